This is an optimization exercise on Yosys and OpenROAD, whose aim is small area, a short achievable clock period and few clock cycles per item, not a production implementation. Where RTL was checked, it was by simulation tests only, not by an equivalence proof against the original. The runs stand in the order in which they began. Some may have run side by side, so a run need not build on the results above it, and the first need not be the original design. The series may have gaps, and a smaller design here may also do less where the tests do not look. For runs 5 to 7, only the layout was checked, not whether the RTL still works.

**design/flow/config.mk**
```make
export PLATFORM = sky130hd
export DESIGN_NAME = mul_fu
export DESIGN_NICKNAME = mul_fu
export VERILOG_FILES = /design/flow/design.v
export SDC_FILE = /design/flow/constraint.sdc
export NUM_CORES = 4
export LEC_CHECK = 0
export CAP_MARGIN = 20
export CORE_MARGIN = 2
export CORE_UTILIZATION = 40
export SLEW_MARGIN = 20
```
**design/flow/constraint.sdc**
```tcl
create_clock -name core_clock -period 9.0 [get_ports {i_clk}]
set_input_delay 1.8000 -clock core_clock [delete_from_list [all_inputs] [get_ports {i_clk}]]
set_output_delay 1.8000 -clock core_clock [all_outputs]
set_load 0.01 [all_outputs]
```
**design/flow/design.v**
```verilog
package rv32i_types;
    localparam int PHYS_REG_W = 6;
    localparam int ROB_IDX_W  = 4;
    typedef enum logic [1:0] {
        MUL    = 2'b00,
        MULH   = 2'b01,
        MULHSU = 2'b10,
        MULHU  = 2'b11
    } mul_op_t;
    typedef enum logic [1:0] {
        S_IDLE,
        S_CALC,
        S_DONE
    } mul_state_t;
    typedef struct packed {
        logic        valid;
        logic [63:0] order;
        logic [31:0] inst;
        logic [4:0]  rs1_addr;
        logic [4:0]  rs2_addr;
        logic [31:0] rs1_rdata;
        logic [31:0] rs2_rdata;
        logic [4:0]  rd_addr;
        logic [31:0] rd_wdata;
        logic [31:0] pc_rdata;
        logic [31:0] pc_wdata;
    } rvfi_data_t;
    typedef struct packed {
        logic [PHYS_REG_W-1:0] pd_s;
        logic [ROB_IDX_W-1:0]  rob_num;
        logic [31:0]           pd_v;
        logic [31:0]           instr_pc;
        logic                  br_en;
        logic                  instr_is_br;
        logic                  br_taken;
        logic [31:0]           br_target;
        rvfi_data_t            rvfi_data;
    } fu_cdb_data_t;
endpackage
import rv32i_types::*;
module mul_datapath #(
    parameter int BITS_PER_CYCLE = 2
) (
    input  logic        i_clk,
    input  logic        i_rst,
    input  logic        i_load,
    input  logic        i_step,
    input  logic [1:0]  i_op,
    input  logic [31:0] i_rs1,
    input  logic [31:0] i_rs2,
    output logic [31:0] o_result
);
    logic        w_sign1, w_sign2;
    logic [63:0] r_mcand, r_acc;
    logic [31:0] r_mplier;
    logic        r_neg;
    logic [1:0]  r_op;
    logic [63:0] w_pp, w_acc_next, w_prod;
    always_comb begin
        w_sign1 = i_rs1[31] & (i_op != MULHU);
        w_sign2 = i_rs2[31] & ((i_op == MUL) || (i_op == MULH));
    end
    always_ff @(posedge i_clk) begin
        if (i_rst) begin
            r_mcand  <= '0;
            r_mplier <= '0;
            r_acc    <= '0;
            r_neg    <= 1'b0;
            r_op     <= MUL;
        end else if (i_load) begin
            r_mcand  <= {32'd0, (w_sign1 ? (32'd0 - i_rs1) : i_rs1)};
            r_mplier <= w_sign2 ? (32'd0 - i_rs2) : i_rs2;
            r_acc    <= '0;
            r_neg    <= w_sign1 ^ w_sign2;
            r_op     <= i_op;
        end else if (i_step) begin
            r_acc    <= w_acc_next;
            r_mcand  <= r_mcand << BITS_PER_CYCLE;
            r_mplier <= r_mplier >> BITS_PER_CYCLE;
        end
    end
    always_comb begin
        w_pp = '0;
        for (int j = 0; j < BITS_PER_CYCLE; j++) begin
            if (r_mplier[j]) w_pp = w_pp + (r_mcand << j);
        end
        w_acc_next = r_acc + w_pp;
        w_prod     = r_neg ? (64'd0 - w_acc_next) : w_acc_next;
        o_result   = (r_op == MUL) ? w_prod[31:0] : w_prod[63:32];
    end
endmodule
import rv32i_types::*;
module mul_fu #(
    parameter int BITS_PER_CYCLE = 2
) (
    input  logic         i_clk,
    input  logic         i_rst,
    input  logic         i_flush,
    input  logic         issue_valid,
    output logic         issue_ready,
    input  logic [1:0]   mul_op,
    input  logic [31:0]  rs1_v,
    input  logic [31:0]  rs2_v,
    input  logic [5:0]   pd_s,
    input  logic [3:0]   rob_num,
    input  logic [31:0]  instr_pc,
    input  logic [271:0] rvfi_in,
    output logic         fu_done,
    output logic [380:0] fu_data,
    input  logic         ack
);
    localparam int N  = 32 / BITS_PER_CYCLE;
    localparam int CW = (N > 1) ? $clog2(N) : 1;
    rv32i_types::mul_state_t r_state;
    rv32i_types::mul_state_t w_state_next;
    logic [CW-1:0] r_count;
    rv32i_types::fu_cdb_data_t r_fu_data;
    logic         w_accept, w_last;
    logic [31:0]  w_result;
    assign issue_ready = (r_state == S_IDLE) & ~i_rst;
    assign fu_done     = (r_state == S_DONE);
    assign fu_data     = r_fu_data;
    assign w_accept = issue_valid & issue_ready & ~i_flush;
    assign w_last   = (r_state == S_CALC) & (r_count == CW'(N - 1));
    always_comb begin
        w_state_next = r_state;
        case (r_state)
            S_IDLE:  if (w_accept) w_state_next = S_CALC;
            S_CALC:  if (w_last) w_state_next = S_DONE;
            S_DONE:  if (ack) w_state_next = S_IDLE;
            default: w_state_next = S_IDLE;
        endcase
        if (i_flush) w_state_next = S_IDLE;
    end
    always_ff @(posedge i_clk) begin
        if (i_rst) begin
            r_state <= S_IDLE;
            r_count <= '0;
        end else begin
            r_state <= w_state_next;
            if (w_accept) r_count <= '0;
            else if (r_state == S_CALC) r_count <= r_count + 1'b1;
        end
    end
    always_ff @(posedge i_clk) begin
        if (i_rst) begin
            r_fu_data <= '0;
        end else begin
            if (w_accept) begin
                r_fu_data.pd_s      <= pd_s;
                r_fu_data.rob_num   <= rob_num;
                r_fu_data.instr_pc  <= instr_pc;
                r_fu_data.rvfi_data <= rvfi_in;
            end
            if (w_last && !i_flush) begin
                r_fu_data.pd_v               <= w_result;
                r_fu_data.rvfi_data.rd_wdata <= w_result;
            end
        end
    end
    mul_datapath #(.BITS_PER_CYCLE(BITS_PER_CYCLE)) u_dp (
        .i_clk    (i_clk),
        .i_rst    (i_rst),
        .i_load   (w_accept),
        .i_step   (r_state == S_CALC),
        .i_op     (mul_op),
        .i_rs1    (rs1_v),
        .i_rs2    (rs2_v),
        .o_result (w_result)
    );
endmodule
```
**design/flow/run.sh**
```bash
#!/bin/bash
# synth_recipe.tcl (not shown) runs the flow's synth.tcl, then flattens the netlist and writes it again
# the make line also repeats each setting of config.mk as NAME=value (left out here)
make -C /OpenROAD-flow-scripts/flow DESIGN_CONFIG=/design/flow/config.mk WORK_HOME=/design/flow/orfs CLKGATE_MAP_FILE= SYNTH_SCRIPT=/design/flow/synth_recipe.tcl finish
```
==> run notes, run 1 <==
outcome - complete, no violations
share of post-route cells with drive strength above 1 - 5.56%
io pins - 768
slowest stage delay, CP - 0.69 ns
Fillers - 8064
Synth area leaders - dfxtp_1, nand2_1, a21oi_1
endpoints failing hold - 0
drt pass-1 iters - 8
Final setup violation count - 0
critical path class - register to register
total CTS buffers - 66
RSZ-0062 raised after global routing - false
clk slew on worst S/H paths - 0.06 ns
post-synthesis area per instance - 7.12 sq um
Critical Path End Type - register
via count - 36.9k
postcts setup bufs - 0
routed wire length per instance - 26.6 um
Port-buffer cells - 732
synthesized area - 32900 sq um
Core Area - 81800 sq um
# rows - 105
antenna viol nets, final - 0
Synth top area share - 31.3%
number of global-route vias before repair - 33.3k
Yosys top cell by area - dfxtp_1
grt total ovfl - 0
Crit-path slowest cell - a211oi_1
post-synthesis sequential area ratio - 31.3%
HPWL after DPL - 131 mm
Layout Area Growth over Synthesis - 31.2%
HP Class - register to register
Routed WL - 168 mm
CTS tree - built
Max Cap Viol - 0
Final period util - 95.0%
Critical Path Stages - 28
arrival time worst endpoint - 9.01 ns
worst-path fanout max - 20
critical path launch point type - register
WP buf/inv - 2
root buf cell - clkbuf_16
Post-synth EDFFs - 0
Remaining DRCs - 0
first-pass GRT wire length - 238 mm
initial antenna violation count - 31
Initial Util - 40.2%
Yosys warnings - 2
CTS resizes - 0
Slew @ Worst Pin - 1.03 ns
clk buf depth - 3
Final Skew - 0.0508 ns
worst hold path stage count - 2
worst skew pair latency - 0.66 ns
Layout Nets - 5643
FMAX - 117 MHz
Global Route Usage Sum - 37.8%
post-route setup TNS - 0 ns
final slew viol count - 0
ys async rst share - 0%
CTS Sinks - 515
GP Congestion - 1.11
largest net degree at the start of global routing - 168
Synth cell types - 109
hold_buf cts - 0
H-tree levels - 3
vias per cell - 5.87
CP delay by family, top - compound AO/OA/AOI/OAI gates
#FFs+latches synth - 515
max_slew headroom - 31.0%
die height - 291 um
worst path required time - 9.46 ns
Die X - 291 um
Syn Inst Count - 4623
worst hold slack - 0.453 ns
area of the multi-input gates - 21000 sq um
Post-synth top flop - dfxtp_1
Worst Reg2Reg Path Length in Cells - 28
register area - 10300 sq um
DIE AREA - 84600 sq um
Starting DRT DRC Count - 3837
Final min period - 8.55 ns
## synthesized netlist by cell type, drive strengths merged, types with 54 or more instances
| cell type | number |
|---|---|
| buf | 82 |
| clkbuf | 290 |
| nor2 | 316 |
| nand2 | 1185 |
| inv | 58 |
| ha | 108 |
| o21ai | 177 |
| xor2 | 91 |
| and2 | 54 |
| xnor2 | 111 |
| a311oi | 74 |
| a21o | 73 |
| nand3 | 74 |
| dfxtp | 515 |
| nor3 | 72 |
| a21oi | 610 |
## routing by layer
layer | wire, um | global-route usage, % | vias to the layer above | part of all wire (%)
li1 | - | - | 17238 | -
met1 | 71600 | 50.5 | 17774 | 43
met2 | 71300 | 55.7 | 1674 | 43
met3 | 20200 | 15.5 | 208 | 12
met4 | 4460 | 10.6 | 8 | 2.7
met5 | 47 | 0 | - | 0.028
## layout by cell type, fill, tap and decap left out, drive strengths merged, types with 59 or more instances in the layout
cell           count
nand2           1185
a21o              73
buf               64
o21ai            177
xnor2            111
nand3             74
ha               108
nor3              72
a21oi            610
clkbuf            83
inv               59
xor2              91
a311oi            74
nor2             316
clkdlybuf4s50    731
dfxtp            515
## layout make-up
type | count | share of cell area [%]
Clock buffer | 83 | 4.27
Tap cell | 1070 | 3.10
Antenna cell | 19 | 0.110
Clock inverter | 37 | 1.43
Timing Repair Buffer | 795 | 18.1
Multi-Input combinational cell | 3710 | 48.6
Inverter | 60 | 0.521
Sequential cell | 515 | 23.9
## state kept, by name, indices dropped and copies added, names as in the netlist
name,cells
u_dp.r_acc,64
u_dp.r_op,2
u_dp.r_mcand,64
r_state,2
r_count,4
u_dp.r_mplier,32
u_dp.r_neg,1
r_fu_data,346
## worst paths after layout
kind / slack (ns) / from / endpoint
setup / recovery: 0.45 / u_dp.r_mplier[0]$_SDFFE_PP0P_ / r_fu_data[366]$_SDFFE_PP0P_
hold / removal: 0.45 / r_fu_data[111]$_SDFFE_PP0P_ / r_fu_data[111]$_SDFFE_PP0P_
setup reg to reg: 0.45 / u_dp.r_mplier[0]$_SDFFE_PP0P_ / r_fu_data[366]$_SDFFE_PP0P_
hold reg to reg: 0.45 / r_fu_data[111]$_SDFFE_PP0P_ / r_fu_data[111]$_SDFFE_PP0P_
## worst register-to-register path, delay by kind of cell (launching register included)
family	cells	cell delay [ns]
AOI/OAI and AO/OA	9	2.96
and+or+nand+nor	11	2.91
adders and majority gates	3	1.08
DFF	1	0.42
xor gates and xnor gates	2	0.41
buffers and inverters	2	0.31
muxes	1	0.28
## per-stage QoR
step | utilization [%] | area [sq um] | cells | worst slack [ns]
2_1_floorplan | - | 33100 | 4657 | 0.0519
3_3_place_gp | 49.7 | 40700 | 6150 | 0.973
3_5_place_dp | 49.7 | 40700 | 6150 | 0.774
4_1_cts | 52.7 | 43200 | 6270 | 0.651
5_1_grt | 52.8 | 43200 | 6285 | 0.0319
6_report | 52.8 | 43200 | 6289 | 0.451
## kinds of logic after synthesis
group	share of synthesized area [%]
flops	31.3
simple gates	26.5
other cells	0.0114
mux	1.86
xor+xnor	5.39
compound gates	25.2
buf+inv	5.49
fa+ha+maj	4.22
Testbench counts, summed over its fixed seeds: cycles 36,864, ops 2,048.
Power of run 1 is not shown: the default activity estimate is doubtful for this run.
--- run 2: outline of the changes from run 1 ---
design/flow/design.v: 171 -> 1991 lines; modules unchanged: 0
  mul_datapath: edited, 51 -> 1892 lines, shown in part
  mul_fa: new, 4 lines
  mul_ha: new, 4 lines
  mul_fu: edited, 79 -> 52 lines
  code outside the modules changed too, not shown
==> module mul_datapath, changes in run 2, first 52 of 1934 lines <==
@@ -1,8 +1,4 @@
-module mul_datapath #(
-    parameter int BITS_PER_CYCLE = 2
-) (
+module mul_datapath (
     input  logic        i_clk,
-    input  logic        i_rst,
-    input  logic        i_load,
-    input  logic        i_step,
+    input  logic        i_en,
     input  logic [1:0]  i_op,
@@ -12,40 +8,1885 @@
 );
-    logic        w_sign1, w_sign2;
-    logic [63:0] r_mcand, r_acc;
-    logic [31:0] r_mplier;
-    logic        r_neg;
-    logic [1:0]  r_op;
-    logic [63:0] w_pp, w_acc_next, w_prod;
-    always_comb begin
-        w_sign1 = i_rs1[31] & (i_op != MULHU);
-        w_sign2 = i_rs2[31] & ((i_op == MUL) || (i_op == MULH));
-    end
-    always_ff @(posedge i_clk) begin
-        if (i_rst) begin
-            r_mcand  <= '0;
-            r_mplier <= '0;
-            r_acc    <= '0;
-            r_neg    <= 1'b0;
-            r_op     <= MUL;
-        end else if (i_load) begin
-            r_mcand  <= {32'd0, (w_sign1 ? (32'd0 - i_rs1) : i_rs1)};
-            r_mplier <= w_sign2 ? (32'd0 - i_rs2) : i_rs2;
-            r_acc    <= '0;
-            r_neg    <= w_sign1 ^ w_sign2;
-            r_op     <= i_op;
-        end else if (i_step) begin
-            r_acc    <= w_acc_next;
-            r_mcand  <= r_mcand << BITS_PER_CYCLE;
-            r_mplier <= r_mplier >> BITS_PER_CYCLE;
-        end
-    end
-    always_comb begin
-        w_pp = '0;
-        for (int j = 0; j < BITS_PER_CYCLE; j++) begin
-            if (r_mplier[j]) w_pp = w_pp + (r_mcand << j);
-        end
-        w_acc_next = r_acc + w_pp;
-        w_prod     = r_neg ? (64'd0 - w_acc_next) : w_acc_next;
-        o_result   = (r_op == MUL) ? w_prod[31:0] : w_prod[63:32];
+    wire        w_sa = i_rs1[31] & (i_op != 2'b11);
+    wire        w_sb = i_rs2[31] & ~i_op[1];
==> module mul_fa as of run 2 <==
module mul_fa (input logic a, input logic b, input logic c, output logic s, output logic co);
    assign s  = a ^ b ^ c;
    assign co = (a & b) | (a & c) | (b & c);
endmodule
==> module mul_ha as of run 2 <==
module mul_ha (input logic a, input logic b, output logic s, output logic co);
    assign s  = a ^ b;
    assign co = a & b;
endmodule
==> module mul_fu as of run 2 <==
module mul_fu (
    input  logic         i_clk,
    input  logic         i_rst,
    input  logic         i_flush,
    input  logic         issue_valid,
    output logic         issue_ready,
    input  logic [1:0]   mul_op,
    input  logic [31:0]  rs1_v,
    input  logic [31:0]  rs2_v,
    input  logic [5:0]   pd_s,
    input  logic [3:0]   rob_num,
    input  logic [31:0]  instr_pc,
    input  logic [271:0] rvfi_in,
    output logic         fu_done,
    output logic [380:0] fu_data,
    input  logic         ack
);
    logic         r_valid;
    logic         w_load;
    logic [5:0]   r_pd_s;
    logic [3:0]   r_rob_num;
    logic [31:0]  r_instr_pc;
    logic [175:0] r_rvfi_hi;    
    logic [63:0]  r_rvfi_lo;    
    logic [31:0]  w_result;
    assign w_load      = ~r_valid | ack;
    assign issue_ready = w_load;
    assign fu_done     = r_valid;
    always_ff @(posedge i_clk) begin
        if (i_rst | i_flush) r_valid <= 1'b0;
        else if (w_load) r_valid <= issue_valid;
    end
    always_ff @(posedge i_clk) begin
        if (w_load) begin
            r_pd_s     <= pd_s;
            r_rob_num  <= rob_num;
            r_instr_pc <= instr_pc;
            r_rvfi_hi  <= rvfi_in[271:96];
            r_rvfi_lo  <= rvfi_in[63:0];
        end
    end
    mul_datapath u_dp (
        .i_clk    (i_clk),
        .i_en     (w_load),
        .i_op     (mul_op),
        .i_rs1    (rs1_v),
        .i_rs2    (rs2_v),
        .o_result (w_result)
    );
    assign fu_data = {r_pd_s, r_rob_num, w_result, r_instr_pc, 3'b000, 32'd0,
                      r_rvfi_hi, w_result, r_rvfi_lo};
endmodule
--- a/design/flow/config.mk
+++ b/design/flow/config.mk
@@ -7,5 +7,7 @@
 export LEC_CHECK = 0
+export ABC_AREA = 1
 export CAP_MARGIN = 20
 export CORE_MARGIN = 2
-export CORE_UTILIZATION = 40
+export CORE_UTILIZATION = 60
 export SLEW_MARGIN = 20
+export SYNTH_HIERARCHICAL = 1
==> run notes, run 2 <==
io pins - 768
first-pass GRT wire length - 232 mm
Synth top area share - 34.5%
postcts setup bufs - 0
hold_buf cts - 0
Synth cell types - 39
final slew viol count - 0
commonest non-fill, non-tap cell in the layout - clkdlybuf4s50_1
arrival time worst endpoint - 6.49 ns
worst-path fanout max - 17
number of global-route vias before repair - 33.8k
Final Skew - 0.0220 ns
Final period util - 68.2%
largest family of logic cells by synthesized area - adder cells
drt pass-1 iters - 9
endpoints failing hold - 0
outcome - complete, no violations
ys async rst share - 0%
FMAX - 163 MHz
critical path class - input port to register
Starting DRT DRC Count - 5876
xor/xnor share of the synthesized area - 10.7%
max_slew headroom - 21.7%
commonest cells in the netlist - nand2_1, xor2_1, o22ai_1
post-synthesis adder-cell area fraction - 26.8%
Core Area - 67400 sq um
critical path cell sequence - clkdlybuf4s50_1 > inv_1 > buf_4 > o22ai_1 > xor2_1 > fa_1 > fa_1 > fa_1 > fa_1 > fa_1
max reg flops - 188
crit-path most repeated cell - fa_1
Synth area leaders - edfxtp_1, fa_1, xor2_1
Final setup violation count - 0
#FFs+latches synth - 472
initial antenna violation count - 30
worst path required time - 9.35 ns
grt total ovfl - 0
H-tree levels - 2
largest net degree at the start of global routing - 177
worst skew pair latency - 0.65 ns
CP delay by family, top - adder cells
CTS resizes - 0
RSZ-0062 raised after global routing - false
root buf cell - clkbuf_16
die height - 265 um
Die X - 265 um
DIE AREA - 70400 sq um
via count - 35.4k
largest register by flop count - u_dp.r_s
Layout Nets - 5480
Critical Path End Type - register
Global Route Usage Sum - 46.4%
Syn Inst Count - 3950
HPWL after DPL - 124 mm
clk slew on worst S/H paths - 0.06 ns
routed wire length per instance - 30.4 um
share of post-route cells with drive strength above 1 - 6.35%
Yosys warnings - 8
vias per cell - 6.50
Fillers - 4890
synthesized area - 40900 sq um
Remaining DRCs - 0
clk buf depth - 3
simple-gate share of the synthesized area - 9.76%
WP buf/inv - 3
compound-cell area share of the yosys netlist - 10.5%
Routed WL - 166 mm
Critical Path Stages - 10
Max Cap Viol - 0
Yosys top cell by area - edfxtp_1
critical path launch point type - input port
Worst Reg2Reg Path Length in Cells - 3
Post-synth EDFFs - 471
GP Congestion - 1.04
antenna viol nets, final - 0
CTS Sinks - 472
top-count cell post-synth - nand2_1
Post-synth top flop - edfxtp_1
Final min period - 6.14 ns
CTS tree - built
Crit-path slowest cell - inv_1
post-synthesis area per instance - 10.4 sq um
Largest regs - u_dp.r_s: 188 flops, r_rvfi_hi: 176 flops, r_rvfi_lo: 64 flops
Initial Util - 60.8%
most frequent cells in the layout - clkdlybuf4s50_1, nand2_1, xor2_1
worst hold path stage count - 2
total CTS buffers - 52
Slew @ Worst Pin - 1.17 ns
Port-buffer cells - 700
post-synthesis mux area share - 0%
post-synthesis sequential area ratio - 34.6%
Layout Area Growth over Synthesis - 22.1%
slowest stage delay, CP - 0.72 ns
# rows - 95
post-route setup TNS - 0 ns
HP Class - register to register
[run 2: cell count changes in the layout (fill, tap and decap cells not counted), sizes merged, moves of 57 or more]
cell | previous run | this run
nor3 | 72 | 15
nand2 | 1185 | 699
o21ai | 177 | 37
dfxtp | 515 | 1
a311oi | 74 | 0
a21o | 73 | 0
a21oi | 610 | 131
inv | 59 | 382
xor2 | 91 | 498
nor2 | 316 | 162
xnor2 | 111 | 1
o22ai | 20 | 485
edfxtp | 0 | 471
fa | 2 | 481
[run 2: area by class of cell]
type / count / area (sq um) / area share [%]
Multi-Input combinational cell: 2804 / 23900 / 47.9
Sequential cell: 472 / 14200 / 28.3
Timing Repair Buffer: 792 / 7650 / 15.3
Inverter: 383 / 1440 / 2.88
Clock buffer: 57 / 1320 / 2.64
Tap cell: 873 / 1090 / 2.18
Clock inverter: 40 / 337 / 0.673
Antenna cell: 22 / 55.1 / 0.110
[run 2: Yosys stat by module, one instance, submodules excluded]
module / times used / flops+latches / area, sq um
mul_ha: 46 / 0 / 12.5
mul_fa: 481 / 0 / 20.0
mul_fu: 1 / 283 / 9030
mul_datapath: 1 / 189 / 21700
[run 2: cell families after synthesis]
group | Yosys count
AOI/OAI and AO/OA | 698
xor gates and xnor gates | 499
adders and majority gates | 590
buffers and inverters | 723
DFF | 472
other | 2
and+or+nand+nor | 966
[run 2: per-stage QoR]
stage	cells	worst slack, ns	hold slack (ns)	util (%)	instance area, sq um
2_1_floorplan	3999	2.18	1.90	-	41100
3_3_place_gp	5324	2.37	0.787	71.6	48300
3_5_place_dp	5324	2.46	0.792	71.6	48300
4_1_cts	5421	2.98	0.806	74.1	49900
5_1_grt	5433	2.73	0.847	74.1	50000
6_report	5443	2.86	0.816	74.2	50000
[run 2: routing by layer]
layer | track usage (%) | part of all wire, % | routed length (um)
met1 | 59.2 | 35 | 57400
met2 | 66.6 | 42 | 69500
met3 | 24.6 | 18 | 30300
met4 | 17.1 | 4.8 | 8020
met5 | 4.71 | 0.16 | 264
[run 2: worst register-to-register path: stages, from the launching register on]
cell and delay (ns):
dfxtp_1 0.38, nand2_8 0.30, buf_4 0.81, buf_4 0.96
[run 2: worst paths after layout]
check,slack (ns),end,startpoint
hold reg to reg,0.82,r_valid$_SDFFE_PP0P_,r_valid$_SDFFE_PP0P_
setup reg to reg,6.11,u_dp.r_s[133]$_DFFE_PP_,r_valid$_SDFFE_PP0P_
setup / recovery,2.86,u_dp.r_s[102]$_DFFE_PP_,rs1_v[24]
hold / removal,0.82,r_valid$_SDFFE_PP0P_,r_valid$_SDFFE_PP0P_
Testbench counts for the RTL of run 2, summed over its fixed seeds: cycles 2,056, ops 2,048.
Power of run 2 is not shown: the default activity estimate is doubtful for this run.
==> inputs of run 3 (changes only) <==
==> design/flow/flow/run.sh (new file) <==
#!/bin/bash
# The standard layout (standard.sh, standard synthesis included), with
# the port buffers that global placement inserts made plain buf_1 cells instead
# of the delay cell the resizer picks by default. Every port still gets one.
set -euo pipefail
export BUFFER_PORTS_ARGS="-buffer_cell sky130_fd_sc_hd__buf_1"
bash standard.sh > standard_flow.log 2>&1
==> design/flow/standard.sh (new file) <==
#!/bin/bash
# synth_recipe.tcl (not shown) runs the flow's synth.tcl, then flattens the netlist and writes it again
# the make line also repeats each setting of config.mk as NAME=value (left out here)
make -C /OpenROAD-flow-scripts/flow DESIGN_CONFIG=/design/flow/config.mk WORK_HOME=/design/flow/orfs CLKGATE_MAP_FILE= SYNTH_SCRIPT=/design/flow/synth_recipe.tcl "${@:-finish}"
removed: design/flow/run.sh
==> run notes, run 3 <==
met3 Usage GRT - 24.4%
critical path cell sequence - clkbuf_2 > buf_4 > nor2_1 > a21oi_2 > o22ai_1 > xor2_1 > fa_1 > fa_1 > fa_1 > fa_1 > fa_1
Initial Util - 60.8%
Fillers - 5539
max_slew headroom - 18.2%
Critical Path End Type - register
first-pass GRT wire length - 230 mm
synthesized area - 40900 sq um
postcts setup bufs - 0
critical path class - input port to register
clk slew on worst S/H paths - 0.06 ns
most frequent cells in the layout - buf_1, nand2_1, xor2_1
clk buf depth - 3
via count - 34.9k
H-tree levels - 2
commonest non-fill, non-tap cell in the layout - buf_1
Post-synth top flop - edfxtp_1
Global Route Usage Sum - 46.4%
Final min period - 6.39 ns
Final setup violation count - 0
routed wire length per instance - 30.5 um
Crit-path slowest cell - a21oi_2
RSZ-0062 raised after global routing - false
total CTS buffers - 53
post-synthesis sequential area ratio - 34.6%
drt pass-1 iters - 10
final slew viol count - 0
outcome - complete, no violations
Remaining DRCs - 0
Die X - 265 um
Starting DRT DRC Count - 5427
Synth area leaders - edfxtp_1, fa_1, xor2_1
CTS Sinks - 472
worst-path fanout max - 24
WP buf/inv - 2
HP Class - register to register
Layout Area Growth over Synthesis - 11.8%
CP delay by family, top - adder cells
DIE AREA - 70400 sq um
io pins - 768
area of the multi-input gates - 23900 sq um
worst path required time - 9.37 ns
slowest stage delay, CP - 0.89 ns
post-synthesis area per instance - 10.4 sq um
largest net degree at the start of global routing - 157
HPWL after DPL - 125 mm
CTS tree - built
critical path launch point type - input port
Core Area - 67400 sq um
hold_buf cts - 0
Port-buffer cells - 700
die height - 265 um
Syn Inst Count - 3950
antenna viol nets, final - 0
Layout Nets - 5481
largest register by flop count - u_dp.r_s
Post-synth EDFFs - 471
Most Crowded Layer GR - met2
# rows - 95
Routed WL - 166 mm
Max Cap Viol - 0
register area - 14200 sq um
Final Skew - 0.0158 ns
vias per cell - 6.40
root buf cell - clkbuf_16
crit-path most repeated cell - fa_1
GP Congestion - 1.02
Final period util - 71.0%
Yosys warnings - 8
#FFs+latches synth - 472
worst skew pair latency - 0.65 ns
Largest regs - u_dp.r_s: 188 flops, r_rvfi_hi: 176 flops, r_rvfi_lo: 64 flops
GR Util met1 - 61.2%
ys async rst share - 0%
Slew @ Worst Pin - 1.23 ns
Yosys top cell by area - edfxtp_1
Synth cell types - 39
top-count cell post-synth - nand2_1
Synth top area share - 34.5%
arrival time worst endpoint - 6.76 ns
post-route setup TNS - 0 ns
grt total ovfl - 0
commonest cells in the netlist - nand2_1, xor2_1, o22ai_1
FMAX - 156 MHz
max reg flops - 188
GR Layer Usage met2 - 64.0%
CTS resizes - 0
initial antenna violation count - 40
number of global-route vias before repair - 33.0k
endpoints failing hold - 0
share of post-route cells with drive strength above 1 - 6.26%
[run 3: worst paths after layout]
path	startpoint	end	slack, ns	cells past startpoint
min	r_valid$_SDFFE_PP0P_	r_rvfi_hi[21]$_DFFE_PP_	0.82	1
max reg2reg	r_valid$_SDFFE_PP0P_	r_rvfi_hi[81]$_DFFE_PP_	6.22	3
max	rs2_v[9]	u_dp.r_s[99]$_DFFE_PP_	2.61	11
min reg2reg	r_valid$_SDFFE_PP0P_	r_rvfi_hi[21]$_DFFE_PP_	0.82	1
[run 3: final cells by class]
class / instances / share of cell area (%)
clock inverters: 32 / 0.888
flip-flops and latches: 472 / 30.9
diodes: 23 / 0.126
multi-input cells: 2804 / 52.2
clock buffers: 67 / 3.01
well taps: 873 / 2.39
inverters: 383 / 3.14
repair buffers: 792 / 7.32
[run 3: logic make-up after synthesis]
group / Yosys count / share of synthesized area, %
simple gates: 966 / 9.76
buf+inv: 723 / 7.61
compound gates: 698 / 10.5
fa+ha+maj: 590 / 26.8
xor+xnor: 499 / 10.7
flops: 472 / 34.6
other cells: 2 / 0.0183
[run 3: stage by stage]
| step | util [%] | setup slack (ns) | hold slack (ns) | instance area [sq um] | cells |
|---|---|---|---|---|---|
| after global placement | 65.2 | 2.24 | 0.803 | 43900 | 5324 |
| after floorplan | - | 2.18 | 1.90 | 41100 | 3999 |
| final | 67.9 | 2.61 | 0.825 | 45800 | 5446 |
| after detailed placement | 65.2 | 2.19 | 0.805 | 43900 | 5324 |
| after CTS | 67.9 | 2.87 | 0.817 | 45700 | 5423 |
| after global routing | 67.9 | 2.55 | 0.833 | 45800 | 5436 |
[run 3: routing by layer]
layer | routed length [um] | vias to the layer above
met5 | 189 | -
met4 | 8280 | 20
met2 | 67400 | 3062
li1 | - | 14306
met3 | 29800 | 582
met1 | 60200 | 16880
[run 3: per-module statistics from Yosys, one instance, submodules excluded]
module,area (sq um),flip-flops and latches
mul_fa,20.0,0
mul_datapath,21700,189
mul_fu,9030,283
mul_ha,12.5,0
Power of run 3 is not shown: the default activity estimate is doubtful for this run.
==> inputs of run 4 (changes only) <==
--- a/design/flow/config.mk
+++ b/design/flow/config.mk
@@ -11,2 +11,4 @@
 export CORE_UTILIZATION = 60
+export CTS_BUF_LIST = sky130_fd_sc_hd__clkbuf_4 sky130_fd_sc_hd__clkbuf_8
+export SETUP_SLACK_MARGIN = 4
 export SLEW_MARGIN = 20
==> run notes, run 4 <==
via count - 36.2k
H-tree levels - 3
most frequent cells in the layout - buf_1, xor2_1, edfxtp_1
Max Cap Viol - 0
largest register by flop count - u_dp.r_s
Synth top area share - 34.5%
first-pass GRT wire length - 236 mm
post-route setup TNS - 0 ns
Cells after DPL - 5317
Die X - 265 um
worst path required time - 7.20 ns
clk buf depth - 3
total CTS buffers - 80
FMAX - 190 MHz
post-synthesis sequential area ratio - 34.6%
Synth area leaders - edfxtp_1, fa_1, xor2_1
post-synthesis area per instance - 10.4 sq um
CTS Sinks - 472
worst skew pair latency - 0.71 ns
Slew @ Worst Pin - 1.08 ns
endpoints failing hold - 0
Layout Area Growth over Synthesis - 23.4%
HPWL after DPL - 122 mm
top-count cell post-synth - nand2_1
Core Area - 67400 sq um
clk slew on worst S/H paths - 0.06 ns
Final setup violation count - 0
root buf cell - clkbuf_8
Finished Layout Cells - 5605
worst-path fanout max - 4
final slew viol count - 0
die height - 265 um
Synth cell types - 39
#FFs+latches synth - 472
Largest regs - u_dp.r_s: 188 flops, r_rvfi_hi: 176 flops, r_rvfi_lo: 64 flops
Initial Util - 60.8%
outcome - complete, no violations
Post-synth top flop - edfxtp_1
Final Skew - 0.0602 ns
critical path class - register to primary output
io pins - 768
Yosys top cell by area - edfxtp_1
arrival time worst endpoint - 3.45 ns
commonest non-fill, non-tap cell in the layout - buf_1
RSZ-0062 raised after global routing - true
Routed WL - 173 mm
hold_buf cts - 0
routed wire length per instance - 30.9 um
number of global-route vias before repair - 34.4k
drt pass-1 iters - 6
max_slew headroom - 27.8%
largest net degree at the start of global routing - 156
initial antenna violation count - 33
share of post-route cells with drive strength above 1 - 22.8%
GP Congestion - 1.01
critical path launch point type - register
Syn Inst Count - 3950
ys async rst share - 0%
Final min period - 5.25 ns
Starting DRT DRC Count - 5285
grt total ovfl - 0
Layout Nets - 5627
post-layout util - 75.0%
Port-buffer cells - 700
Yosys warnings - 8
Remaining DRCs - 0
Fillers - 4754
Final period util - 58.3%
Post-synth EDFFs - 471
CTS tree - built
# rows - 95
commonest cells in the netlist - nand2_1, xor2_1, o22ai_1
DIE AREA - 70400 sq um
vias per cell - 6.47
synthesized area - 40900 sq um
max reg flops - 188
Global Route Usage Sum - 47.1%
HP Class - register to register
antenna viol nets, final - 0
Critical Path End Type - primary output
run 4: worst max-delay path, stage by stage (launching register included):
cell	delay [ns]
edfxtp_1	0.43
fa_2	0.71
ha_4	0.27
nand2_2	0.06
nand2_1	0.09
inv_1	0.08
nand2_2	0.06
nand2_2	0.06
nand2_2	0.07
a21oi_2	0.13
nand2_2	0.12
nand2_2	0.11
nand2_1	0.06
nand2_1	0.07
nand3_2	0.12
nand2_4	0.16
buf_6	0.11
run 4: area by class of cell:
type | instances | area (sq um) | share of cell area (%)
Clock buffer | 101 | 1260 | 2.49
Timing Repair Buffer | 905 | 5100 | 10.1
Tap cell | 873 | 1090 | 2.16
Inverter | 383 | 1500 | 2.97
Clock inverter | 38 | 349 | 0.691
Antenna cell | 23 | 57.6 | 0.114
Sequential cell | 472 | 14200 | 28.0
Multi-Input combinational cell | 2810 | 27000 | 53.4
run 4: per-layer routing:
metal / vias to the layer above / wire (um) / part of all wire (%) / track usage [%]
li1: 14639 / - / - / -
met1: 17568 / 60200 / 35 / 61.0
met2: 3310 / 71600 / 41 / 65.7
met3: 706 / 30700 / 18 / 23.6
met4: 22 / 10300 / 5.9 / 21.7
met5: - / 496 / 0.29 / 6.31
run 4: cells by family (layout without fill, tap and decap cells):
family / count (synthesis) / after routing / share of synthesized area [%]
AO/OA/AOI/OAI: 698 / 700 / 10.5
XOR/XNOR: 499 / 499 / 10.7
adder cells (fa/ha/maj): 590 / 590 / 26.8
buffers and inverters: 723 / 1427 / 7.61
flip-flops: 472 / 472 / 34.6
other: 2 / 74 / 0.0183
AND/OR/NAND/NOR: 966 / 970 / 9.76
run 4: final timing paths:
kind	from	endpoint	slack, ns	cells after the start
worst max-delay path	u_dp.r_s[50]$_DFFE_PP_	fu_data[95]	3.75	16
worst min-delay path	r_valid$_SDFFE_PP0P_	r_rob_num[1]$_DFFE_PP_	0.83	1
worst max register to register	r_valid$_SDFFE_PP0P_	r_instr_pc[26]$_DFFE_PP_	6.07	4
worst min register to register	r_valid$_SDFFE_PP0P_	r_rob_num[1]$_DFFE_PP_	0.83	1
run 4: per-module statistics from Yosys, one instance, submodules excluded:
module	flops+latches	cells inside
mul_fu	283	358
mul_datapath	189	3065
mul_ha	0	1
mul_fa	0	1
run 4: stage by stage:
step           instance area [sq um]  hold slack (ns)  setup slack (ns)
6_report                       50500            0.834              3.75
5_1_grt                        50500            0.839              3.68
4_1_cts                        48500            0.815              3.80
3_5_place_dp                   44400            0.816              2.33
3_3_place_gp                   44400            0.804              2.37
2_1_floorplan                  42000             1.90              3.51
run 4: timing repair:
action | 4_1_cts | 5_1_grt
setup buffers | 56 | 58
setup endpoints to repair | 159 | 99
pin swaps | 98 | 169
gates cloned | 2 | 10
resized for setup | 506 | 390
Power of run 4 is not shown: the default activity estimate is doubtful for this run.
==> inputs of run 5 (changes only) <==
--- a/design/flow/design.v
+++ b/design/flow/design.v
@@ -1608,7 +1608,131 @@
     mul_ha u_ha1092 (.a(1'b1), .b(p590), .s(s1092), .co(c1092));
+    wire s1093, c1093;
+    mul_ha u_ha1093 (.a(p74), .b(p5), .s(s1093), .co(c1093));
+    wire s1094, c1094;
+    mul_ha u_ha1094 (.a(p6), .b(p41), .s(s1094), .co(c1094));
+    wire s1095, c1095;
+    mul_fa u_fa1095 (.a(p42), .b(p77), .c(s1034), .s(s1095), .co(c1095));
+    wire s1096, c1096;
+    mul_fa u_fa1096 (.a(p78), .b(c1034), .c(s1035), .s(s1096), .co(c1096));
+    wire s1097, c1097;
+    mul_fa u_fa1097 (.a(c1035), .b(s928), .c(s1036), .s(s1097), .co(c1097));
+    wire s1098, c1098;
+    mul_fa u_fa1098 (.a(s929), .b(c1036), .c(s1037), .s(s1098), .co(c1098));
+    wire s1099, c1099;
+    mul_fa u_fa1099 (.a(s930), .b(c1037), .c(s1038), .s(s1099), .co(c1099));
+    wire s1100, c1100;
+    mul_fa u_fa1100 (.a(s932), .b(c1038), .c(s1039), .s(s1100), .co(c1100));
+    wire s1101, c1101;
+    mul_fa u_fa1101 (.a(s935), .b(c1039), .c(s1040), .s(s1101), .co(c1101));
+    wire s1102, c1102;
+    mul_fa u_fa1102 (.a(s937), .b(c1040), .c(s1041), .s(s1102), .co(c1102));
+    wire s1103, c1103;
+    mul_fa u_fa1103 (.a(s939), .b(c1041), .c(s1042), .s(s1103), .co(c1103));
+    wire s1104, c1104;
+    mul_fa u_fa1104 (.a(s941), .b(c1042), .c(s1043), .s(s1104), .co(c1104));
+    wire s1105, c1105;
+    mul_fa u_fa1105 (.a(s943), .b(c1043), .c(s1044), .s(s1105), .co(c1105));
+    wire s1106, c1106;
+    mul_fa u_fa1106 (.a(s945), .b(c1044), .c(s1045), .s(s1106), .co(c1106));
+    wire s1107, c1107;
+    mul_fa u_fa1107 (.a(s947), .b(c1045), .c(s1046), .s(s1107), .co(c1107));
+    wire s1108, c1108;
+    mul_fa u_fa1108 (.a(s949), .b(c1046), .c(s1047), .s(s1108), .co(c1108));
+    wire s1109, c1109;
+    mul_fa u_fa1109 (.a(s951), .b(c1047), .c(s1048), .s(s1109), .co(c1109));
+    wire s1110, c1110;
+    mul_fa u_fa1110 (.a(s953), .b(c1048), .c(s1049), .s(s1110), .co(c1110));
+    wire s1111, c1111;
+    mul_fa u_fa1111 (.a(s955), .b(c1049), .c(s1050), .s(s1111), .co(c1111));
+    wire s1112, c1112;
+    mul_fa u_fa1112 (.a(s957), .b(c1050), .c(s1051), .s(s1112), .co(c1112));
+    wire s1113, c1113;
+    mul_fa u_fa1113 (.a(s959), .b(c1051), .c(s1052), .s(s1113), .co(c1113));
+    wire s1114, c1114;
+    mul_fa u_fa1114 (.a(s961), .b(c1052), .c(s1053), .s(s1114), .co(c1114));
+    wire s1115, c1115;
+    mul_fa u_fa1115 (.a(s963), .b(c1053), .c(s1054), .s(s1115), .co(c1115));
+    wire s1116, c1116;
+    mul_fa u_fa1116 (.a(s965), .b(c1054), .c(s1055), .s(s1116), .co(c1116));
+    wire s1117, c1117;
+    mul_fa u_fa1117 (.a(s967), .b(c1055), .c(s1056), .s(s1117), .co(c1117));
+    wire s1118, c1118;
+    mul_fa u_fa1118 (.a(s969), .b(c1056), .c(s1057), .s(s1118), .co(c1118));
+    wire s1119, c1119;
+    mul_fa u_fa1119 (.a(s971), .b(c1057), .c(s1058), .s(s1119), .co(c1119));
+    wire s1120, c1120;
+    mul_fa u_fa1120 (.a(s973), .b(c1058), .c(s1059), .s(s1120), .co(c1120));
+    wire s1121, c1121;
+    mul_fa u_fa1121 (.a(s975), .b(c1059), .c(s1060), .s(s1121), .co(c1121));
+    wire s1122, c1122;
+    mul_fa u_fa1122 (.a(s977), .b(c1060), .c(s1061), .s(s1122), .co(c1122));
+    wire s1123, c1123;
+    mul_fa u_fa1123 (.a(s979), .b(c1061), .c(s1062), .s(s1123), .co(c1123));
+    wire s1124, c1124;
+    mul_fa u_fa1124 (.a(s981), .b(c1062), .c(s1063), .s(s1124), .co(c1124));
+    wire s1125, c1125;
+    mul_fa u_fa1125 (.a(s983), .b(c1063), .c(s1064), .s(s1125), .co(c1125));
+    wire s1126, c1126;
+    mul_fa u_fa1126 (.a(s985), .b(c1064), .c(s1065), .s(s1126), .co(c1126));
+    wire s1127, c1127;
+    mul_fa u_fa1127 (.a(s987), .b(c1065), .c(s1066), .s(s1127), .co(c1127));
+    wire s1128, c1128;
+    mul_fa u_fa1128 (.a(s989), .b(c1066), .c(s1067), .s(s1128), .co(c1128));
+    wire s1129, c1129;
+    mul_fa u_fa1129 (.a(s991), .b(c1067), .c(s1068), .s(s1129), .co(c1129));
+    wire s1130, c1130;
+    mul_fa u_fa1130 (.a(s993), .b(c1068), .c(s1069), .s(s1130), .co(c1130));
+    wire s1131, c1131;
+    mul_fa u_fa1131 (.a(s995), .b(c1069), .c(s1070), .s(s1131), .co(c1131));
+    wire s1132, c1132;
+    mul_fa u_fa1132 (.a(s997), .b(c1070), .c(s1071), .s(s1132), .co(c1132));
+    wire s1133, c1133;
+    mul_fa u_fa1133 (.a(s999), .b(c1071), .c(s1072), .s(s1133), .co(c1133));
+    wire s1134, c1134;
+    mul_fa u_fa1134 (.a(s1001), .b(c1072), .c(s1073), .s(s1134), .co(c1134));
+    wire s1135, c1135;
+    mul_fa u_fa1135 (.a(c1001), .b(s1074), .c(c1073), .s(s1135), .co(c1135));
+    wire s1136, c1136;
+    mul_fa u_fa1136 (.a(c1003), .b(s1075), .c(c1074), .s(s1136), .co(c1136));
+    wire s1137, c1137;
+    mul_fa u_fa1137 (.a(s1007), .b(c1075), .c(s1076), .s(s1137), .co(c1137));
+    wire s1138, c1138;
+    mul_fa u_fa1138 (.a(s1009), .b(c1076), .c(s1077), .s(s1138), .co(c1138));
+    wire s1139, c1139;
+    mul_fa u_fa1139 (.a(s1011), .b(c1077), .c(s1078), .s(s1139), .co(c1139));
+    wire s1140, c1140;
+    mul_fa u_fa1140 (.a(s1013), .b(c1078), .c(s1079), .s(s1140), .co(c1140));
+    wire s1141, c1141;
+    mul_fa u_fa1141 (.a(s1015), .b(c1079), .c(s1080), .s(s1141), .co(c1141));
+    wire s1142, c1142;
+    mul_fa u_fa1142 (.a(s1017), .b(c1080), .c(s1081), .s(s1142), .co(c1142));
+    wire s1143, c1143;
+    mul_fa u_fa1143 (.a(c1017), .b(s1082), .c(c1081), .s(s1143), .co(c1143));
+    wire s1144, c1144;
+    mul_fa u_fa1144 (.a(c1019), .b(s1083), .c(c1082), .s(s1144), .co(c1144));
+    wire s1145, c1145;
+    mul_fa u_fa1145 (.a(s1023), .b(c1083), .c(s1084), .s(s1145), .co(c1145));
+    wire s1146, c1146;
+    mul_fa u_fa1146 (.a(s1025), .b(c1084), .c(s1085), .s(s1146), .co(c1146));
+    wire s1147, c1147;
+    mul_fa u_fa1147 (.a(s1027), .b(c1085), .c(s1086), .s(s1147), .co(c1147));
+    wire s1148, c1148;
+    mul_fa u_fa1148 (.a(c1027), .b(s1087), .c(c1086), .s(s1148), .co(c1148));
+    wire s1149, c1149;
+    mul_fa u_fa1149 (.a(c1029), .b(s1088), .c(c1087), .s(s1149), .co(c1149));
+    wire s1150, c1150;
+    mul_fa u_fa1150 (.a(s1032), .b(c1088), .c(s1089), .s(s1150), .co(c1150));
+    wire s1151, c1151;
+    mul_fa u_fa1151 (.a(c1032), .b(s1090), .c(c1089), .s(s1151), .co(c1151));
+    wire s1152, c1152;
+    mul_fa u_fa1152 (.a(c1033), .b(s1091), .c(c1090), .s(s1152), .co(c1152));
+    wire s1153, c1153;
+    mul_fa u_fa1153 (.a(p625), .b(s1092), .c(c1091), .s(s1153), .co(c1153));
+    wire s1154, c1154;
+    mul_fa u_fa1154 (.a(p591), .b(p626), .c(c1092), .s(s1154), .co(c1154));
     logic r_hi;
-    logic [187:0] r_s;
+    logic [126:0] r_s;
     always_ff @(posedge i_clk) if (i_en) begin
         r_hi <= (i_op != 2'b00);
-        r_s <= {p626, p591, c1092, p625, s1092, c1091, c1033, s1091, c1090, c1032, s1090, c1089, s1032, s1089, c1088, c1029, s1088, c1087, c1027, s1087, c1086, s1027, s1086, c1085, s1025, s1085, c1084, s1023, s1084, c1083, c1019, s1083, c1082, c1017, s1082, c1081, s1017, s1081, c1080, s1015, s1080, c1079, s1013, s1079, c1078, s1011, s1078, c1077, s1009, s1077, c1076, s1007, s1076, c1075, c1003, s1075, c1074, c1001, s1074, c1073, s1001, s1073, c1072, s999, s1072, c1071, s997, s1071, c1070, s995, s1070, c1069, s993, s1069, c1068, s991, s1068, c1067, s989, s1067, c1066, s987, s1066, c1065, s985, s1065, c1064, s983, s1064, c1063, s981, s1063, c1062, s979, s1062, c1061, s977, s1061, c1060, s975, s1060, c1059, s973, s1059, c1058, s971, s1058, c1057, s969, s1057, c1056, s967, s1056, c1055, s965, s1055, c1054, s963, s1054, c1053, s961, s1053, c1052, s959, s1052, c1051, s957, s1051, c1050, s955, s1050, c1049, s953, s1049, c1048, s951, s1048, c1047, s949, s1047, c1046, s947, s1046, c1045, s945, s1045, c1044, s943, s1044, c1043, s941, s1043, c1042, s939, s1042, c1041, s937, s1041, c1040, s935, s1040, c1039, s932, s1039, c1038, s930, s1038, c1037, s929, s1037, c1036, s928, s1036, c1035, p78, s1035, c1034, p77, p42, s1034, p41, p6, p40, p5, p74, p4, p3, p37};
+        r_s <= {s1154, c1153, s1153, c1152, s1152, c1151, s1151, c1150, s1150, c1149, s1149, c1148, s1148, c1147, s1147, c1146, s1146, c1145, s1145, c1144, s1144, c1143, s1143, c1142, s1142, c1141, s1141, c1140, s1140, c1139, s1139, c1138, s1138, c1137, s1137, c1136, s1136, c1135, s1135, c1134, s1134, c1133, s1133, c1132, s1132, c1131, s1131, c1130, s1130, c1129, s1129, c1128, s1128, c1127, s1127, c1126, s1126, c1125, s1125, c1124, s1124, c1123, s1123, c1122, s1122, c1121, s1121, c1120, s1120, c1119, s1119, c1118, s1118, c1117, s1117, c1116, s1116, c1115, s1115, c1114, s1114, c1113, s1113, c1112, s1112, c1111, s1111, c1110, s1110, c1109, s1109, c1108, s1108, c1107, s1107, c1106, s1106, c1105, s1105, c1104, s1104, c1103, s1103, c1102, s1102, c1101, s1101, c1100, s1100, c1099, s1099, c1098, s1098, c1097, s1097, c1096, s1096, c1095, s1095, c1094, s1094, c1093, p40, s1093, p4, p3, p37};
     end
@@ -1741,189 +1865,4 @@
     wire r_s126 = r_s[126];
-    wire r_s127 = r_s[127];
-    wire r_s128 = r_s[128];
-    wire r_s129 = r_s[129];
-    wire r_s130 = r_s[130];
-    wire r_s131 = r_s[131];
-    wire r_s132 = r_s[132];
-    wire r_s133 = r_s[133];
-    wire r_s134 = r_s[134];
-    wire r_s135 = r_s[135];
-    wire r_s136 = r_s[136];
-    wire r_s137 = r_s[137];
-    wire r_s138 = r_s[138];
-    wire r_s139 = r_s[139];
-    wire r_s140 = r_s[140];
-    wire r_s141 = r_s[141];
-    wire r_s142 = r_s[142];
-    wire r_s143 = r_s[143];
-    wire r_s144 = r_s[144];
-    wire r_s145 = r_s[145];
-    wire r_s146 = r_s[146];
-    wire r_s147 = r_s[147];
-    wire r_s148 = r_s[148];
-    wire r_s149 = r_s[149];
-    wire r_s150 = r_s[150];
-    wire r_s151 = r_s[151];
-    wire r_s152 = r_s[152];
-    wire r_s153 = r_s[153];
-    wire r_s154 = r_s[154];
-    wire r_s155 = r_s[155];
-    wire r_s156 = r_s[156];
-    wire r_s157 = r_s[157];
-    wire r_s158 = r_s[158];
-    wire r_s159 = r_s[159];
-    wire r_s160 = r_s[160];
-    wire r_s161 = r_s[161];
-    wire r_s162 = r_s[162];
-    wire r_s163 = r_s[163];
-    wire r_s164 = r_s[164];
-    wire r_s165 = r_s[165];
-    wire r_s166 = r_s[166];
-    wire r_s167 = r_s[167];
-    wire r_s168 = r_s[168];
-    wire r_s169 = r_s[169];
-    wire r_s170 = r_s[170];
-    wire r_s171 = r_s[171];
-    wire r_s172 = r_s[172];
-    wire r_s173 = r_s[173];
-    wire r_s174 = r_s[174];
-    wire r_s175 = r_s[175];
-    wire r_s176 = r_s[176];
-    wire r_s177 = r_s[177];
-    wire r_s178 = r_s[178];
-    wire r_s179 = r_s[179];
-    wire r_s180 = r_s[180];
-    wire r_s181 = r_s[181];
-    wire r_s182 = r_s[182];
-    wire r_s183 = r_s[183];
-    wire r_s184 = r_s[184];
-    wire r_s185 = r_s[185];
-    wire r_s186 = r_s[186];
-    wire r_s187 = r_s[187];
-    wire s1093, c1093;
-    mul_ha u_ha1093 (.a(r_s3), .b(r_s4), .s(s1093), .co(c1093));
-    wire s1094, c1094;
-    mul_ha u_ha1094 (.a(r_s6), .b(r_s7), .s(s1094), .co(c1094));
-    wire s1095, c1095;
-    mul_fa u_fa1095 (.a(r_s8), .b(r_s9), .c(r_s10), .s(s1095), .co(c1095));
-    wire s1096, c1096;
-    mul_fa u_fa1096 (.a(r_s11), .b(r_s12), .c(r_s13), .s(s1096), .co(c1096));
-    wire s1097, c1097;
-    mul_fa u_fa1097 (.a(r_s14), .b(r_s15), .c(r_s16), .s(s1097), .co(c1097));
-    wire s1098, c1098;
-    mul_fa u_fa1098 (.a(r_s17), .b(r_s18), .c(r_s19), .s(s1098), .co(c1098));
-    wire s1099, c1099;
-    mul_fa u_fa1099 (.a(r_s20), .b(r_s21), .c(r_s22), .s(s1099), .co(c1099));
-    wire s1100, c1100;
-    mul_fa u_fa1100 (.a(r_s23), .b(r_s24), .c(r_s25), .s(s1100), .co(c1100));
-    wire s1101, c1101;
-    mul_fa u_fa1101 (.a(r_s26), .b(r_s27), .c(r_s28), .s(s1101), .co(c1101));
-    wire s1102, c1102;
-    mul_fa u_fa1102 (.a(r_s29), .b(r_s30), .c(r_s31), .s(s1102), .co(c1102));
-    wire s1103, c1103;
-    mul_fa u_fa1103 (.a(r_s32), .b(r_s33), .c(r_s34), .s(s1103), .co(c1103));
-    wire s1104, c1104;
-    mul_fa u_fa1104 (.a(r_s35), .b(r_s36), .c(r_s37), .s(s1104), .co(c1104));
-    wire s1105, c1105;
-    mul_fa u_fa1105 (.a(r_s38), .b(r_s39), .c(r_s40), .s(s1105), .co(c1105));
-    wire s1106, c1106;
-    mul_fa u_fa1106 (.a(r_s41), .b(r_s42), .c(r_s43), .s(s1106), .co(c1106));
-    wire s1107, c1107;
-    mul_fa u_fa1107 (.a(r_s44), .b(r_s45), .c(r_s46), .s(s1107), .co(c1107));
-    wire s1108, c1108;
-    mul_fa u_fa1108 (.a(r_s47), .b(r_s48), .c(r_s49), .s(s1108), .co(c1108));
-    wire s1109, c1109;
-    mul_fa u_fa1109 (.a(r_s50), .b(r_s51), .c(r_s52), .s(s1109), .co(c1109));
-    wire s1110, c1110;
-    mul_fa u_fa1110 (.a(r_s53), .b(r_s54), .c(r_s55), .s(s1110), .co(c1110));
-    wire s1111, c1111;
-    mul_fa u_fa1111 (.a(r_s56), .b(r_s57), .c(r_s58), .s(s1111), .co(c1111));
-    wire s1112, c1112;
-    mul_fa u_fa1112 (.a(r_s59), .b(r_s60), .c(r_s61), .s(s1112), .co(c1112));
-    wire s1113, c1113;
-    mul_fa u_fa1113 (.a(r_s62), .b(r_s63), .c(r_s64), .s(s1113), .co(c1113));
-    wire s1114, c1114;
-    mul_fa u_fa1114 (.a(r_s65), .b(r_s66), .c(r_s67), .s(s1114), .co(c1114));
-    wire s1115, c1115;
-    mul_fa u_fa1115 (.a(r_s68), .b(r_s69), .c(r_s70), .s(s1115), .co(c1115));
-    wire s1116, c1116;
-    mul_fa u_fa1116 (.a(r_s71), .b(r_s72), .c(r_s73), .s(s1116), .co(c1116));
-    wire s1117, c1117;
-    mul_fa u_fa1117 (.a(r_s74), .b(r_s75), .c(r_s76), .s(s1117), .co(c1117));
-    wire s1118, c1118;
-    mul_fa u_fa1118 (.a(r_s77), .b(r_s78), .c(r_s79), .s(s1118), .co(c1118));
-    wire s1119, c1119;
-    mul_fa u_fa1119 (.a(r_s80), .b(r_s81), .c(r_s82), .s(s1119), .co(c1119));
-    wire s1120, c1120;
-    mul_fa u_fa1120 (.a(r_s83), .b(r_s84), .c(r_s85), .s(s1120), .co(c1120));
-    wire s1121, c1121;
-    mul_fa u_fa1121 (.a(r_s86), .b(r_s87), .c(r_s88), .s(s1121), .co(c1121));
-    wire s1122, c1122;
-    mul_fa u_fa1122 (.a(r_s89), .b(r_s90), .c(r_s91), .s(s1122), .co(c1122));
-    wire s1123, c1123;
-    mul_fa u_fa1123 (.a(r_s92), .b(r_s93), .c(r_s94), .s(s1123), .co(c1123));
-    wire s1124, c1124;
-    mul_fa u_fa1124 (.a(r_s95), .b(r_s96), .c(r_s97), .s(s1124), .co(c1124));
-    wire s1125, c1125;
-    mul_fa u_fa1125 (.a(r_s98), .b(r_s99), .c(r_s100), .s(s1125), .co(c1125));
-    wire s1126, c1126;
-    mul_fa u_fa1126 (.a(r_s101), .b(r_s102), .c(r_s103), .s(s1126), .co(c1126));
-    wire s1127, c1127;
-    mul_fa u_fa1127 (.a(r_s104), .b(r_s105), .c(r_s106), .s(s1127), .co(c1127));
-    wire s1128, c1128;
-    mul_fa u_fa1128 (.a(r_s107), .b(r_s108), .c(r_s109), .s(s1128), .co(c1128));
-    wire s1129, c1129;
-    mul_fa u_fa1129 (.a(r_s110), .b(r_s111), .c(r_s112), .s(s1129), .co(c1129));
-    wire s1130, c1130;
-    mul_fa u_fa1130 (.a(r_s113), .b(r_s114), .c(r_s115), .s(s1130), .co(c1130));
-    wire s1131, c1131;
-    mul_fa u_fa1131 (.a(r_s116), .b(r_s117), .c(r_s118), .s(s1131), .co(c1131));
-    wire s1132, c1132;
-    mul_fa u_fa1132 (.a(r_s119), .b(r_s120), .c(r_s121), .s(s1132), .co(c1132));
-    wire s1133, c1133;
-    mul_fa u_fa1133 (.a(r_s122), .b(r_s123), .c(r_s124), .s(s1133), .co(c1133));
-    wire s1134, c1134;
-    mul_fa u_fa1134 (.a(r_s125), .b(r_s126), .c(r_s127), .s(s1134), .co(c1134));
-    wire s1135, c1135;
-    mul_fa u_fa1135 (.a(r_s128), .b(r_s129), .c(r_s130), .s(s1135), .co(c1135));
-    wire s1136, c1136;
-    mul_fa u_fa1136 (.a(r_s131), .b(r_s132), .c(r_s133), .s(s1136), .co(c1136));
-    wire s1137, c1137;
-    mul_fa u_fa1137 (.a(r_s134), .b(r_s135), .c(r_s136), .s(s1137), .co(c1137));
-    wire s1138, c1138;
-    mul_fa u_fa1138 (.a(r_s137), .b(r_s138), .c(r_s139), .s(s1138), .co(c1138));
-    wire s1139, c1139;
-    mul_fa u_fa1139 (.a(r_s140), .b(r_s141), .c(r_s142), .s(s1139), .co(c1139));
-    wire s1140, c1140;
-    mul_fa u_fa1140 (.a(r_s143), .b(r_s144), .c(r_s145), .s(s1140), .co(c1140));
-    wire s1141, c1141;
-    mul_fa u_fa1141 (.a(r_s146), .b(r_s147), .c(r_s148), .s(s1141), .co(c1141));
-    wire s1142, c1142;
-    mul_fa u_fa1142 (.a(r_s149), .b(r_s150), .c(r_s151), .s(s1142), .co(c1142));
-    wire s1143, c1143;
-    mul_fa u_fa1143 (.a(r_s152), .b(r_s153), .c(r_s154), .s(s1143), .co(c1143));
-    wire s1144, c1144;
-    mul_fa u_fa1144 (.a(r_s155), .b(r_s156), .c(r_s157), .s(s1144), .co(c1144));
-    wire s1145, c1145;
-    mul_fa u_fa1145 (.a(r_s158), .b(r_s159), .c(r_s160), .s(s1145), .co(c1145));
-    wire s1146, c1146;
-    mul_fa u_fa1146 (.a(r_s161), .b(r_s162), .c(r_s163), .s(s1146), .co(c1146));
-    wire s1147, c1147;
-    mul_fa u_fa1147 (.a(r_s164), .b(r_s165), .c(r_s166), .s(s1147), .co(c1147));
-    wire s1148, c1148;
-    mul_fa u_fa1148 (.a(r_s167), .b(r_s168), .c(r_s169), .s(s1148), .co(c1148));
-    wire s1149, c1149;
-    mul_fa u_fa1149 (.a(r_s170), .b(r_s171), .c(r_s172), .s(s1149), .co(c1149));
-    wire s1150, c1150;
-    mul_fa u_fa1150 (.a(r_s173), .b(r_s174), .c(r_s175), .s(s1150), .co(c1150));
-    wire s1151, c1151;
-    mul_fa u_fa1151 (.a(r_s176), .b(r_s177), .c(r_s178), .s(s1151), .co(c1151));
-    wire s1152, c1152;
-    mul_fa u_fa1152 (.a(r_s179), .b(r_s180), .c(r_s181), .s(s1152), .co(c1152));
-    wire s1153, c1153;
-    mul_fa u_fa1153 (.a(r_s182), .b(r_s183), .c(r_s184), .s(s1153), .co(c1153));
-    wire s1154, c1154;
-    mul_fa u_fa1154 (.a(r_s185), .b(r_s186), .c(r_s187), .s(s1154), .co(c1154));
-    wire [63:0] w_x = {c1153, c1152, c1151, c1150, c1149, c1148, c1147, c1146, c1145, c1144, c1143, c1142, c1141, c1140, c1139, c1138, c1137, c1136, c1135, c1134, c1133, c1132, c1131, c1130, c1129, c1128, c1127, c1126, c1125, c1124, c1123, c1122, c1121, c1120, c1119, c1118, c1117, c1116, c1115, c1114, c1113, c1112, c1111, c1110, c1109, c1108, c1107, c1106, c1105, c1104, c1103, c1102, c1101, c1100, c1099, c1098, c1097, c1096, c1095, c1094, c1093, s1093, r_s2, r_s0};
-    wire [63:0] w_y = {s1154, s1153, s1152, s1151, s1150, s1149, s1148, s1147, s1146, s1145, s1144, s1143, s1142, s1141, s1140, s1139, s1138, s1137, s1136, s1135, s1134, s1133, s1132, s1131, s1130, s1129, s1128, s1127, s1126, s1125, s1124, s1123, s1122, s1121, s1120, s1119, s1118, s1117, s1116, s1115, s1114, s1113, s1112, s1111, s1110, s1109, s1108, s1107, s1106, s1105, s1104, s1103, s1102, s1101, s1100, s1099, s1098, s1097, s1096, s1095, s1094, r_s5, 1'b0, r_s1};
+    wire [63:0] w_x = {r_s125, r_s123, r_s121, r_s119, r_s117, r_s115, r_s113, r_s111, r_s109, r_s107, r_s105, r_s103, r_s101, r_s99, r_s97, r_s95, r_s93, r_s91, r_s89, r_s87, r_s85, r_s83, r_s81, r_s79, r_s77, r_s75, r_s73, r_s71, r_s69, r_s67, r_s65, r_s63, r_s61, r_s59, r_s57, r_s55, r_s53, r_s51, r_s49, r_s47, r_s45, r_s43, r_s41, r_s39, r_s37, r_s35, r_s33, r_s31, r_s29, r_s27, r_s25, r_s23, r_s21, r_s19, r_s17, r_s15, r_s13, r_s11, r_s9, r_s7, r_s5, r_s3, r_s2, r_s0};
+    wire [63:0] w_y = {r_s126, r_s124, r_s122, r_s120, r_s118, r_s116, r_s114, r_s112, r_s110, r_s108, r_s106, r_s104, r_s102, r_s100, r_s98, r_s96, r_s94, r_s92, r_s90, r_s88, r_s86, r_s84, r_s82, r_s80, r_s78, r_s76, r_s74, r_s72, r_s70, r_s68, r_s66, r_s64, r_s62, r_s60, r_s58, r_s56, r_s54, r_s52, r_s50, r_s48, r_s46, r_s44, r_s42, r_s40, r_s38, r_s36, r_s34, r_s32, r_s30, r_s28, r_s26, r_s24, r_s22, r_s20, r_s18, r_s16, r_s14, r_s12, r_s10, r_s8, r_s6, r_s4, 1'b0, r_s1};
     wire [63:0] w_sum = w_x + w_y;
==> run notes, run 5 <==
outcome - complete, no violations
die height - 259 um
synthesized area - 39100 sq um
GP Congestion - 1.01
Yosys top cell by area - edfxtp_1
post-route setup TNS - 0 ns
max reg flops - 176
# rows - 93
drt pass-1 iters - 9
via count - 35.8k
io pins - 768
FMAX - 180 MHz
worst-path fanout max - 11
Die X - 259 um
ys async rst share - 0%
Core Area - 64500 sq um
arrival time worst endpoint - 5.95 ns
worst path required time - 9.37 ns
critical path cell sequence - buf_2 > nand2_8 > nand2_4 > a211oi_1 > a21oi_1 > fa_1 > fa_1 > fa_2 > fa_2 > fa_2
worst hold path stage count - 1
share of post-route cells with drive strength above 1 - 19.3%
hold path startpoint - r_valid$_SDFFE_PP0P_
Post-synth top flop - edfxtp_1
HPWL after DPL - 109 mm
#FFs+latches synth - 411
Max Cap Viol - 0
post-synthesis area per instance - 10.1 sq um
Slew @ Worst Pin - 1.07 ns
Final period util - 61.9%
DIE AREA - 67300 sq um
Initial Util - 60.7%
slowest stage delay, CP - 0.64 ns
commonest non-fill, non-tap cell in the layout - buf_1
Starting DRT DRC Count - 5817
Synth top area share - 31.5%
Routed WL - 164 mm
RR Startpoint - r_valid$_SDFFE_PP0P_
crit-path most repeated cell - fa_2
commonest cells in the netlist - nand2_1, xor2_1, o22ai_1
Worst Reg2Reg Path Length in Cells - 4
max_slew headroom - 28.5%
most frequent cells in the layout - buf_1, nand2_1, xor2_1
RSZ-0062 raised after global routing - true
endpoints failing hold - 0
grt total ovfl - 0
largest net degree at the start of global routing - 84
initial antenna violation count - 28
r2r endpoint - r_rvfi_lo[48]$_DFFE_PP_
top-count cell post-synth - nand2_1
total CTS buffers - 70
largest register by flop count - r_rvfi_hi
post-synthesis sequential area ratio - 31.5%
Remaining DRCs - 0
hold_buf cts - 0
Synth cell types - 39
Final Skew - 0.0377 ns
vias per cell - 6.40
root buf cell - clkbuf_8
final slew viol count - 0
Layout Nets - 5651
Synth area leaders - edfxtp_1, fa_1, xor2_1
Global Route Usage Sum - 47.8%
critical path class - input port to register
antenna viol nets, final - 0
Final min period - 5.57 ns
Syn Inst Count - 3889
Layout Area Growth over Synthesis - 24.0%
critical path launch point type - input port
Post-synth EDFFs - 410
clk slew on worst S/H paths - 0.06 ns
first-pass GRT wire length - 231 mm
Final setup violation count - 0
CTS Sinks - 411
number of global-route vias before repair - 34.7k
HP Class - register to register
H-tree levels - 3
clk buf depth - 3
end point of the worst hold path - r_rvfi_hi[49]$_DFFE_PP_
worst skew pair latency - 0.68 ns
routed wire length per instance - 29.4 um
Port-buffer cells - 700
Crit-path slowest cell - a211oi_1
Yosys warnings - 8
Critical Path End Type - register
setup slack, reg-to-reg - 5.41 ns
CTS tree - built
Largest regs - r_rvfi_hi: 176 flops, u_dp.r_s: 127 flops, r_rvfi_lo: 64 flops
## run 5: worst max-delay path by stage
stage	startpoint	slack, ns	to	cells after the start
floorplan	rs2_v[19]	3.39	u_dp.r_s[72]$_DFFE_PP_	12
global placement	rs2_v[13]	1.80	u_dp.r_s[72]$_DFFE_PP_	12
detailed placement	rs2_v[13]	1.75	u_dp.r_s[76]$_DFFE_PP_	12
global route	mul_op[0]	3.49	u_dp.r_s[84]$_DFFE_PP_	10
finish	mul_op[0]	3.43	u_dp.r_s[86]$_DFFE_PP_	10
CTS	rs2_v[4]	3.74	u_dp.r_s[72]$_DFFE_PP_	12
## run 5: timing repair
action | CTS | global route
setup endpoints to repair | 92 | 98
setup buffers | 160 | 22
pin swaps | 109 | 51
gates resized for setup | 342 | 116
cloned | 38 | 1
## run 5: kinds of logic (layout without fill, tap and decap cells)
family / count (synthesis) / in the layout / synth area share [%]
AOI/OAI and AO/OA: 698 / 705 / 11.0
buffers and inverters: 723 / 1495 / 7.97
other: 2 / 60 / 0.0192
xor gates and xnor gates: 499 / 499 / 11.2
DFF: 411 / 411 / 31.5
adders and majority gates: 590 / 590 / 28.1
and+or+nand+nor: 966 / 979 / 10.2
## run 5: critical path: cells and delay by family
family                   cells  cell delay (ns)
AND/OR/NAND/NOR              2             0.37
buffers and inverters        1             0.17
AO/OA/AOI/OAI                2             1.02
adder cells (fa/ha/maj)      5             2.56
## run 5: modules after synthesis, one instance, submodules excluded
module	copies in the design	flip-flops and latches	cells	area [sq um]
mul_fa	481	0	1	20.0
mul_fu	1	283	358	9030
mul_datapath	1	128	3004	19900
mul_ha	46	0	1	12.5
## run 5: final cells by class
type                       count  area (sq um)
antenna                        9          22.5
clock buffer                  91          1120
clock inverter                35           277
fill                        4519         15900
inverter                     383          1540
multi-input combinational   2824         26000
sequential                   411         12300
tap                          855          1070
timing repair buffer         980          6130
timing repair inverter         6          42.5
## run 5: per-stage QoR
step | hold WS (ns) | util, % | instances | cell area, sq um | setup slack (ns)
final | 0.922 | 75.3 | 5594 | 48500 | 3.43
after global routing | 0.969 | 75.2 | 5588 | 48500 | 3.49
after CTS | 0.948 | 74.2 | 5562 | 47800 | 3.74
after detailed placement | 0.933 | 66.4 | 5238 | 42800 | 1.75
after global placement | 0.932 | 66.4 | 5238 | 42800 | 1.80
after floorplan | 1.90 | - | 3938 | 40800 | 3.39
## run 5: routing by layer
layer / vias to the layer above / routed length, um / share of wire (%) / global-route usage (%)
met1: 16858 / 55600 / 34 / 58.7
li1: 14554 / - / - / -
met4: 32 / 13100 / 8.0 / 28.1
met2: 3372 / 67600 / 41 / 67.4
met5: - / 230 / 0.14 / 0.142
met3: 962 / 27800 / 17 / 24.5
Power of run 5 is not shown: the default activity estimate is doubtful for this run.
==> inputs of run 6 (changes only) <==
--- a/design/flow/config.mk
+++ b/design/flow/config.mk
@@ -10,4 +10,5 @@
 export CORE_MARGIN = 2
-export CORE_UTILIZATION = 60
+export CORE_UTILIZATION = 70
 export CTS_BUF_LIST = sky130_fd_sc_hd__clkbuf_4 sky130_fd_sc_hd__clkbuf_8
+export PLACE_DENSITY = 0.72
 export SETUP_SLACK_MARGIN = 4
==> run notes, run 6 <==
HPWL after DPL - 114 mm
Port-buffer cells - 700
Post-synth top flop - edfxtp_1
grt total ovfl - 108
total CTS buffers - 70
#FFs+latches synth - 411
clk buf depth - 3
GP Congestion - 1.03
synthesized area - 39100 sq um
CTS Sinks - 411
post-synthesis sequential area ratio - 31.5%
Post-synth EDFFs - 410
Yosys top cell by area - edfxtp_1
# rows - 86
H-tree levels - 3
outcome - stopped before the end
Failed at - global routing (5_1_grt)
Global Route Usage Sum - 73.7%
post-synthesis area per instance - 10.1 sq um
io pins - 768
die height - 240 um
Synth area leaders - edfxtp_1, fa_1, xor2_1
ys async rst share - 0%
Tool Error - [ERROR GRT-0116] Global routing finished with congestion. Check the congestion regions in the DRC Viewer.
commonest cells in the netlist - nand2_1, xor2_1, o22ai_1
Initial Util - 70.9%
Syn Inst Count - 3889
Synth top area share - 31.5%
top-count cell post-synth - nand2_1
first-pass GRT wire length - 300 mm
largest net degree at the start of global routing - 130
Die X - 240 um
Cells after DPL - 5129
hold_buf cts - 0
Yosys warnings - 8
Synth cell types - 39
number of global-route vias before repair - 44.5k
root buf cell - clkbuf_8
-- run 6: routing by layer --
| metal | GRT usage [%] | GRT overflow |
|---|---|---|
| met1 | 76.0 | 9 |
| met4 | 64.5 | 43 |
| met2 | 88.8 | 29 |
| met3 | 59.8 | 27 |
| met5 | 45.4 | 0 |
-- run 6: per-module statistics from Yosys, one instance, submodules excluded --
module | copies in the design | flip-flops and latches
mul_datapath | 1 | 128
mul_fu | 1 | 283
mul_ha | 46 | 0
mul_fa | 481 | 0
-- run 6: per-stage QoR --
| step | setup slack (ns) | utilization [%] | area, sq um | hold WS (ns) |
|---|---|---|---|---|
| after CTS | 3.74 | 86.5 | 47800 | 0.944 |
| after detailed placement | 2.02 | 77.3 | 42700 | 0.933 |
| after global placement | 2.08 | 77.3 | 42700 | 0.917 |
| after floorplan | 3.39 | - | 40800 | 1.90 |
-- run 6: cells by family after synthesis --
kind of cell	count (synthesis)	synth area share, %
flops	411	31.5
xor+xnor	499	11.2
other cells	2	0.0192
compound gates	698	11.0
buf+inv	723	7.97
fa+ha+maj	590	28.1
simple gates	966	10.2
-- run 6: timing repair --
item / in CTS
setup endpoints to repair: 104
cloned: 23
setup buffers: 188
gates resized for setup: 339
pin swaps: 120
-- run 6: worst max-delay path by stage --
| stage | endpoint | cells after the start | slack [ns] | start |
|---|---|---|---|---|
| after CTS | u_dp.r_s[76]$_DFFE_PP_ | 14 | 3.74 | rs2_v[5] |
| after global placement | u_dp.r_s[72]$_DFFE_PP_ | 11 | 2.08 | rs2_v[13] |
| after detailed placement | u_dp.r_s[72]$_DFFE_PP_ | 11 | 2.02 | rs2_v[13] |
| after floorplan | u_dp.r_s[72]$_DFFE_PP_ | 12 | 3.39 | rs2_v[19] |
==> inputs of run 7 (changes only) <==
--- a/design/flow/design.v
+++ b/design/flow/design.v
@@ -1867,3 +1867,246 @@
     wire [63:0] w_y = {r_s126, r_s124, r_s122, r_s120, r_s118, r_s116, r_s114, r_s112, r_s110, r_s108, r_s106, r_s104, r_s102, r_s100, r_s98, r_s96, r_s94, r_s92, r_s90, r_s88, r_s86, r_s84, r_s82, r_s80, r_s78, r_s76, r_s74, r_s72, r_s70, r_s68, r_s66, r_s64, r_s62, r_s60, r_s58, r_s56, r_s54, r_s52, r_s50, r_s48, r_s46, r_s44, r_s42, r_s40, r_s38, r_s36, r_s34, r_s32, r_s30, r_s28, r_s26, r_s24, r_s22, r_s20, r_s18, r_s16, r_s14, r_s12, r_s10, r_s8, r_s6, r_s4, 1'b0, r_s1};
-    wire [63:0] w_sum = w_x + w_y;
+    wire [63:0] w_g0 = w_x & w_y;
+    wire [63:0] w_p0 = w_x ^ w_y;
+    wire pg1 = w_g0[1] | (w_p0[1] & w_g0[0]);
+    wire pp1 = w_p0[1] & w_p0[0];
+    wire pg2 = w_g0[3] | (w_p0[3] & w_g0[2]);
+    wire pp2 = w_p0[3] & w_p0[2];
+    wire pg3 = w_g0[5] | (w_p0[5] & w_g0[4]);
+    wire pp3 = w_p0[5] & w_p0[4];
+    wire pg4 = w_g0[7] | (w_p0[7] & w_g0[6]);
+    wire pp4 = w_p0[7] & w_p0[6];
+    wire pg5 = w_g0[9] | (w_p0[9] & w_g0[8]);
+    wire pp5 = w_p0[9] & w_p0[8];
+    wire pg6 = w_g0[11] | (w_p0[11] & w_g0[10]);
+    wire pp6 = w_p0[11] & w_p0[10];
+    wire pg7 = w_g0[13] | (w_p0[13] & w_g0[12]);
+    wire pp7 = w_p0[13] & w_p0[12];
+    wire pg8 = w_g0[15] | (w_p0[15] & w_g0[14]);
+    wire pp8 = w_p0[15] & w_p0[14];
+    wire pg9 = w_g0[17] | (w_p0[17] & w_g0[16]);
+    wire pp9 = w_p0[17] & w_p0[16];
+    wire pg10 = w_g0[19] | (w_p0[19] & w_g0[18]);
+    wire pp10 = w_p0[19] & w_p0[18];
+    wire pg11 = w_g0[21] | (w_p0[21] & w_g0[20]);
+    wire pp11 = w_p0[21] & w_p0[20];
+    wire pg12 = w_g0[23] | (w_p0[23] & w_g0[22]);
+    wire pp12 = w_p0[23] & w_p0[22];
+    wire pg13 = w_g0[25] | (w_p0[25] & w_g0[24]);
+    wire pp13 = w_p0[25] & w_p0[24];
+    wire pg14 = w_g0[27] | (w_p0[27] & w_g0[26]);
+    wire pp14 = w_p0[27] & w_p0[26];
+    wire pg15 = w_g0[29] | (w_p0[29] & w_g0[28]);
+    wire pp15 = w_p0[29] & w_p0[28];
+    wire pg16 = w_g0[31] | (w_p0[31] & w_g0[30]);
+    wire pp16 = w_p0[31] & w_p0[30];
+    wire pg17 = w_g0[33] | (w_p0[33] & w_g0[32]);
+    wire pp17 = w_p0[33] & w_p0[32];
+    wire pg18 = w_g0[35] | (w_p0[35] & w_g0[34]);
+    wire pp18 = w_p0[35] & w_p0[34];
+    wire pg19 = w_g0[37] | (w_p0[37] & w_g0[36]);
+    wire pp19 = w_p0[37] & w_p0[36];
+    wire pg20 = w_g0[39] | (w_p0[39] & w_g0[38]);
+    wire pp20 = w_p0[39] & w_p0[38];
+    wire pg21 = w_g0[41] | (w_p0[41] & w_g0[40]);
+    wire pp21 = w_p0[41] & w_p0[40];
+    wire pg22 = w_g0[43] | (w_p0[43] & w_g0[42]);
+    wire pp22 = w_p0[43] & w_p0[42];
+    wire pg23 = w_g0[45] | (w_p0[45] & w_g0[44]);
+    wire pp23 = w_p0[45] & w_p0[44];
+    wire pg24 = w_g0[47] | (w_p0[47] & w_g0[46]);
+    wire pp24 = w_p0[47] & w_p0[46];
+    wire pg25 = w_g0[49] | (w_p0[49] & w_g0[48]);
+    wire pp25 = w_p0[49] & w_p0[48];
+    wire pg26 = w_g0[51] | (w_p0[51] & w_g0[50]);
+    wire pp26 = w_p0[51] & w_p0[50];
+    wire pg27 = w_g0[53] | (w_p0[53] & w_g0[52]);
+    wire pp27 = w_p0[53] & w_p0[52];
+    wire pg28 = w_g0[55] | (w_p0[55] & w_g0[54]);
+    wire pp28 = w_p0[55] & w_p0[54];
+    wire pg29 = w_g0[57] | (w_p0[57] & w_g0[56]);
+    wire pp29 = w_p0[57] & w_p0[56];
+    wire pg30 = w_g0[59] | (w_p0[59] & w_g0[58]);
+    wire pp30 = w_p0[59] & w_p0[58];
+    wire pg31 = w_g0[61] | (w_p0[61] & w_g0[60]);
+    wire pp31 = w_p0[61] & w_p0[60];
+    wire pg32 = w_g0[63] | (w_p0[63] & w_g0[62]);
+    wire pp32 = w_p0[63] & w_p0[62];
+    wire pg33 = pg2 | (pp2 & pg1);
+    wire pp33 = pp2 & pp1;
+    wire pg34 = pg4 | (pp4 & pg3);
+    wire pp34 = pp4 & pp3;
+    wire pg35 = pg6 | (pp6 & pg5);
+    wire pp35 = pp6 & pp5;
+    wire pg36 = pg8 | (pp8 & pg7);
+    wire pp36 = pp8 & pp7;
+    wire pg37 = pg10 | (pp10 & pg9);
+    wire pp37 = pp10 & pp9;
+    wire pg38 = pg12 | (pp12 & pg11);
+    wire pp38 = pp12 & pp11;
+    wire pg39 = pg14 | (pp14 & pg13);
+    wire pp39 = pp14 & pp13;
+    wire pg40 = pg16 | (pp16 & pg15);
+    wire pp40 = pp16 & pp15;
+    wire pg41 = pg18 | (pp18 & pg17);
+    wire pp41 = pp18 & pp17;
+    wire pg42 = pg20 | (pp20 & pg19);
+    wire pp42 = pp20 & pp19;
+    wire pg43 = pg22 | (pp22 & pg21);
+    wire pp43 = pp22 & pp21;
+    wire pg44 = pg24 | (pp24 & pg23);
+    wire pp44 = pp24 & pp23;
+    wire pg45 = pg26 | (pp26 & pg25);
+    wire pp45 = pp26 & pp25;
+    wire pg46 = pg28 | (pp28 & pg27);
+    wire pp46 = pp28 & pp27;
+    wire pg47 = pg30 | (pp30 & pg29);
+    wire pp47 = pp30 & pp29;
+    wire pg48 = pg32 | (pp32 & pg31);
+    wire pp48 = pp32 & pp31;
+    wire pg49 = pg34 | (pp34 & pg33);
+    wire pp49 = pp34 & pp33;
+    wire pg50 = pg36 | (pp36 & pg35);
+    wire pp50 = pp36 & pp35;
+    wire pg51 = pg38 | (pp38 & pg37);
+    wire pp51 = pp38 & pp37;
+    wire pg52 = pg40 | (pp40 & pg39);
+    wire pp52 = pp40 & pp39;
+    wire pg53 = pg42 | (pp42 & pg41);
+    wire pp53 = pp42 & pp41;
+    wire pg54 = pg44 | (pp44 & pg43);
+    wire pp54 = pp44 & pp43;
+    wire pg55 = pg46 | (pp46 & pg45);
+    wire pp55 = pp46 & pp45;
+    wire pg56 = pg48 | (pp48 & pg47);
+    wire pp56 = pp48 & pp47;
+    wire pg57 = pg50 | (pp50 & pg49);
+    wire pp57 = pp50 & pp49;
+    wire pg58 = pg52 | (pp52 & pg51);
+    wire pp58 = pp52 & pp51;
+    wire pg59 = pg54 | (pp54 & pg53);
+    wire pp59 = pp54 & pp53;
+    wire pg60 = pg56 | (pp56 & pg55);
+    wire pp60 = pp56 & pp55;
+    wire pg61 = pg58 | (pp58 & pg57);
+    wire pp61 = pp58 & pp57;
+    wire pg62 = pg60 | (pp60 & pg59);
+    wire pp62 = pp60 & pp59;
+    wire pg63 = pg62 | (pp62 & pg61);
+    wire pp63 = pp62 & pp61;
+    wire pg64 = pg59 | (pp59 & pg61);
+    wire pp64 = pp59 & pp61;
+    wire pg65 = pg51 | (pp51 & pg57);
+    wire pp65 = pp51 & pp57;
+    wire pg66 = pg53 | (pp53 & pg61);
+    wire pp66 = pp53 & pp61;
+    wire pg67 = pg55 | (pp55 & pg64);
+    wire pp67 = pp55 & pp64;
+    wire pg68 = pg35 | (pp35 & pg49);
+    wire pp68 = pp35 & pp49;
+    wire pg69 = pg37 | (pp37 & pg57);
+    wire pp69 = pp37 & pp57;
+    wire pg70 = pg39 | (pp39 & pg65);
+    wire pp70 = pp39 & pp65;
+    wire pg71 = pg41 | (pp41 & pg61);
+    wire pp71 = pp41 & pp61;
+    wire pg72 = pg43 | (pp43 & pg66);
+    wire pp72 = pp43 & pp66;
+    wire pg73 = pg45 | (pp45 & pg64);
+    wire pp73 = pp45 & pp64;
+    wire pg74 = pg47 | (pp47 & pg67);
+    wire pp74 = pp47 & pp67;
+    wire pg75 = pg3 | (pp3 & pg33);
+    wire pp75 = pp3 & pp33;
+    wire pg76 = pg5 | (pp5 & pg49);
+    wire pp76 = pp5 & pp49;
+    wire pg77 = pg7 | (pp7 & pg68);
+    wire pp77 = pp7 & pp68;
+    wire pg78 = pg9 | (pp9 & pg57);
+    wire pp78 = pp9 & pp57;
+    wire pg79 = pg11 | (pp11 & pg69);
+    wire pp79 = pp11 & pp69;
+    wire pg80 = pg13 | (pp13 & pg65);
+    wire pp80 = pp13 & pp65;
+    wire pg81 = pg15 | (pp15 & pg70);
+    wire pp81 = pp15 & pp70;
+    wire pg82 = pg17 | (pp17 & pg61);
+    wire pp82 = pp17 & pp61;
+    wire pg83 = pg19 | (pp19 & pg71);
+    wire pp83 = pp19 & pp71;
+    wire pg84 = pg21 | (pp21 & pg66);
+    wire pp84 = pp21 & pp66;
+    wire pg85 = pg23 | (pp23 & pg72);
+    wire pp85 = pp23 & pp72;
+    wire pg86 = pg25 | (pp25 & pg64);
+    wire pp86 = pp25 & pp64;
+    wire pg87 = pg27 | (pp27 & pg73);
+    wire pp87 = pp27 & pp73;
+    wire pg88 = pg29 | (pp29 & pg67);
+    wire pp88 = pp29 & pp67;
+    wire pg89 = pg31 | (pp31 & pg74);
+    wire pp89 = pp31 & pp74;
+    wire pg90 = w_g0[2] | (w_p0[2] & pg1);
+    wire pp90 = w_p0[2] & pp1;
+    wire pg91 = w_g0[4] | (w_p0[4] & pg33);
+    wire pp91 = w_p0[4] & pp33;
+    wire pg92 = w_g0[6] | (w_p0[6] & pg75);
+    wire pp92 = w_p0[6] & pp75;
+    wire pg93 = w_g0[8] | (w_p0[8] & pg49);
+    wire pp93 = w_p0[8] & pp49;
+    wire pg94 = w_g0[10] | (w_p0[10] & pg76);
+    wire pp94 = w_p0[10] & pp76;
+    wire pg95 = w_g0[12] | (w_p0[12] & pg68);
+    wire pp95 = w_p0[12] & pp68;
+    wire pg96 = w_g0[14] | (w_p0[14] & pg77);
+    wire pp96 = w_p0[14] & pp77;
+    wire pg97 = w_g0[16] | (w_p0[16] & pg57);
+    wire pp97 = w_p0[16] & pp57;
+    wire pg98 = w_g0[18] | (w_p0[18] & pg78);
+    wire pp98 = w_p0[18] & pp78;
+    wire pg99 = w_g0[20] | (w_p0[20] & pg69);
+    wire pp99 = w_p0[20] & pp69;
+    wire pg100 = w_g0[22] | (w_p0[22] & pg79);
+    wire pp100 = w_p0[22] & pp79;
+    wire pg101 = w_g0[24] | (w_p0[24] & pg65);
+    wire pp101 = w_p0[24] & pp65;
+    wire pg102 = w_g0[26] | (w_p0[26] & pg80);
+    wire pp102 = w_p0[26] & pp80;
+    wire pg103 = w_g0[28] | (w_p0[28] & pg70);
+    wire pp103 = w_p0[28] & pp70;
+    wire pg104 = w_g0[30] | (w_p0[30] & pg81);
+    wire pp104 = w_p0[30] & pp81;
+    wire pg105 = w_g0[32] | (w_p0[32] & pg61);
+    wire pp105 = w_p0[32] & pp61;
+    wire pg106 = w_g0[34] | (w_p0[34] & pg82);
+    wire pp106 = w_p0[34] & pp82;
+    wire pg107 = w_g0[36] | (w_p0[36] & pg71);
+    wire pp107 = w_p0[36] & pp71;
+    wire pg108 = w_g0[38] | (w_p0[38] & pg83);
+    wire pp108 = w_p0[38] & pp83;
+    wire pg109 = w_g0[40] | (w_p0[40] & pg66);
+    wire pp109 = w_p0[40] & pp66;
+    wire pg110 = w_g0[42] | (w_p0[42] & pg84);
+    wire pp110 = w_p0[42] & pp84;
+    wire pg111 = w_g0[44] | (w_p0[44] & pg72);
+    wire pp111 = w_p0[44] & pp72;
+    wire pg112 = w_g0[46] | (w_p0[46] & pg85);
+    wire pp112 = w_p0[46] & pp85;
+    wire pg113 = w_g0[48] | (w_p0[48] & pg64);
+    wire pp113 = w_p0[48] & pp64;
+    wire pg114 = w_g0[50] | (w_p0[50] & pg86);
+    wire pp114 = w_p0[50] & pp86;
+    wire pg115 = w_g0[52] | (w_p0[52] & pg73);
+    wire pp115 = w_p0[52] & pp73;
+    wire pg116 = w_g0[54] | (w_p0[54] & pg87);
+    wire pp116 = w_p0[54] & pp87;
+    wire pg117 = w_g0[56] | (w_p0[56] & pg67);
+    wire pp117 = w_p0[56] & pp67;
+    wire pg118 = w_g0[58] | (w_p0[58] & pg88);
+    wire pp118 = w_p0[58] & pp88;
+    wire pg119 = w_g0[60] | (w_p0[60] & pg74);
+    wire pp119 = w_p0[60] & pp74;
+    wire pg120 = w_g0[62] | (w_p0[62] & pg89);
+    wire pp120 = w_p0[62] & pp89;
+    wire [63:0] w_cy = {pg120, pg89, pg119, pg74, pg118, pg88, pg117, pg67, pg116, pg87, pg115, pg73, pg114, pg86, pg113, pg64, pg112, pg85, pg111, pg72, pg110, pg84, pg109, pg66, pg108, pg83, pg107, pg71, pg106, pg82, pg105, pg61, pg104, pg81, pg103, pg70, pg102, pg80, pg101, pg65, pg100, pg79, pg99, pg69, pg98, pg78, pg97, pg57, pg96, pg77, pg95, pg68, pg94, pg76, pg93, pg49, pg92, pg75, pg91, pg33, pg90, pg1, w_g0[0], 1'b0};
+    wire [63:0] w_sum = w_p0 ^ w_cy;
     assign o_result = r_hi ? w_sum[63:32] : w_sum[31:0];
--- a/design/flow/config.mk
+++ b/design/flow/config.mk
@@ -10,5 +10,4 @@
 export CORE_MARGIN = 2
-export CORE_UTILIZATION = 70
+export CORE_UTILIZATION = 60
 export CTS_BUF_LIST = sky130_fd_sc_hd__clkbuf_4 sky130_fd_sc_hd__clkbuf_8
-export PLACE_DENSITY = 0.72
 export SETUP_SLACK_MARGIN = 4
==> run notes, run 7 <==
synthesized area - 36000 sq um
number of global-route vias before repair - 41.2k
Synth area leaders - edfxtp_1, fa_1, xor2_1
Tool Error - [ERROR GRT-0116] Global routing finished with congestion. Check the congestion regions in the DRC Viewer.
first-pass GRT wire length - 326 mm
GP Congestion - 1.18
# rows - 89
die height - 249 um
Post-synth EDFFs - 410
Synth top area share - 34.2%
commonest cells in the netlist - fa_1, xor2_1, o22ai_1
post-synthesis sequential area ratio - 34.2%
clk buf depth - 3
CTS Sinks - 411
grt total ovfl - 154
top-count cell post-synth - fa_1
Failed at - global routing (5_1_grt)
H-tree levels - 3
outcome - stopped before the end
Initial Util - 60.9%
#FFs+latches synth - 411
Area after DPL - 39800 sq um
Die X - 249 um
Yosys warnings - 8
io pins - 768
Post-synth top flop - edfxtp_1
ys async rst share - 0%
post-synthesis area per instance - 12.2 sq um
largest net degree at the start of global routing - 141
root buf cell - clkbuf_8
Global Route Usage Sum - 76.5%
total CTS buffers - 71
Synth cell types - 43
Yosys top cell by area - edfxtp_1
HPWL after DPL - 121 mm
Syn Inst Count - 2957
Port-buffer cells - 700
## run 7: cell types whose count changed after synthesis, moves of 17 or more
cell | before | now
inv_1 | 370 | 114
nor2_2 | 18 | 1
a21oi_1 | 116 | 83
nand3_1 | 68 | 11
fa_1 | 481 | 512
buf_2 | 113 | 75
clkbuf_1 | 125 | 166
nand2_1 | 679 | 163
nor2_1 | 142 | 65
xnor2_1 | 1 | 22
## run 7: repair_timing
item,CTS
setup buffers,163
pin swaps,145
gates cloned,33
setup endpoints to repair,154
gates resized for setup,519
hold buffers,0
## run 7: per-stage QoR
stage	setup WS, ns	std cells	hold WS, ns
after global placement	2.08	4221	1.08
after floorplan	3.37	3006	1.90
after detailed placement	1.99	4221	1.08
after CTS	3.22	4539	1.09
## run 7: cell families after synthesis
logic type	after synthesis	share of synthesized area [%]
other	2	0.0209
adder cells (fa/ha/maj)	620	32.2
multiplexers	5	0.139
flip-flops	411	34.2
AO/OA/AOI/OAI	662	11.5
buffers and inverters	459	5.74
XOR/XNOR	527	12.8
AND/OR/NAND/NOR	271	3.36
## run 7: metal layers
layer	GRT overflow	global-route usage, %
met5	3	53.8
met4	61	63.6
met3	16	67.6
met2	65	88.2
met1	9	79.6
## run 7: per-module statistics from Yosys, one instance, submodules excluded
module        cells  flops+latches  area, sq um
mul_fa            1              0         20.0
mul_datapath   2072            128        16800
mul_ha            1              0         12.5
mul_fu          358            283         9030
## run 7: worst max-delay path by stage
stage,startpoint,depth (start not counted),end,slack [ns]
after floorplan,rs2_v[11],12,u_dp.r_s[80]$_DFFE_PP_,3.37
after detailed placement,rs2_v[3],11,u_dp.r_s[72]$_DFFE_PP_,1.99
after global placement,rs2_v[3],11,u_dp.r_s[72]$_DFFE_PP_,2.08
after CTS,u_dp.r_s[36]$_DFFE_PP_,23,fu_data[95],3.22
==> inputs of run 8 (changes only) <==
--- a/design/flow/design.v
+++ b/design/flow/design.v
@@ -1609,5 +1609,5 @@
     wire s1093, c1093;
-    mul_ha u_ha1093 (.a(p74), .b(p5), .s(s1093), .co(c1093));
+    mul_fa u_fa1093 (.a(p74), .b(p5), .c(p40), .s(s1093), .co(c1093));
     wire s1094, c1094;
-    mul_ha u_ha1094 (.a(p6), .b(p41), .s(s1094), .co(c1094));
+    mul_fa u_fa1094 (.a(p6), .b(p41), .c(c1093), .s(s1094), .co(c1094));
     wire s1095, c1095;
@@ -1656,83 +1656,7 @@
     mul_fa u_fa1116 (.a(s965), .b(c1054), .c(s1055), .s(s1116), .co(c1116));
-    wire s1117, c1117;
-    mul_fa u_fa1117 (.a(s967), .b(c1055), .c(s1056), .s(s1117), .co(c1117));
-    wire s1118, c1118;
-    mul_fa u_fa1118 (.a(s969), .b(c1056), .c(s1057), .s(s1118), .co(c1118));
-    wire s1119, c1119;
-    mul_fa u_fa1119 (.a(s971), .b(c1057), .c(s1058), .s(s1119), .co(c1119));
-    wire s1120, c1120;
-    mul_fa u_fa1120 (.a(s973), .b(c1058), .c(s1059), .s(s1120), .co(c1120));
-    wire s1121, c1121;
-    mul_fa u_fa1121 (.a(s975), .b(c1059), .c(s1060), .s(s1121), .co(c1121));
-    wire s1122, c1122;
-    mul_fa u_fa1122 (.a(s977), .b(c1060), .c(s1061), .s(s1122), .co(c1122));
-    wire s1123, c1123;
-    mul_fa u_fa1123 (.a(s979), .b(c1061), .c(s1062), .s(s1123), .co(c1123));
-    wire s1124, c1124;
-    mul_fa u_fa1124 (.a(s981), .b(c1062), .c(s1063), .s(s1124), .co(c1124));
-    wire s1125, c1125;
-    mul_fa u_fa1125 (.a(s983), .b(c1063), .c(s1064), .s(s1125), .co(c1125));
-    wire s1126, c1126;
-    mul_fa u_fa1126 (.a(s985), .b(c1064), .c(s1065), .s(s1126), .co(c1126));
-    wire s1127, c1127;
-    mul_fa u_fa1127 (.a(s987), .b(c1065), .c(s1066), .s(s1127), .co(c1127));
-    wire s1128, c1128;
-    mul_fa u_fa1128 (.a(s989), .b(c1066), .c(s1067), .s(s1128), .co(c1128));
-    wire s1129, c1129;
-    mul_fa u_fa1129 (.a(s991), .b(c1067), .c(s1068), .s(s1129), .co(c1129));
-    wire s1130, c1130;
-    mul_fa u_fa1130 (.a(s993), .b(c1068), .c(s1069), .s(s1130), .co(c1130));
-    wire s1131, c1131;
-    mul_fa u_fa1131 (.a(s995), .b(c1069), .c(s1070), .s(s1131), .co(c1131));
-    wire s1132, c1132;
-    mul_fa u_fa1132 (.a(s997), .b(c1070), .c(s1071), .s(s1132), .co(c1132));
-    wire s1133, c1133;
-    mul_fa u_fa1133 (.a(s999), .b(c1071), .c(s1072), .s(s1133), .co(c1133));
-    wire s1134, c1134;
-    mul_fa u_fa1134 (.a(s1001), .b(c1072), .c(s1073), .s(s1134), .co(c1134));
-    wire s1135, c1135;
-    mul_fa u_fa1135 (.a(c1001), .b(s1074), .c(c1073), .s(s1135), .co(c1135));
-    wire s1136, c1136;
-    mul_fa u_fa1136 (.a(c1003), .b(s1075), .c(c1074), .s(s1136), .co(c1136));
-    wire s1137, c1137;
-    mul_fa u_fa1137 (.a(s1007), .b(c1075), .c(s1076), .s(s1137), .co(c1137));
-    wire s1138, c1138;
-    mul_fa u_fa1138 (.a(s1009), .b(c1076), .c(s1077), .s(s1138), .co(c1138));
-    wire s1139, c1139;
-    mul_fa u_fa1139 (.a(s1011), .b(c1077), .c(s1078), .s(s1139), .co(c1139));
-    wire s1140, c1140;
-    mul_fa u_fa1140 (.a(s1013), .b(c1078), .c(s1079), .s(s1140), .co(c1140));
-    wire s1141, c1141;
-    mul_fa u_fa1141 (.a(s1015), .b(c1079), .c(s1080), .s(s1141), .co(c1141));
-    wire s1142, c1142;
-    mul_fa u_fa1142 (.a(s1017), .b(c1080), .c(s1081), .s(s1142), .co(c1142));
-    wire s1143, c1143;
-    mul_fa u_fa1143 (.a(c1017), .b(s1082), .c(c1081), .s(s1143), .co(c1143));
-    wire s1144, c1144;
-    mul_fa u_fa1144 (.a(c1019), .b(s1083), .c(c1082), .s(s1144), .co(c1144));
-    wire s1145, c1145;
-    mul_fa u_fa1145 (.a(s1023), .b(c1083), .c(s1084), .s(s1145), .co(c1145));
-    wire s1146, c1146;
-    mul_fa u_fa1146 (.a(s1025), .b(c1084), .c(s1085), .s(s1146), .co(c1146));
-    wire s1147, c1147;
-    mul_fa u_fa1147 (.a(s1027), .b(c1085), .c(s1086), .s(s1147), .co(c1147));
-    wire s1148, c1148;
-    mul_fa u_fa1148 (.a(c1027), .b(s1087), .c(c1086), .s(s1148), .co(c1148));
-    wire s1149, c1149;
-    mul_fa u_fa1149 (.a(c1029), .b(s1088), .c(c1087), .s(s1149), .co(c1149));
-    wire s1150, c1150;
-    mul_fa u_fa1150 (.a(s1032), .b(c1088), .c(s1089), .s(s1150), .co(c1150));
-    wire s1151, c1151;
-    mul_fa u_fa1151 (.a(c1032), .b(s1090), .c(c1089), .s(s1151), .co(c1151));
-    wire s1152, c1152;
-    mul_fa u_fa1152 (.a(c1033), .b(s1091), .c(c1090), .s(s1152), .co(c1152));
-    wire s1153, c1153;
-    mul_fa u_fa1153 (.a(p625), .b(s1092), .c(c1091), .s(s1153), .co(c1153));
-    wire s1154, c1154;
-    mul_fa u_fa1154 (.a(p591), .b(p626), .c(c1092), .s(s1154), .co(c1154));
     logic r_hi;
-    logic [126:0] r_s;
+    logic [163:0] r_s;
     always_ff @(posedge i_clk) if (i_en) begin
         r_hi <= (i_op != 2'b00);
-        r_s <= {s1154, c1153, s1153, c1152, s1152, c1151, s1151, c1150, s1150, c1149, s1149, c1148, s1148, c1147, s1147, c1146, s1146, c1145, s1145, c1144, s1144, c1143, s1143, c1142, s1142, c1141, s1141, c1140, s1140, c1139, s1139, c1138, s1138, c1137, s1137, c1136, s1136, c1135, s1135, c1134, s1134, c1133, s1133, c1132, s1132, c1131, s1131, c1130, s1130, c1129, s1129, c1128, s1128, c1127, s1127, c1126, s1126, c1125, s1125, c1124, s1124, c1123, s1123, c1122, s1122, c1121, s1121, c1120, s1120, c1119, s1119, c1118, s1118, c1117, s1117, c1116, s1116, c1115, s1115, c1114, s1114, c1113, s1113, c1112, s1112, c1111, s1111, c1110, s1110, c1109, s1109, c1108, s1108, c1107, s1107, c1106, s1106, c1105, s1105, c1104, s1104, c1103, s1103, c1102, s1102, c1101, s1101, c1100, s1100, c1099, s1099, c1098, s1098, c1097, s1097, c1096, s1096, c1095, s1095, c1094, s1094, c1093, p40, s1093, p4, p3, p37};
+        r_s <= {p626, p591, c1092, p625, s1092, c1091, c1033, s1091, c1090, c1032, s1090, c1089, s1032, s1089, c1088, c1029, s1088, c1087, c1027, s1087, c1086, s1027, s1086, c1085, s1025, s1085, c1084, s1023, s1084, c1083, c1019, s1083, c1082, c1017, s1082, c1081, s1017, s1081, c1080, s1015, s1080, c1079, s1013, s1079, c1078, s1011, s1078, c1077, s1009, s1077, c1076, s1007, s1076, c1075, c1003, s1075, c1074, c1001, s1074, c1073, s1001, s1073, c1072, s999, s1072, c1071, s997, s1071, c1070, s995, s1070, c1069, s993, s1069, c1068, s991, s1068, c1067, s989, s1067, c1066, s987, s1066, c1065, s985, s1065, c1064, s983, s1064, c1063, s981, s1063, c1062, s979, s1062, c1061, s977, s1061, c1060, s975, s1060, c1059, s973, s1059, c1058, s971, s1058, c1057, s969, s1057, c1056, c1116, s967, s1056, c1055, s1116, c1115, s1115, c1114, s1114, c1113, s1113, c1112, s1112, c1111, s1111, c1110, s1110, c1109, s1109, c1108, s1108, c1107, s1107, c1106, s1106, c1105, s1105, c1104, s1104, c1103, s1103, c1102, s1102, c1101, s1101, c1100, s1100, c1099, s1099, c1098, s1098, c1097, s1097, c1096, s1096, c1095, s1095, c1094, s1094, s1093, p4, p3, p37};
     end
@@ -1865,248 +1789,118 @@
     wire r_s126 = r_s[126];
-    wire [63:0] w_x = {r_s125, r_s123, r_s121, r_s119, r_s117, r_s115, r_s113, r_s111, r_s109, r_s107, r_s105, r_s103, r_s101, r_s99, r_s97, r_s95, r_s93, r_s91, r_s89, r_s87, r_s85, r_s83, r_s81, r_s79, r_s77, r_s75, r_s73, r_s71, r_s69, r_s67, r_s65, r_s63, r_s61, r_s59, r_s57, r_s55, r_s53, r_s51, r_s49, r_s47, r_s45, r_s43, r_s41, r_s39, r_s37, r_s35, r_s33, r_s31, r_s29, r_s27, r_s25, r_s23, r_s21, r_s19, r_s17, r_s15, r_s13, r_s11, r_s9, r_s7, r_s5, r_s3, r_s2, r_s0};
-    wire [63:0] w_y = {r_s126, r_s124, r_s122, r_s120, r_s118, r_s116, r_s114, r_s112, r_s110, r_s108, r_s106, r_s104, r_s102, r_s100, r_s98, r_s96, r_s94, r_s92, r_s90, r_s88, r_s86, r_s84, r_s82, r_s80, r_s78, r_s76, r_s74, r_s72, r_s70, r_s68, r_s66, r_s64, r_s62, r_s60, r_s58, r_s56, r_s54, r_s52, r_s50, r_s48, r_s46, r_s44, r_s42, r_s40, r_s38, r_s36, r_s34, r_s32, r_s30, r_s28, r_s26, r_s24, r_s22, r_s20, r_s18, r_s16, r_s14, r_s12, r_s10, r_s8, r_s6, r_s4, 1'b0, r_s1};
-    wire [63:0] w_g0 = w_x & w_y;
-    wire [63:0] w_p0 = w_x ^ w_y;
-    wire pg1 = w_g0[1] | (w_p0[1] & w_g0[0]);
-    wire pp1 = w_p0[1] & w_p0[0];
-    wire pg2 = w_g0[3] | (w_p0[3] & w_g0[2]);
-    wire pp2 = w_p0[3] & w_p0[2];
-    wire pg3 = w_g0[5] | (w_p0[5] & w_g0[4]);
-    wire pp3 = w_p0[5] & w_p0[4];
-    wire pg4 = w_g0[7] | (w_p0[7] & w_g0[6]);
-    wire pp4 = w_p0[7] & w_p0[6];
-    wire pg5 = w_g0[9] | (w_p0[9] & w_g0[8]);
-    wire pp5 = w_p0[9] & w_p0[8];
-    wire pg6 = w_g0[11] | (w_p0[11] & w_g0[10]);
-    wire pp6 = w_p0[11] & w_p0[10];
-    wire pg7 = w_g0[13] | (w_p0[13] & w_g0[12]);
-    wire pp7 = w_p0[13] & w_p0[12];
-    wire pg8 = w_g0[15] | (w_p0[15] & w_g0[14]);
-    wire pp8 = w_p0[15] & w_p0[14];
-    wire pg9 = w_g0[17] | (w_p0[17] & w_g0[16]);
-    wire pp9 = w_p0[17] & w_p0[16];
-    wire pg10 = w_g0[19] | (w_p0[19] & w_g0[18]);
-    wire pp10 = w_p0[19] & w_p0[18];
-    wire pg11 = w_g0[21] | (w_p0[21] & w_g0[20]);
-    wire pp11 = w_p0[21] & w_p0[20];
-    wire pg12 = w_g0[23] | (w_p0[23] & w_g0[22]);
-    wire pp12 = w_p0[23] & w_p0[22];
-    wire pg13 = w_g0[25] | (w_p0[25] & w_g0[24]);
-    wire pp13 = w_p0[25] & w_p0[24];
-    wire pg14 = w_g0[27] | (w_p0[27] & w_g0[26]);
-    wire pp14 = w_p0[27] & w_p0[26];
-    wire pg15 = w_g0[29] | (w_p0[29] & w_g0[28]);
-    wire pp15 = w_p0[29] & w_p0[28];
-    wire pg16 = w_g0[31] | (w_p0[31] & w_g0[30]);
-    wire pp16 = w_p0[31] & w_p0[30];
-    wire pg17 = w_g0[33] | (w_p0[33] & w_g0[32]);
-    wire pp17 = w_p0[33] & w_p0[32];
-    wire pg18 = w_g0[35] | (w_p0[35] & w_g0[34]);
-    wire pp18 = w_p0[35] & w_p0[34];
-    wire pg19 = w_g0[37] | (w_p0[37] & w_g0[36]);
-    wire pp19 = w_p0[37] & w_p0[36];
-    wire pg20 = w_g0[39] | (w_p0[39] & w_g0[38]);
-    wire pp20 = w_p0[39] & w_p0[38];
-    wire pg21 = w_g0[41] | (w_p0[41] & w_g0[40]);
-    wire pp21 = w_p0[41] & w_p0[40];
-    wire pg22 = w_g0[43] | (w_p0[43] & w_g0[42]);
-    wire pp22 = w_p0[43] & w_p0[42];
-    wire pg23 = w_g0[45] | (w_p0[45] & w_g0[44]);
-    wire pp23 = w_p0[45] & w_p0[44];
-    wire pg24 = w_g0[47] | (w_p0[47] & w_g0[46]);
-    wire pp24 = w_p0[47] & w_p0[46];
-    wire pg25 = w_g0[49] | (w_p0[49] & w_g0[48]);
-    wire pp25 = w_p0[49] & w_p0[48];
-    wire pg26 = w_g0[51] | (w_p0[51] & w_g0[50]);
-    wire pp26 = w_p0[51] & w_p0[50];
-    wire pg27 = w_g0[53] | (w_p0[53] & w_g0[52]);
-    wire pp27 = w_p0[53] & w_p0[52];
-    wire pg28 = w_g0[55] | (w_p0[55] & w_g0[54]);
-    wire pp28 = w_p0[55] & w_p0[54];
-    wire pg29 = w_g0[57] | (w_p0[57] & w_g0[56]);
-    wire pp29 = w_p0[57] & w_p0[56];
-    wire pg30 = w_g0[59] | (w_p0[59] & w_g0[58]);
-    wire pp30 = w_p0[59] & w_p0[58];
-    wire pg31 = w_g0[61] | (w_p0[61] & w_g0[60]);
-    wire pp31 = w_p0[61] & w_p0[60];
-    wire pg32 = w_g0[63] | (w_p0[63] & w_g0[62]);
-    wire pp32 = w_p0[63] & w_p0[62];
-    wire pg33 = pg2 | (pp2 & pg1);
-    wire pp33 = pp2 & pp1;
-    wire pg34 = pg4 | (pp4 & pg3);
-    wire pp34 = pp4 & pp3;
-    wire pg35 = pg6 | (pp6 & pg5);
-    wire pp35 = pp6 & pp5;
-    wire pg36 = pg8 | (pp8 & pg7);
-    wire pp36 = pp8 & pp7;
-    wire pg37 = pg10 | (pp10 & pg9);
-    wire pp37 = pp10 & pp9;
-    wire pg38 = pg12 | (pp12 & pg11);
-    wire pp38 = pp12 & pp11;
-    wire pg39 = pg14 | (pp14 & pg13);
-    wire pp39 = pp14 & pp13;
-    wire pg40 = pg16 | (pp16 & pg15);
-    wire pp40 = pp16 & pp15;
-    wire pg41 = pg18 | (pp18 & pg17);
-    wire pp41 = pp18 & pp17;
-    wire pg42 = pg20 | (pp20 & pg19);
-    wire pp42 = pp20 & pp19;
-    wire pg43 = pg22 | (pp22 & pg21);
-    wire pp43 = pp22 & pp21;
-    wire pg44 = pg24 | (pp24 & pg23);
-    wire pp44 = pp24 & pp23;
-    wire pg45 = pg26 | (pp26 & pg25);
-    wire pp45 = pp26 & pp25;
-    wire pg46 = pg28 | (pp28 & pg27);
-    wire pp46 = pp28 & pp27;
-    wire pg47 = pg30 | (pp30 & pg29);
-    wire pp47 = pp30 & pp29;
-    wire pg48 = pg32 | (pp32 & pg31);
-    wire pp48 = pp32 & pp31;
-    wire pg49 = pg34 | (pp34 & pg33);
-    wire pp49 = pp34 & pp33;
-    wire pg50 = pg36 | (pp36 & pg35);
-    wire pp50 = pp36 & pp35;
-    wire pg51 = pg38 | (pp38 & pg37);
-    wire pp51 = pp38 & pp37;
-    wire pg52 = pg40 | (pp40 & pg39);
-    wire pp52 = pp40 & pp39;
-    wire pg53 = pg42 | (pp42 & pg41);
-    wire pp53 = pp42 & pp41;
-    wire pg54 = pg44 | (pp44 & pg43);
-    wire pp54 = pp44 & pp43;
-    wire pg55 = pg46 | (pp46 & pg45);
-    wire pp55 = pp46 & pp45;
-    wire pg56 = pg48 | (pp48 & pg47);
-    wire pp56 = pp48 & pp47;
-    wire pg57 = pg50 | (pp50 & pg49);
-    wire pp57 = pp50 & pp49;
-    wire pg58 = pg52 | (pp52 & pg51);
-    wire pp58 = pp52 & pp51;
-    wire pg59 = pg54 | (pp54 & pg53);
-    wire pp59 = pp54 & pp53;
-    wire pg60 = pg56 | (pp56 & pg55);
-    wire pp60 = pp56 & pp55;
-    wire pg61 = pg58 | (pp58 & pg57);
-    wire pp61 = pp58 & pp57;
-    wire pg62 = pg60 | (pp60 & pg59);
-    wire pp62 = pp60 & pp59;
-    wire pg63 = pg62 | (pp62 & pg61);
-    wire pp63 = pp62 & pp61;
-    wire pg64 = pg59 | (pp59 & pg61);
-    wire pp64 = pp59 & pp61;
-    wire pg65 = pg51 | (pp51 & pg57);
-    wire pp65 = pp51 & pp57;
-    wire pg66 = pg53 | (pp53 & pg61);
-    wire pp66 = pp53 & pp61;
-    wire pg67 = pg55 | (pp55 & pg64);
-    wire pp67 = pp55 & pp64;
-    wire pg68 = pg35 | (pp35 & pg49);
-    wire pp68 = pp35 & pp49;
-    wire pg69 = pg37 | (pp37 & pg57);
-    wire pp69 = pp37 & pp57;
-    wire pg70 = pg39 | (pp39 & pg65);
-    wire pp70 = pp39 & pp65;
-    wire pg71 = pg41 | (pp41 & pg61);
-    wire pp71 = pp41 & pp61;
-    wire pg72 = pg43 | (pp43 & pg66);
-    wire pp72 = pp43 & pp66;
-    wire pg73 = pg45 | (pp45 & pg64);
-    wire pp73 = pp45 & pp64;
-    wire pg74 = pg47 | (pp47 & pg67);
-    wire pp74 = pp47 & pp67;
-    wire pg75 = pg3 | (pp3 & pg33);
-    wire pp75 = pp3 & pp33;
-    wire pg76 = pg5 | (pp5 & pg49);
-    wire pp76 = pp5 & pp49;
-    wire pg77 = pg7 | (pp7 & pg68);
-    wire pp77 = pp7 & pp68;
-    wire pg78 = pg9 | (pp9 & pg57);
-    wire pp78 = pp9 & pp57;
-    wire pg79 = pg11 | (pp11 & pg69);
-    wire pp79 = pp11 & pp69;
-    wire pg80 = pg13 | (pp13 & pg65);
-    wire pp80 = pp13 & pp65;
-    wire pg81 = pg15 | (pp15 & pg70);
-    wire pp81 = pp15 & pp70;
-    wire pg82 = pg17 | (pp17 & pg61);
-    wire pp82 = pp17 & pp61;
-    wire pg83 = pg19 | (pp19 & pg71);
-    wire pp83 = pp19 & pp71;
-    wire pg84 = pg21 | (pp21 & pg66);
-    wire pp84 = pp21 & pp66;
-    wire pg85 = pg23 | (pp23 & pg72);
-    wire pp85 = pp23 & pp72;
-    wire pg86 = pg25 | (pp25 & pg64);
-    wire pp86 = pp25 & pp64;
-    wire pg87 = pg27 | (pp27 & pg73);
-    wire pp87 = pp27 & pp73;
-    wire pg88 = pg29 | (pp29 & pg67);
-    wire pp88 = pp29 & pp67;
-    wire pg89 = pg31 | (pp31 & pg74);
-    wire pp89 = pp31 & pp74;
-    wire pg90 = w_g0[2] | (w_p0[2] & pg1);
-    wire pp90 = w_p0[2] & pp1;
-    wire pg91 = w_g0[4] | (w_p0[4] & pg33);
-    wire pp91 = w_p0[4] & pp33;
-    wire pg92 = w_g0[6] | (w_p0[6] & pg75);
-    wire pp92 = w_p0[6] & pp75;
-    wire pg93 = w_g0[8] | (w_p0[8] & pg49);
-    wire pp93 = w_p0[8] & pp49;
-    wire pg94 = w_g0[10] | (w_p0[10] & pg76);
-    wire pp94 = w_p0[10] & pp76;
-    wire pg95 = w_g0[12] | (w_p0[12] & pg68);
-    wire pp95 = w_p0[12] & pp68;
-    wire pg96 = w_g0[14] | (w_p0[14] & pg77);
-    wire pp96 = w_p0[14] & pp77;
-    wire pg97 = w_g0[16] | (w_p0[16] & pg57);
-    wire pp97 = w_p0[16] & pp57;
-    wire pg98 = w_g0[18] | (w_p0[18] & pg78);
-    wire pp98 = w_p0[18] & pp78;
-    wire pg99 = w_g0[20] | (w_p0[20] & pg69);
-    wire pp99 = w_p0[20] & pp69;
-    wire pg100 = w_g0[22] | (w_p0[22] & pg79);
-    wire pp100 = w_p0[22] & pp79;
-    wire pg101 = w_g0[24] | (w_p0[24] & pg65);
-    wire pp101 = w_p0[24] & pp65;
-    wire pg102 = w_g0[26] | (w_p0[26] & pg80);
-    wire pp102 = w_p0[26] & pp80;
-    wire pg103 = w_g0[28] | (w_p0[28] & pg70);
-    wire pp103 = w_p0[28] & pp70;
-    wire pg104 = w_g0[30] | (w_p0[30] & pg81);
-    wire pp104 = w_p0[30] & pp81;
-    wire pg105 = w_g0[32] | (w_p0[32] & pg61);
-    wire pp105 = w_p0[32] & pp61;
-    wire pg106 = w_g0[34] | (w_p0[34] & pg82);
-    wire pp106 = w_p0[34] & pp82;
-    wire pg107 = w_g0[36] | (w_p0[36] & pg71);
-    wire pp107 = w_p0[36] & pp71;
-    wire pg108 = w_g0[38] | (w_p0[38] & pg83);
-    wire pp108 = w_p0[38] & pp83;
-    wire pg109 = w_g0[40] | (w_p0[40] & pg66);
-    wire pp109 = w_p0[40] & pp66;
-    wire pg110 = w_g0[42] | (w_p0[42] & pg84);
-    wire pp110 = w_p0[42] & pp84;
-    wire pg111 = w_g0[44] | (w_p0[44] & pg72);
-    wire pp111 = w_p0[44] & pp72;
-    wire pg112 = w_g0[46] | (w_p0[46] & pg85);
-    wire pp112 = w_p0[46] & pp85;
-    wire pg113 = w_g0[48] | (w_p0[48] & pg64);
-    wire pp113 = w_p0[48] & pp64;
-    wire pg114 = w_g0[50] | (w_p0[50] & pg86);
-    wire pp114 = w_p0[50] & pp86;
-    wire pg115 = w_g0[52] | (w_p0[52] & pg73);
-    wire pp115 = w_p0[52] & pp73;
-    wire pg116 = w_g0[54] | (w_p0[54] & pg87);
-    wire pp116 = w_p0[54] & pp87;
-    wire pg117 = w_g0[56] | (w_p0[56] & pg67);
-    wire pp117 = w_p0[56] & pp67;
-    wire pg118 = w_g0[58] | (w_p0[58] & pg88);
-    wire pp118 = w_p0[58] & pp88;
-    wire pg119 = w_g0[60] | (w_p0[60] & pg74);
-    wire pp119 = w_p0[60] & pp74;
-    wire pg120 = w_g0[62] | (w_p0[62] & pg89);
-    wire pp120 = w_p0[62] & pp89;
-    wire [63:0] w_cy = {pg120, pg89, pg119, pg74, pg118, pg88, pg117, pg67, pg116, pg87, pg115, pg73, pg114, pg86, pg113, pg64, pg112, pg85, pg111, pg72, pg110, pg84, pg109, pg66, pg108, pg83, pg107, pg71, pg106, pg82, pg105, pg61, pg104, pg81, pg103, pg70, pg102, pg80, pg101, pg65, pg100, pg79, pg99, pg69, pg98, pg78, pg97, pg57, pg96, pg77, pg95, pg68, pg94, pg76, pg93, pg49, pg92, pg75, pg91, pg33, pg90, pg1, w_g0[0], 1'b0};
-    wire [63:0] w_sum = w_p0 ^ w_cy;
+    wire r_s127 = r_s[127];
+    wire r_s128 = r_s[128];
+    wire r_s129 = r_s[129];
+    wire r_s130 = r_s[130];
+    wire r_s131 = r_s[131];
+    wire r_s132 = r_s[132];
+    wire r_s133 = r_s[133];
+    wire r_s134 = r_s[134];
+    wire r_s135 = r_s[135];
+    wire r_s136 = r_s[136];
+    wire r_s137 = r_s[137];
+    wire r_s138 = r_s[138];
+    wire r_s139 = r_s[139];
+    wire r_s140 = r_s[140];
+    wire r_s141 = r_s[141];
+    wire r_s142 = r_s[142];
+    wire r_s143 = r_s[143];
+    wire r_s144 = r_s[144];
+    wire r_s145 = r_s[145];
+    wire r_s146 = r_s[146];
+    wire r_s147 = r_s[147];
+    wire r_s148 = r_s[148];
+    wire r_s149 = r_s[149];
+    wire r_s150 = r_s[150];
+    wire r_s151 = r_s[151];
+    wire r_s152 = r_s[152];
+    wire r_s153 = r_s[153];
+    wire r_s154 = r_s[154];
+    wire r_s155 = r_s[155];
+    wire r_s156 = r_s[156];
+    wire r_s157 = r_s[157];
+    wire r_s158 = r_s[158];
+    wire r_s159 = r_s[159];
+    wire r_s160 = r_s[160];
+    wire r_s161 = r_s[161];
+    wire r_s162 = r_s[162];
+    wire r_s163 = r_s[163];
+    wire s1117, c1117;
+    mul_fa u_fa1117 (.a(r_s49), .b(r_s50), .c(r_s51), .s(s1117), .co(c1117));
+    wire s1118, c1118;
+    mul_fa u_fa1118 (.a(r_s53), .b(r_s54), .c(r_s55), .s(s1118), .co(c1118));
+    wire s1119, c1119;
+    mul_fa u_fa1119 (.a(r_s56), .b(r_s57), .c(r_s58), .s(s1119), .co(c1119));
+    wire s1120, c1120;
+    mul_fa u_fa1120 (.a(r_s59), .b(r_s60), .c(r_s61), .s(s1120), .co(c1120));
+    wire s1121, c1121;
+    mul_fa u_fa1121 (.a(r_s62), .b(r_s63), .c(r_s64), .s(s1121), .co(c1121));
+    wire s1122, c1122;
+    mul_fa u_fa1122 (.a(r_s65), .b(r_s66), .c(r_s67), .s(s1122), .co(c1122));
+    wire s1123, c1123;
+    mul_fa u_fa1123 (.a(r_s68), .b(r_s69), .c(r_s70), .s(s1123), .co(c1123));
+    wire s1124, c1124;
+    mul_fa u_fa1124 (.a(r_s71), .b(r_s72), .c(r_s73), .s(s1124), .co(c1124));
+    wire s1125, c1125;
+    mul_fa u_fa1125 (.a(r_s74), .b(r_s75), .c(r_s76), .s(s1125), .co(c1125));
+    wire s1126, c1126;
+    mul_fa u_fa1126 (.a(r_s77), .b(r_s78), .c(r_s79), .s(s1126), .co(c1126));
+    wire s1127, c1127;
+    mul_fa u_fa1127 (.a(r_s80), .b(r_s81), .c(r_s82), .s(s1127), .co(c1127));
+    wire s1128, c1128;
+    mul_fa u_fa1128 (.a(r_s83), .b(r_s84), .c(r_s85), .s(s1128), .co(c1128));
+    wire s1129, c1129;
+    mul_fa u_fa1129 (.a(r_s86), .b(r_s87), .c(r_s88), .s(s1129), .co(c1129));
+    wire s1130, c1130;
+    mul_fa u_fa1130 (.a(r_s89), .b(r_s90), .c(r_s91), .s(s1130), .co(c1130));
+    wire s1131, c1131;
+    mul_fa u_fa1131 (.a(r_s92), .b(r_s93), .c(r_s94), .s(s1131), .co(c1131));
+    wire s1132, c1132;
+    mul_fa u_fa1132 (.a(r_s95), .b(r_s96), .c(r_s97), .s(s1132), .co(c1132));
+    wire s1133, c1133;
+    mul_fa u_fa1133 (.a(r_s98), .b(r_s99), .c(r_s100), .s(s1133), .co(c1133));
+    wire s1134, c1134;
+    mul_fa u_fa1134 (.a(r_s101), .b(r_s102), .c(r_s103), .s(s1134), .co(c1134));
+    wire s1135, c1135;
+    mul_fa u_fa1135 (.a(r_s104), .b(r_s105), .c(r_s106), .s(s1135), .co(c1135));
+    wire s1136, c1136;
+    mul_fa u_fa1136 (.a(r_s107), .b(r_s108), .c(r_s109), .s(s1136), .co(c1136));
+    wire s1137, c1137;
+    mul_fa u_fa1137 (.a(r_s110), .b(r_s111), .c(r_s112), .s(s1137), .co(c1137));
+    wire s1138, c1138;
+    mul_fa u_fa1138 (.a(r_s113), .b(r_s114), .c(r_s115), .s(s1138), .co(c1138));
+    wire s1139, c1139;
+    mul_fa u_fa1139 (.a(r_s116), .b(r_s117), .c(r_s118), .s(s1139), .co(c1139));
+    wire s1140, c1140;
+    mul_fa u_fa1140 (.a(r_s119), .b(r_s120), .c(r_s121), .s(s1140), .co(c1140));
+    wire s1141, c1141;
+    mul_fa u_fa1141 (.a(r_s122), .b(r_s123), .c(r_s124), .s(s1141), .co(c1141));
+    wire s1142, c1142;
+    mul_fa u_fa1142 (.a(r_s125), .b(r_s126), .c(r_s127), .s(s1142), .co(c1142));
+    wire s1143, c1143;
+    mul_fa u_fa1143 (.a(r_s128), .b(r_s129), .c(r_s130), .s(s1143), .co(c1143));
+    wire s1144, c1144;
+    mul_fa u_fa1144 (.a(r_s131), .b(r_s132), .c(r_s133), .s(s1144), .co(c1144));
+    wire s1145, c1145;
+    mul_fa u_fa1145 (.a(r_s134), .b(r_s135), .c(r_s136), .s(s1145), .co(c1145));
+    wire s1146, c1146;
+    mul_fa u_fa1146 (.a(r_s137), .b(r_s138), .c(r_s139), .s(s1146), .co(c1146));
+    wire s1147, c1147;
+    mul_fa u_fa1147 (.a(r_s140), .b(r_s141), .c(r_s142), .s(s1147), .co(c1147));
+    wire s1148, c1148;
+    mul_fa u_fa1148 (.a(r_s143), .b(r_s144), .c(r_s145), .s(s1148), .co(c1148));
+    wire s1149, c1149;
+    mul_fa u_fa1149 (.a(r_s146), .b(r_s147), .c(r_s148), .s(s1149), .co(c1149));
+    wire s1150, c1150;
+    mul_fa u_fa1150 (.a(r_s149), .b(r_s150), .c(r_s151), .s(s1150), .co(c1150));
+    wire s1151, c1151;
+    mul_fa u_fa1151 (.a(r_s152), .b(r_s153), .c(r_s154), .s(s1151), .co(c1151));
+    wire s1152, c1152;
+    mul_fa u_fa1152 (.a(r_s155), .b(r_s156), .c(r_s157), .s(s1152), .co(c1152));
+    wire s1153, c1153;
+    mul_fa u_fa1153 (.a(r_s158), .b(r_s159), .c(r_s160), .s(s1153), .co(c1153));
+    wire s1154, c1154;
+    mul_fa u_fa1154 (.a(r_s161), .b(r_s162), .c(r_s163), .s(s1154), .co(c1154));
+    wire [63:0] w_x = {c1153, c1152, c1151, c1150, c1149, c1148, c1147, c1146, c1145, c1144, c1143, c1142, c1141, c1140, c1139, c1138, c1137, c1136, c1135, c1134, c1133, c1132, c1131, c1130, c1129, c1128, c1127, c1126, c1125, c1124, c1123, c1122, c1121, c1120, c1119, c1118, c1117, s1117, r_s47, r_s45, r_s43, r_s41, r_s39, r_s37, r_s35, r_s33, r_s31, r_s29, r_s27, r_s25, r_s23, r_s21, r_s19, r_s17, r_s15, r_s13, r_s11, r_s9, r_s7, r_s5, r_s4, r_s3, r_s2, r_s0};
+    wire [63:0] w_y = {s1154, s1153, s1152, s1151, s1150, s1149, s1148, s1147, s1146, s1145, s1144, s1143, s1142, s1141, s1140, s1139, s1138, s1137, s1136, s1135, s1134, s1133, s1132, s1131, s1130, s1129, s1128, s1127, s1126, s1125, s1124, s1123, s1122, s1121, s1120, s1119, s1118, r_s52, r_s48, r_s46, r_s44, r_s42, r_s40, r_s38, r_s36, r_s34, r_s32, r_s30, r_s28, r_s26, r_s24, r_s22, r_s20, r_s18, r_s16, r_s14, r_s12, r_s10, r_s8, r_s6, 1'b0, 1'b0, 1'b0, r_s1};
+    wire [63:0] w_sum = w_x + w_y;
     assign o_result = r_hi ? w_sum[63:32] : w_sum[31:0];
==> run notes, run 8 <==
grt total ovfl - 0
worst skew pair latency - 0.72 ns
Post-synth top flop - edfxtp_1
root buf cell - clkbuf_8
Global Route Usage Sum - 48.6%
Critical Path End Type - primary output
slowest stage delay, CP - 0.72 ns
post-synthesis sequential area ratio - 33.5%
Synth cell types - 42
RR Startpoint - r_valid$_SDFFE_PP0P_
Largest regs - r_rvfi_hi: 176 flops, u_dp.r_s: 164 flops, r_rvfi_lo: 64 flops
number of global-route vias before repair - 34.7k
DIE AREA - 69000 sq um
max_slew headroom - 29.9%
Crit-path slowest cell - fa_2
area of the multi-input gates - 26500 sq um
first-pass GRT wire length - 240 mm
final slew viol count - 0
hold path startpoint - r_valid$_SDFFE_PP0P_
Yosys top cell by area - edfxtp_1
initial antenna violation count - 30
endpoints failing hold - 0
Routed WL - 177 mm
largest net degree at the start of global routing - 185
critical path class - register to primary output
synthesized area - 40200 sq um
max reg flops - 176
vias per cell - 6.66
Remaining DRCs - 0
H-tree levels - 3
share of post-route cells with drive strength above 1 - 22.1%
clk buf depth - 3
RSZ-0062 raised after global routing - true
via count - 37.1k
CTS Sinks - 448
Die X - 263 um
top-count cell post-synth - nand2_1
FMAX - 190 MHz
commonest non-fill, non-tap cell in the layout - buf_1
post-route setup TNS - 0 ns
worst path required time - 7.20 ns
CTS tree - built
die height - 263 um
Yosys warnings - 8
Port-buffer cells - 700
Core Area - 66000 sq um
io pins - 768
clk slew on worst S/H paths - 0.07 ns
HPWL after DPL - 121 mm
Final period util - 58.5%
WP buf/inv - 2
commonest cells in the netlist - nand2_1, xor2_1, o22ai_1
Layout Nets - 5604
drt pass-1 iters - 8
routed wire length per instance - 31.7 um
Final Skew - 0.0356 ns
critical path launch point type - register
largest register by flop count - r_rvfi_hi
register area - 13400 sq um
Initial Util - 60.9%
Synth top area share - 33.4%
Layout Area Growth over Synthesis - 24.1%
Final min period - 5.26 ns
antenna viol nets, final - 0
# rows - 94
HP Class - register to register
total CTS buffers - 78
Fillers - 4505
Final setup violation count - 0
CP delay by family, top - adder cells
Max Cap Viol - 0
ys async rst share - 0%
crit-path most repeated cell - nand2_2
#FFs+latches synth - 448
worst-path fanout max - 4
Worst Setup SP - u_dp.r_s[100]$_DFFE_PP_
Synth area leaders - edfxtp_1, fa_1, xor2_1
outcome - complete, no violations
arrival time worst endpoint - 3.46 ns
critical path cell sequence - fa_2 > ha_4 > nand2_1 > nand2_2 > inv_1 > nand2_2 > a21oi_2 > nand2_2 > a21oi_4 > nand2_2 > nand2_1 > nand3_1 > nand2_2 > buf_6
Post-synth EDFFs - 447
hold_buf cts - 0
Syn Inst Count - 3886
Slew @ Worst Pin - 1.05 ns
post-synthesis area per instance - 10.3 sq um
Starting DRT DRC Count - 6483
GP Congestion - 1.02
most frequent cells in the layout - buf_1, xor2_1, nand2_1
run 8: repair_timing:
action / 4_1_cts / 5_1_grt
setup buffers: 67 / 76
gates cloned: 12 / 14
endpoints found under the setup margin: 167 / 110
pin swaps: 86 / 150
resized for setup: 441 / 294
run 8: cells by family after synthesis:
kind of cell / share of synthesized area (%)
simple gates: 9.93
buf+inv: 7.59
compound gates: 10.7
fa+ha+maj: 27.4
xor+xnor: 11.0
flops: 33.5
other cells: 0.0187
run 8: final timing paths:
kind / end / slack, ns / cells after the start
setup reg to reg: r_pd_s[2]$_DFFE_PP_ / 6.17 / 3
hold reg to reg: u_dp.r_s[8]$_DFFE_PP_ / 0.90 / 1
setup / recovery: fu_data[95] / 3.74 / 14
hold / removal: u_dp.r_s[8]$_DFFE_PP_ / 0.90 / 1
run 8: metal layers:
layer	up-vias	GRT usage (%)	wire length, um
li1	14506	-	-
met3	1058	23.9	31600
met4	10	24.9	13200
met2	3822	66.9	70300
met5	-	0.347	131
met1	17745	63.4	61400
run 8: through the flow:
step	hold WS [ns]	util [%]	setup WS, ns	cells	area (sq um)
after global placement	0.911	66.2	2.30	5246	43700
after CTS	0.927	72.4	3.86	5467	47800
final	0.897	75.5	3.74	5578	49800
after global routing	0.943	75.4	3.69	5564	49800
after floorplan	1.90	-	3.59	3935	41500
after detailed placement	0.925	66.2	2.28	5246	43700
run 8: cell type report:
cell class | instances | area share, %
diodes | 21 | 0.106
clock buffers | 98 | 2.46
clock inverters | 44 | 0.693
inverters | 367 | 2.90
multi-input cells | 2793 | 53.2
flip-flops and latches | 448 | 27.0
well taps | 864 | 2.17
repair buffers | 942 | 11.5
repair inverters | 1 | 0.0151
run 8: per-module statistics from Yosys, one instance, submodules excluded:
| module | cells inside | flip-flops and latches | area [sq um] | times used |
|---|---|---|---|---|
| mul_datapath | 3001 | 165 | 20900 | 1 |
| mul_fa | 1 | 0 | 20.0 | 483 |
| mul_fu | 358 | 283 | 9030 | 1 |
| mul_ha | 1 | 0 | 12.5 | 44 |
Testbench counts for the RTL of run 8, summed over its fixed seeds: cycles 2,056, ops 2,048.
Power of run 8 is not shown: the default activity estimate is doubtful for this run.
==> inputs of run 9 (changes only) <==
--- a/design/flow/config.mk
+++ b/design/flow/config.mk
@@ -12,3 +12,3 @@
 export CTS_BUF_LIST = sky130_fd_sc_hd__clkbuf_4 sky130_fd_sc_hd__clkbuf_8
-export SETUP_SLACK_MARGIN = 4
+export SETUP_SLACK_MARGIN = 3.4
 export SLEW_MARGIN = 20
==> run notes, run 9 <==
outcome - complete, no violations
Die X - 263 um
post-synthesis mux area share - 0%
xor/xnor share of the synthesized area - 11.0%
largest register by flop count - r_rvfi_hi
Slew @ Worst Pin - 1.16 ns
first-pass GRT wire length - 224 mm
top-count cell post-synth - nand2_1
antenna viol nets, final - 0
CTS Sinks - 448
# rows - 94
clk buf depth - 3
Yosys warnings - 8
number of global-route vias before repair - 32.6k
total CTS buffers - 77
vias per cell - 6.32
critical path class - input port to register
max_slew headroom - 22.3%
Synth cell types - 42
FMAX - 178 MHz
Remaining DRCs - 0
fin area - 44700 sq um
Final Skew - 0.0281 ns
Routed WL - 157 mm
Final setup violation count - 0
routed wire length per instance - 29.1 um
critical path launch point type - input port
Fillers - 5402
Critical Path Stages - 10
die height - 263 um
#FFs+latches synth - 448
max reg flops - 176
Post-synth top flop - edfxtp_1
worst hold path stage count - 1
GP Congestion - 1.02
critical path cell sequence - buf_1 > inv_1 > buf_4 > o22ai_1 > xor2_1 > fa_1 > fa_1 > fa_1 > fa_1 > fa_1
simple-gate share of the synthesized area - 9.93%
DIE AREA - 69000 sq um
via count - 34.0k
HPWL after DPL - 115 mm
compound-cell area share of the yosys netlist - 10.7%
WP buf/inv - 3
post-route setup TNS - 0 ns
Critical Path End Type - register
grt total ovfl - 0
Largest regs - r_rvfi_hi: 176 flops, u_dp.r_s: 164 flops, r_rvfi_lo: 64 flops
Core Area - 66000 sq um
Syn Inst Count - 3886
most frequent cells in the layout - buf_1, nand2_1, xor2_1
commonest cells in the netlist - nand2_1, xor2_1, o22ai_1
Final WS setup - 3.39 ns
Area after DPL - 43100 sq um
CTS tree - built
share of post-route cells with drive strength above 1 - 8.13%
post-synthesis sequential area ratio - 33.5%
final slew viol count - 0
post-synthesis area per instance - 10.3 sq um
Worst Reg2Reg Path Length in Cells - 3
largest family of logic cells by synthesized area - adder cells
postcts setup bufs - 0
Final period util - 62.4%
register area - 13400 sq um
endpoints failing hold - 0
Final min period - 5.61 ns
HP Class - register to register
H-tree levels - 3
worst path required time - 9.39 ns
largest net degree at the start of global routing - 176
Layout Area Growth over Synthesis - 11.4%
commonest non-fill, non-tap cell in the layout - buf_1
arrival time worst endpoint - 6.00 ns
CP delay by family, top - adder cells
post-place setup slack - 2.33 ns
crit-path most repeated cell - fa_1
post-layout util - 67.8%
post-synthesis adder-cell area fraction - 27.4%
Max Cap Viol - 0
clk slew on worst S/H paths - 0.07 ns
worst-path fanout max - 20
Initial Util - 60.9%
area of the multi-input gates - 24000 sq um
RSZ-0062 raised after global routing - true
drt pass-1 iters - 6
synthesized area - 40200 sq um
Global Route Usage Sum - 45.0%
Port-buffer cells - 700
Synth top area share - 33.4%
root buf cell - clkbuf_8
Synth area leaders - edfxtp_1, fa_1, xor2_1
Crit-path slowest cell - inv_1
Yosys top cell by area - edfxtp_1
Post-synth EDFFs - 447
slowest stage delay, CP - 0.89 ns
Layout Nets - 5430
io pins - 768
Starting DRT DRC Count - 5321
worst skew pair latency - 0.70 ns
initial antenna violation count - 26
ys async rst share - 0%
## run 9: cell types whose count changed in the layout (fill, tap and decap cells not counted), sizes merged, moves of 3 or more
cell / previous run / this run
a21oi: 131 / 125
buf: 909 / 768
bufbuf: 3 / 0
clkbuf: 128 / 114
clkinvlp: 21 / 4
diode: 21 / 11
inv: 350 / 361
nand2: 682 / 675
## run 9: worst paths after layout
path,startpoint,to,slack [ns]
worst max-delay path,rs1_v[27],u_dp.r_s[102]$_DFFE_PP_,3.39
worst min-delay path,r_valid$_SDFFE_PP0P_,r_rvfi_hi[107]$_DFFE_PP_,1.02
worst min register to register,r_valid$_SDFFE_PP0P_,r_rvfi_hi[107]$_DFFE_PP_,1.02
worst max register to register,r_valid$_SDFFE_PP0P_,r_rvfi_hi[63]$_DFFE_PP_,6.34
## run 9: what timing repair did
item | 4_1_cts | 5_1_grt
hold buffers | 0 | 0
setup endpoints to repair | 42 | 53
gates resized for setup | 10 | 30
## run 9: Yosys stat by module, one instance, submodules excluded
module        cells inside  area [sq um]  flops+latches
mul_ha                   1          12.5              0
mul_fu                 358          9030            283
mul_fa                   1          20.0              0
mul_datapath          3001         20900            165
## run 9: area by class of cell
class / instances / share of cell area (%)
tap: 864 / 2.42
sequential: 448 / 30.0
antenna: 11 / 0.0615
timing repair buffer: 783 / 7.46
clock buffer: 99 / 2.75
clock inverter: 36 / 0.570
multi-input combinational: 2780 / 53.6
inverter: 367 / 3.08
## run 9: cells by family (layout without fill, tap and decap cells)
logic type	after synthesis	count (layout)
and+or+nand+nor	946	946
buffers and inverters	707	1285
AOI/OAI and AO/OA	693	693
adders and majority gates	588	588
xor gates and xnor gates	502	502
DFF	448	448
other	2	62
## run 9: through the flow
step                      instances  hold WS, ns
after detailed placement       5242         1.02
after CTS                      5377         1.04
after floorplan                3935         1.90
after global placement         5242         1.02
after global routing           5386         1.08
final                          5388         1.02
## run 9: routing by layer
metal / global-route usage [%] / wire [um]
met1: 59.9 / 57000
met2: 63.3 / 64600
met3: 22.4 / 27700
met4: 16.1 / 7040
met5: 2.36 / 435
Power of run 9 is not shown: the default activity estimate is doubtful for this run.
==> inputs of run 10 (changes only) <==
--- a/design/flow/config.mk
+++ b/design/flow/config.mk
@@ -12,3 +12,3 @@
 export CTS_BUF_LIST = sky130_fd_sc_hd__clkbuf_4 sky130_fd_sc_hd__clkbuf_8
-export SETUP_SLACK_MARGIN = 3.4
+export SETUP_SLACK_MARGIN = 3.7
 export SLEW_MARGIN = 20
==> run notes, run 10 <==
drt pass-1 iters - 10
post-synthesis area per instance - 10.3 sq um
CTS tree - built
Metal-1 WL - 57.0 mm
share of post-route cells with drive strength above 1 - 11.9%
CTS Sinks - 448
# rows - 94
clk slew on worst S/H paths - 0.06 ns
RSZ-0062 raised after global routing - true
Layout Area Growth over Synthesis - 14.4%
Layout Nets - 5454
Worst Reg2Reg Path Length in Cells - 3
Port-buffer cells - 700
via count - 34.5k
Final Skew - 0.0125 ns
worst skew pair latency - 0.70 ns
HP Class - register to register
commonest cells in the netlist - nand2_1, xor2_1, o22ai_1
critical path cell sequence - buf_1 > buf_12 > nand2_2 > nand2_8 > buf_8 > o22ai_1 > xor2_1 > fa_1 > fa_1 > fa_1 > fa_1 > fa_1
Final period util - 58.7%
endpoints failing hold - 0
Synth top area share - 33.4%
H-tree levels - 3
largest net degree at the start of global routing - 171
clk buf depth - 3
worst hold path stage count - 1
root buf cell - clkbuf_8
Post-synth EDFFs - 447
routed wire length per instance - 29.5 um
met2 WL post-DR - 66.0 mm
top-count cell post-synth - nand2_1
synthesized area - 40200 sq um
hold_buf cts - 0
most frequent cells in the layout - buf_1, nand2_1, xor2_1
io pins - 768
#FFs+latches synth - 448
worst-path fanout max - 35
Critical Path Stages - 12
GP Congestion - 1.01
post-synthesis sequential area ratio - 33.5%
Final WS setup - 3.71 ns
vias per cell - 6.39
arrival time worst endpoint - 5.71 ns
Max Used Layer - met5
Syn Inst Count - 3886
Yosys warnings - 8
final slew viol count - 0
WP buf/inv - 3
Initial Util - 60.9%
Synth area leaders - edfxtp_1, fa_1, xor2_1
ys async rst share - 0%
Area after DPL - 43100 sq um
Routed WL - 159 mm
wire length on met3 - 28.3 mm
total CTS buffers - 77
max reg flops - 176
Starting DRT DRC Count - 4871
number of global-route vias before repair - 32.7k
max_slew headroom - 30.2%
Max Cap Viol - 0
commonest non-fill, non-tap cell in the layout - buf_1
Yosys top cell by area - edfxtp_1
worst path required time - 9.42 ns
Die X - 263 um
Synth cell types - 42
Fillers - 5243
Final setup violation count - 0
critical path launch point type - input port
HPWL after DPL - 116 mm
post-route setup TNS - 0 ns
crit-path most repeated cell - fa_1
worst hold slack - 0.911 ns
outcome - complete, no violations
initial antenna violation count - 16
grt total ovfl - 0
Core Area - 66000 sq um
die height - 263 um
Final min period - 5.29 ns
first-pass GRT wire length - 224 mm
Crit-path slowest cell - fa_1
Largest regs - r_rvfi_hi: 176 flops, u_dp.r_s: 164 flops, r_rvfi_lo: 64 flops
Global Route Usage Sum - 45.1%
fin area - 45900 sq um
antenna viol nets, final - 0
Remaining DRCs - 0
slowest stage delay, CP - 0.55 ns
FMAX - 189 MHz
post-place setup slack - 2.40 ns
Critical Path End Type - register
CP delay by family, top - adder cells
critical path class - input port to register
largest register by flop count - r_rvfi_hi
DIE AREA - 69000 sq um
Post-synth top flop - edfxtp_1
Slew @ Worst Pin - 1.05 ns
-- run 10: logic make-up after synthesis --
kind of cell | synth area share, %
other cells | 0.0187
compound gates | 10.7
flops | 33.5
xor+xnor | 11.0
fa+ha+maj | 27.4
buf+inv | 7.59
simple gates | 9.93
-- run 10: worst reg2reg max path: stages (launching register included) --
cell	delay, ns
dfxtp_1	0.39
nand2_8	0.32
buf_4	0.69
buf_4	0.77
-- run 10: stage by stage --
step	utilization, %	cells
finish	69.6	5402
global placement	65.3	5245
CTS	68.2	5379
floorplan	-	3935
global route	69.6	5395
detailed placement	65.3	5245
-- run 10: timing repair --
item	4_1_cts	5_1_grt
setup buffers	6	12
resized for setup	113	193
cloned	1	2
setup endpoints to repair	124	100
pin swaps	6	42
-- run 10: path summary, 6_finish.rpt --
kind	from	endpoint	slack [ns]
worst max register to register	r_valid$_SDFFE_PP0P_	u_dp.r_s[150]$_DFFE_PP_	6.40
worst min register to register	r_valid$_SDFFE_PP0P_	r_rvfi_hi[137]$_DFFE_PP_	0.91
worst max-delay path	mul_op[1]	u_dp.r_s[84]$_DFFE_PP_	3.71
worst min-delay path	r_valid$_SDFFE_PP0P_	r_rvfi_hi[137]$_DFFE_PP_	0.91
-- run 10: metal layers --
layer  GRT usage (%)  up-vias
met4            17.6        8
met3            22.4      570
met1            59.9    16737
li1                -    14148
met2            63.4     3037
met5           0.762        -
-- run 10: area by class of cell --
type / count / area (sq um) / share of cell area [%]
Multi-Input combinational cell: 2781 / 24800 / 54.1
Sequential cell: 448 / 13400 / 29.3
Timing Repair Buffer: 805 / 3710 / 8.08
Inverter: 367 / 1400 / 3.04
Clock buffer: 93 / 1190 / 2.58
Tap cell: 864 / 1080 / 2.35
Clock inverter: 34 / 249 / 0.542
Antenna cell: 9 / 22.5 / 0.0490
Timing Repair inverter: 1 / 5.00 / 0.0109
-- run 10: per-module statistics from Yosys, one instance, submodules excluded --
module	area, sq um	times used
mul_fa	20.0	483
mul_fu	9030	1
mul_datapath	20900	1
mul_ha	12.5	44
Power of run 10 is not shown: the default activity estimate is doubtful for this run.

## port drivers added, routing unchanged
Ports are ideal in the flow. The routed layouts listed here were re-timed in OpenROAD.
Step 1 (the two cells are an assumption about what drives the block):
set clk [get_ports {i_clk}]
set_driving_cell -lib_cell sky130_fd_sc_hd__clkbuf_16 $clk
set_driving_cell -lib_cell sky130_fd_sc_hd__buf_2 [delete_from_list [all_inputs] $clk]
Step 2 adds t to the input delays and takes it off the output delays; t is the mean of the earliest and latest rising clock arrival at the registers after step 1. Input paths then give back, and output paths get back, about the clock's delay inside the block.
a / b / c = ideal ports / drivers / drivers and shift; a / b = the first two.
run | shift t [ns] | slack for setup (ns) | worst setup path at the end | worst data-port slew with drivers (ns) | cell pins on the clock port's net
run 1 | 0.709 | 0.451 / 0.451 / 0.451 | register to register | 0.18 | 1
run 2 | 0.704 | 2.861 / 2.823 / 2.205 | input to register | 0.22 | 1
run 3 | 0.706 | 2.610 / 2.658 / 1.951 | input to register | 0.22 | 1
run 4 | 0.760 | 3.749 / 3.681 / 3.208 | input to register | 0.20 | 1
run 5 | 0.742 | 3.429 / 3.458 / 2.716 | input to register | 0.17 | 1
run 8 | 0.764 | 3.739 / 3.673 / 3.138 | input to register | 0.18 | 1
run 9 | 0.742 | 3.385 / 3.387 / 2.655 | input to register | 0.18 | 1
run 10 | 0.758 | 3.714 / 3.684 / 2.970 | input to register | 0.18 | 1
After both steps every run listed still meets setup and hold. For run 10, which loses most, drivers alone change the setup slack by -0.030 ns; drivers and shift together by -0.744 ns.
